Background: an optimization exercise with open tools, aiming at small area, a short achievable clock period and few clock cycles per item. Do not read the settings as production practice.
Where RTL was checked, it was by simulation tests only, not by an equivalence proof against the original.
Order is by start time. A run may have started before the one above it ended, and the first run may already hold edits.
The series may have gaps, and a smaller design here may also do less where the tests do not look.
Only the layout flow was run in run 2; the RTL was not checked for function there.

==> design.v <==
module ex_mdu #(
  parameter int MUL_CYCLES = 4
) (
  input  logic        clk,
  input  logic        rst,
  input  logic        start,
  input  logic [2:0]  op,
  input  logic [31:0] src_a,
  input  logic [31:0] src_b,
  input  logic        flush,
  input  logic        ex_hold,
  output logic        busy,
  output logic        done,
  output logic [31:0] hi,
  output logic [31:0] lo
);
  localparam int MCW = (MUL_CYCLES > 1) ? $clog2(MUL_CYCLES) : 1;
  localparam logic [MCW-1:0] MC_LAST = MCW'(MUL_CYCLES - 1);
  typedef enum logic [1:0] {S_IDLE, S_MUL, S_DIV, S_DONE} state_t;
  state_t          r_state;
  logic [4:0]      r_cnt;
  logic [MCW-1:0]  r_mcnt;
  logic [31:0]     r_a;
  logic [31:0]     r_b;
  logic [31:0]     r_rem;
  logic            r_signed;
  logic            r_neg_q;
  logic            r_neg_r;
  logic [31:0]     r_hi;
  logic [31:0]     r_lo;
  logic            w_sgn;
  logic            w_a_neg;
  logic            w_b_neg;
  logic [31:0]     w_a_mag;
  logic [31:0]     w_b_mag;
  logic [63:0]     w_ax;
  logic [63:0]     w_bx;
  logic [63:0]     w_prod;
  logic [32:0]     w_sh;
  logic            w_ge;
  logic [31:0]     w_diff;
  logic [31:0]     w_rem_n;
  logic [31:0]     w_quo_n;
  logic [31:0]     w_q_fix;
  logic [31:0]     w_r_fix;
  assign w_sgn   = ~op[0];
  assign w_a_neg = w_sgn & src_a[31];
  assign w_b_neg = w_sgn & src_b[31];
  assign w_a_mag = w_a_neg ? (32'd0 - src_a) : src_a;
  assign w_b_mag = w_b_neg ? (32'd0 - src_b) : src_b;
  assign w_ax   = {{32{r_signed & r_a[31]}}, r_a};
  assign w_bx   = {{32{r_signed & r_b[31]}}, r_b};
  assign w_prod = w_ax * w_bx;
  assign w_sh    = {r_rem, r_a[31]};
  assign w_ge    = (w_sh >= {1'b0, r_b});
  assign w_diff  = w_sh[31:0] - r_b;
  assign w_rem_n = w_ge ? w_diff : w_sh[31:0];
  assign w_quo_n = {r_a[30:0], w_ge};
  assign w_q_fix = r_neg_q ? (32'd0 - w_quo_n) : w_quo_n;
  assign w_r_fix = r_neg_r ? (32'd0 - w_rem_n) : w_rem_n;
  assign busy = ~flush & ((r_state == S_MUL) | (r_state == S_DIV) |
                          ((r_state == S_IDLE) & start & ~op[2]));
  assign done = (r_state == S_DONE);
  assign hi   = r_hi;
  assign lo   = r_lo;
  always_ff @(posedge clk) begin
    if (rst) begin
      r_state  <= S_IDLE;
      r_cnt    <= 5'd0;
      r_mcnt   <= '0;
      r_a      <= 32'd0;
      r_b      <= 32'd0;
      r_rem    <= 32'd0;
      r_signed <= 1'b0;
      r_neg_q  <= 1'b0;
      r_neg_r  <= 1'b0;
      r_hi     <= 32'd0;
      r_lo     <= 32'd0;
    end else if (flush) begin
      r_state <= S_IDLE;
      r_cnt   <= 5'd0;
      r_mcnt  <= '0;
    end else begin
      case (r_state)
        S_IDLE: begin
          if (start) begin
            if (!op[2]) begin
              r_cnt    <= 5'd0;
              r_mcnt   <= '0;
              r_rem    <= 32'd0;
              r_signed <= w_sgn;
              r_neg_q  <= w_a_neg ^ w_b_neg;
              r_neg_r  <= w_a_neg;
              if (!op[1]) begin
                r_a     <= src_a;
                r_b     <= src_b;
                r_state <= S_MUL;
              end else if (src_b == 32'd0) begin
                r_a     <= src_a;
                r_b     <= src_b;
                r_hi    <= src_a;
                r_lo    <= 32'hFFFF_FFFF;
                r_state <= S_DONE;
              end else begin
                r_a     <= w_a_mag;
                r_b     <= w_b_mag;
                r_state <= S_DIV;
              end
            end else if (op == 3'd4) begin
              r_hi <= src_a;
            end else if (op == 3'd5) begin
              r_lo <= src_a;
            end
          end
        end
        S_MUL: begin
          if (r_mcnt == MC_LAST) begin
            r_hi    <= w_prod[63:32];
            r_lo    <= w_prod[31:0];
            r_mcnt  <= '0;
            r_state <= S_DONE;
          end else begin
            r_mcnt <= r_mcnt + MCW'(1);
          end
        end
        S_DIV: begin
          r_a   <= w_quo_n;
          r_rem <= w_rem_n;
          r_cnt <= r_cnt + 5'd1;
          if (r_cnt == 5'd31) begin
            r_hi    <= w_r_fix;
            r_lo    <= w_q_fix;
            r_state <= S_DONE;
          end
        end
        S_DONE: begin
          if (!ex_hold) r_state <= S_IDLE;
        end
        default: r_state <= S_IDLE;
      endcase
    end
  end
endmodule
==> run.sh <==
#!/bin/bash
# synth_recipe.tcl (not shown) runs the flow's synth.tcl, then flattens the netlist and writes it again
# the make line also repeats each setting of config.mk as NAME=value (left out here)
make -C /OpenROAD-flow-scripts/flow DESIGN_CONFIG=/design/flow/config.mk WORK_HOME=/design/flow/orfs CLKGATE_MAP_FILE= SYNTH_SCRIPT=/design/flow/synth_recipe.tcl finish
==> config.mk <==
export PLATFORM = sky130hd
export DESIGN_NAME = ex_mdu
export DESIGN_NICKNAME = ex_mdu
export VERILOG_FILES = /design/flow/design.v
export SDC_FILE = /design/flow/constraint.sdc
export NUM_CORES = 4
export LEC_CHECK = 0
export CAP_MARGIN = 20
export CORE_MARGIN = 2
export CORE_UTILIZATION = 40
export SLEW_MARGIN = 20
==> constraint.sdc <==
create_clock -name core_clock -period 9.0 [get_ports {clk}]
set_input_delay 1.8000 -clock core_clock [delete_from_list [all_inputs] [get_ports {clk}]]
set_output_delay 1.8000 -clock core_clock [all_outputs]
set_load 0.01 [all_outputs]
==> results.txt, run 1 <==
H-tree levels: 4
Worst-path maximum fanout: 32
Most frequent cells in the layout: 1185 x inv_1, 1126 x fa_1, 971 x nand2_1, 317 x and2_1, 306 x nor2_1
Drt total wl: 171000 microns
Post-synthesis simple-gate area fraction: 0.173
Post-synthesis sequential area ratio: 0.0670
Fraction of synthesized cell area in xor and xnor cells: 0.0324
Fmax: 116 MHz
Critical path class: flop to flop
Final Cycle Share: 0.960
Post-DP HPWL: 140000 microns
Synth top area share: 0.439
Maximum clock path buffer count: 2
Post-synth EDFFs: 0
Final Skew: 0.0226 ns
Reg clk slew, reported paths: 0.08 ns
Post-Syn Instances: 6071
Overall die height: 362 microns
Fill count: 12741
Most common cell after layout, fill and taps aside: inv_1
CTS sink cnt: 172
Min Tclk post-route: 8.64 ns
Syn Nets: 7525
Largest family of logic cells by synthesized area: adder cells
Rel. slew slack: 0.304
Max_cap viols: 0
Slew of the pin with the lowest slew margin: 1.04 ns
Final Hold Viols: 0
CP Data Arrival Time: 9.02 ns
Number of global-route vias before repair: 44023
Area of the mapped netlist: 51400 sq um
Final Setup Violations: 0
Compound-cell area share of the yosys netlist: 0.106
Final net count: 7488
Final Slew Violations: 0
CORE AREA: 128000 sq um
Synth unique cells: 101
Hold crit path type: flop to flop
CTS buffer count: 17
Skew-Pair Late Insertion Delay: 0.48 ns
Avg Inst Size Synth: 8.46 sq um
Pin count of the biggest net entering global routing: 80
Ports: 138
Primary FF master, synth: dfxtp_1
CP Data Required Time: 9.38 ns
Total GRT Usage: 0.266
Synthesis warning total: 1
Drc violations: 0
Seq cells post-synth: 172
Largest cells by area after synthesis: fa_1 44%, inv_1 8.7%, nand2_1 7.1%
CP startpoint kind: flop
Fraction of the mapped netlist area in adder cells: 0.501
GRT overflow: 0
TritonRoute pass-1 iters: 6
Slowest stage delay, CP: 0.54 ns
Number of DRC markers in iteration 0: 3348
Area growth from synthesis to layout: 8.67%
First-pass GRT wire length: 267000 microns
Die area: 131000 sq um
Via count: 42426
Initial Util: 0.403
RSZ-0062 raised after global routing: yes
Most Frequent Cell on Critical Path: fa_1
CTS tree: done
Mux cell area share after synthesis: 0.00395
Fin Setup TNS: 0 ns
Crit end category: flop
CP max-delay cell: fa_1
Post-DRT Antenna Nets: 0
Post-synth ARST share: 0
Share of post-route cells with drive strength above 1: 0.0529
Placement Rows: 131
Root Buffer Master: clkbuf_16
Initial antenna violation count: 8
Wirelength per Cell: 22.2 microns
Sequential cell area: 3460 sq um
PortBufs: 137
Multi-input logic area: 42100 sq um
Die W: 362 microns
Final GP Congestion: 0.975
Cell taking the most area after synthesis: fa_1
Status: timing/DRC/antenna clean
Vias/cell: 5.50
## cells by family after synthesis
| logic type | count (synthesis) |
|---|---|
| DFF | 172 |
| adders and majority gates | 1382 |
| muxes | 19 |
| xor gates and xnor gates | 190 |
| buffers and inverters | 1573 |
| and+or+nand+nor | 1941 |
| AOI/OAI and AO/OA | 794 |
## per-layer routing
layer  vias to the layer above  part of all wire  track usage
met5                         -           0.00027            0
met4                         8             0.042       0.0952
met2                      1561              0.48        0.448
met1                     21915              0.41        0.353
met3                       325             0.065       0.0338
li1                      18617                 -            -
## final cells by class
class | count | share of cell area
Sequential cell | 172 | 0.0621
Timing Repair Buffer | 328 | 0.0556
Inverter | 1189 | 0.0800
Antenna cell | 2 | 0.0000897
Tap cell | 1662 | 0.0373
Clock buffer | 17 | 0.00762
Multi-Input combinational cell | 4326 | 0.754
Clock inverter | 15 | 0.00377
## Yosys cell counts (9+ instances only)
| cell | number |
|---|---|
| a41oi_1 | 11 |
| nor3b_1 | 11 |
| a21oi_1 | 211 |
| o21ai_0 | 137 |
| buf_1 | 49 |
| dfxtp_1 | 172 |
| xor2_1 | 76 |
| ha_1 | 256 |
| or4_1 | 14 |
| nand4_1 | 27 |
| xnor2_1 | 114 |
| buf_2 | 14 |
| nor3_1 | 50 |
| nor2_1 | 309 |
| o211ai_1 | 40 |
| o41ai_1 | 16 |
| and3_1 | 38 |
| or2_2 | 15 |
| a22oi_1 | 24 |
| o31a_1 | 9 |
| a211oi_1 | 55 |
| nor2b_1 | 14 |
| nand2b_1 | 20 |
| nand3_1 | 60 |
| inv_1 | 1185 |
| o21a_1 | 16 |
| mux2i_1 | 11 |
| clkbuf_1 | 317 |
| a311oi_1 | 24 |
| nor4_1 | 25 |
| a221oi_1 | 32 |
| or3_1 | 42 |
| fa_1 | 1126 |
| nand2_1 | 971 |
| and2_1 | 317 |
| a31oi_1 | 21 |
| o21bai_1 | 16 |
| a21o_1 | 45 |
| o31ai_1 | 36 |
## what timing repair did
action | in CTS | in global routing
gates resized for setup | 3 | 23
setup buffers | 0 | 0
hold buffers | 0 | 0
setup endpoints to repair | 2 | 18
## stage by stage
stage          setup WS [ns]  hold WS [ns]  std cells  instance area (sq um)   util
2_1_floorplan          0.869         0.449       6071                  51400      -
3_3_place_gp          -0.162         0.443       7677                  55100  0.432
3_5_place_dp         -0.0551         0.448       7677                  55100  0.432
4_1_cts               0.0344         0.459       7709                  55800  0.437
5_1_grt              -0.0250         0.488       7710                  55800  0.438
6_report               0.363         0.460       7711                  55800  0.438
## path summary, 6_finish.rpt
path | from | endpoint | slack, ns | cells after the start
worst min-delay path | r_hi[14] | r_hi[14] | 0.46 | 2
worst min register to register | r_hi[14] | r_hi[14] | 0.46 | 2
worst max register to register | r_b[6] | r_hi[20] | 0.36 | 29
worst max-delay path | r_b[6] | r_hi[20] | 0.36 | 29
## worst max-delay path, delay by kind of cell, from the launching register on
family	cells	cell delay, ns
DFF	1	0.39
adders and majority gates	9	4.36
and+or+nand+nor	5	0.96
buffers and inverters	8	0.85
xor gates and xnor gates	1	0.40
AOI/OAI and AO/OA	6	1.50
## registers in the layout, summed over array words and instances, names as in the netlist
register	cells
r_a	32
r_b	32
r_cnt	5
r_signed	1
r_lo	32
r_hi	32
r_mcnt	2
r_rem	32
r_neg_q	1
r_state	2
r_neg_r	1
Testbench counts, summed over its fixed seeds: cycles 51,361, ops 3,200.
Power of run 1 is not shown: the default activity estimate is doubtful for this run.
==> run 2: changes to the inputs <==
==> design.v (replaced) <==
module ex_mdu (
  input  logic        clk,
  input  logic        rst,
  input  logic        start,
  input  logic [2:0]  op,
  input  logic [31:0] src_a,
  input  logic [31:0] src_b,
  input  logic        flush,
  input  logic        ex_hold,
  output logic        busy,
  output logic        done,
  output logic [31:0] hi,
  output logic [31:0] lo
);
  localparam int SW = 41;    
  typedef enum logic [2:0] {S_IDLE, S_MUL, S_PRE, S_DIV, S_FIXR, S_FIXQ, S_DONE} state_t;
  state_t      r_state;
  logic [4:0]  r_cnt;   
  logic [32:0] r_a;     
  logic [32:0] r_p;     
  logic [31:0] r_b;     
  logic [3:0]  r_one;   
  logic [3:0]  r_two;
  logic [3:0]  r_neg;
  logic        r_x5;    
  logic        r_an;    
  logic        r_nq;    
  logic [31:0] r_hi;
  logic [31:0] r_lo;
  logic w_sgn, w_go, w_last;
  assign w_sgn  = ~op[0];
  assign w_go   = (r_state == S_IDLE) & start;
  assign w_last = (r_cnt == 5'd0);
  logic [32:0]   w_pin;
  logic [SW-1:0] w_row [0:5];
  logic [SW-1:0] w_sum;
  assign w_pin = (r_state == S_FIXQ) ? 33'd0 : r_p;
  always_comb begin
    logic [33:0] xe, m;
    xe = {r_a[32], r_a};
    for (int i = 0; i < 6; i++) w_row[i] = '0;
    for (int i = 0; i < 4; i++) begin
      m = ({34{r_one[i]}} & xe) | ({34{r_two[i]}} & {xe[32:0], 1'b0});
      m = m ^ {34{r_neg[i]}};
      m[33] = ~m[33];
      w_row[i] = SW'(m) << (2*i);
    end
    w_row[4] = {8'b0, ~w_pin[32], w_pin[31:0]};
    w_row[3][0] = r_neg[0];
    w_row[3][2] = r_neg[1];
    w_row[3][4] = r_neg[2];
    w_row[5] = SW'(-(41'h1 << 32) - (41'h1 << 33) - (41'h1 << 35) - (41'h1 << 37) - (41'h1 << 39));
    w_row[5][6] = r_neg[3];
  end
  assign w_sum = w_row[0] + w_row[1] + w_row[2] + w_row[3] + w_row[4] + w_row[5];
  logic [8:0] w_bb;
  logic [3:0] w_one, w_two, w_neg;
  always_comb begin
    for (int i = 0; i < 4; i++) begin
      w_one[i] = w_bb[2*i+1] ^ w_bb[2*i];
      w_two[i] = (w_bb[2*i+2] & ~w_bb[2*i+1] & ~w_bb[2*i]) | (~w_bb[2*i+2] & w_bb[2*i+1] & w_bb[2*i]);
      w_neg[i] = w_bb[2*i+2];
    end
  end
  logic [31:0] w_xa, w_xb;
  logic [5:0]  w_la, w_lb;
  logic        w_qzero;
  logic [5:0]  w_dd;
  logic [4:0]  w_d;
  logic        w_q;
  logic        w_zero;
  function automatic logic [5:0] bitlen(input logic [31:0] x);
    logic [5:0] n;
    integer i;
    n = 6'd0;
    for (i = 0; i < 32; i = i + 1) if (x[i]) n = i[5:0] + 6'd1;
    bitlen = n;
  endfunction
  assign w_xa    = r_an ? ~r_p[31:0] : r_p[31:0];
  assign w_xb    = r_a[32] ? ~r_a[31:0] : r_a[31:0];
  assign w_la    = bitlen(w_xa) + {5'd0, r_an};
  assign w_lb    = bitlen(w_xb);
  assign w_qzero = (w_la < w_lb);
  assign w_dd    = w_la - w_lb;
  assign w_d     = w_dd[5] ? 5'd31 : w_dd[4:0];
  assign w_zero = (w_sum[33:0] == 34'd0);
  assign w_q    = r_an ? (w_sum[SW-1] | w_zero) : ~w_sum[SW-1];
  logic [32:0] w_p_n;
  logic [31:0] w_b_n;
  logic        w_res;    
  logic        w_tofixq;
  always_comb begin
    w_p_n = r_p;
    w_b_n = r_b;
    case (r_state)
      S_IDLE: begin
        w_p_n = op[1] ? {w_sgn & src_a[31], src_a} : 33'd0;
        w_b_n = op[1] ? 32'd0 : src_a;
      end
      S_MUL: begin
        if (r_x5 & w_last) begin
          w_p_n = w_sum[32:0];
        end else begin
          w_p_n = w_sum[40:8];
          w_b_n = {w_sum[7:0], r_b[31:8]};
        end
      end
      S_DIV: begin
        w_p_n = w_sum[32:0];
        w_b_n = {r_b[30:0], w_q};
      end
      S_FIXR: w_p_n = w_sum[32:0];
      default: ;
    endcase
  end
  always_comb begin
    w_bb = 9'd0;
    case (r_state)
      S_IDLE: w_bb = {src_a[7:0], 1'b0};
      S_MUL:  w_bb = (r_x5 & (r_cnt == 5'd1)) ? {8'd0, r_b[7]} : {r_b[15:8], r_b[7]};
      default: ;
    endcase
  end
  assign w_tofixq = r_nq & (((r_state == S_DIV) & w_last & w_q) | (r_state == S_FIXR));
  assign w_res = ~flush & (((r_state == S_MUL) & w_last) |
                           ((r_state == S_DIV) & w_last & w_q & ~r_nq) |
                           ((r_state == S_FIXR) & ~r_nq) |
                           ((r_state == S_PRE) & w_qzero) | (r_state == S_FIXQ));
  assign busy = ~flush & ((r_state == S_MUL) | (r_state == S_PRE) | (r_state == S_DIV) |
                          (r_state == S_FIXR) | (r_state == S_FIXQ) | (w_go & ~op[2]));
  assign done = (r_state == S_DONE);
  assign hi   = r_hi;
  assign lo   = r_lo;
  always_ff @(posedge clk) begin
    r_p <= w_p_n;
    r_b <= w_b_n;
    if (r_state == S_IDLE || r_state == S_MUL) begin
      r_one <= w_one;
      r_two <= w_two;
      r_neg <= w_neg;
    end else begin
      r_one <= 4'b0001;
      r_two <= 4'b0000;
      case (r_state)
        S_PRE:   r_neg <= {3'b000, ~r_nq};
        S_DIV:   r_neg <= {3'b000, (w_last & w_q) | (w_q ^ r_nq)};
        default: r_neg <= 4'b0001;
      endcase
    end
    if (w_go) begin
      r_a   <= {w_sgn & src_b[31], src_b};
      r_an  <= w_sgn & src_a[31];
      r_nq  <= w_sgn & (src_a[31] ^ src_b[31]);
      r_x5  <= op[0] & src_a[31];
      r_cnt <= (op[0] & src_a[31]) ? 5'd4 : 5'd3;
    end else begin
      r_cnt <= r_cnt - 5'd1;
      case (r_state)
        S_PRE: begin
          r_a   <= r_a << w_d;
          r_cnt <= w_d;
        end
        S_DIV:  if (w_tofixq) r_a <= {1'b0, w_b_n};
                else if (!w_last) r_a <= {r_a[32], r_a[32:1]};
        S_FIXR: r_a <= {1'b0, w_b_n};
        default: ;
      endcase
    end
    if (rst) begin
      r_state <= S_IDLE;
      r_hi    <= 32'd0;
      r_lo    <= 32'd0;
    end else begin
      if (w_res) begin
        r_hi <= w_p_n[31:0];
        r_lo <= (r_state == S_FIXQ) ? w_sum[31:0] : w_b_n;
      end
      if (flush) begin
        r_state <= S_IDLE;
      end else begin
        case (r_state)
          S_IDLE: begin
            if (start) begin
              if (!op[2]) begin
                if (!op[1]) begin
                  r_state <= S_MUL;
                end else if (src_b == 32'd0) begin
                  r_hi    <= src_a;
                  r_lo    <= 32'hFFFF_FFFF;
                  r_state <= S_DONE;
                end else begin
                  r_state <= S_PRE;
                end
              end else if (op == 3'd4) begin
                r_hi <= src_a;
              end else if (op == 3'd5) begin
                r_lo <= src_a;
              end
            end
          end
          S_MUL:  if (w_last) r_state <= S_DONE;
          S_PRE:  r_state <= w_qzero ? S_DONE : S_DIV;
          S_DIV:  if (w_last) r_state <= !w_q ? S_FIXR : (r_nq ? S_FIXQ : S_DONE);
          S_FIXR: r_state <= r_nq ? S_FIXQ : S_DONE;
          S_FIXQ: r_state <= S_DONE;
          S_DONE: if (!ex_hold) r_state <= S_IDLE;
          default: r_state <= S_IDLE;
        endcase
      end
    end
  end
endmodule
--- a/config.mk
+++ b/config.mk
@@ -7,2 +7,3 @@
 export LEC_CHECK = 0
+export ABC_CLOCK_PERIOD_IN_PS = 4500
 export CAP_MARGIN = 20
@@ -10,2 +11,3 @@
 export CORE_UTILIZATION = 40
+export SETUP_SLACK_MARGIN = 4.2
 export SLEW_MARGIN = 20
==> run 2 against run 1 <==
Against the previous run: critical path depth down 3; non-clock buffer count increased by 128; clock-buffer cell count rose by 1; register-to-register slack better by 2.2 ns; clock skew rose by 0.0012 ns; core utilization is 12 points higher; die area is 58% lower; sequential share of layout area is 7.7 points higher.
==> results.txt, run 2 <==
Status: timing/DRC/antenna clean
Final Hold Viols: 0
Final Setup Violations: 0
Root Buffer Master: clkbuf_16
Most Frequent Cell on Critical Path: buf_12
Final WS setup: 2.55 ns
Top cells by count, synth: 339 x nor2_1, 196 x inv_1, 196 x nand2_1
Post-synth EDFFs: 37
Cell with the most instances after synthesis: nor2_1
Post-DRT Antenna Nets: 0
H-tree levels: 4
Worst hold slack: 0.533 ns
Vias/cell: 6.52
Final GP Congestion: 0.975
Post-synth ARST share: 0
Most frequent cells in the layout: 287 x nor2_1, 217 x buf_4, 193 x inv_1, 189 x nand2_1, 150 x xnor2_1
Final net count: 3228
FF-to-FF Start: r_state[1]
Number of DRC markers in iteration 0: 3052
Placement Rows: 84
Wirelength per Cell: 28.6 microns
TritonRoute pass-1 iters: 8
Largest cells by area after synthesis: dfxtp_1 14%, fa_1 9.1%, xnor2_1 6.5%
Post-Syn Instances: 2732
Via count: 23882
CTS sink cnt: 185
RSZ-0062 raised after global routing: yes
Worst setup slack after placement: 1.55 ns
Synthesis warning total: 2
Critical path class: flop to flop
Synth unique cells: 82
Reg clk slew, reported paths: 0.08 ns
Syn Nets: 2996
Area growth from synthesis to layout: 38.7%
Biggest regs: r_a x33, r_p x33
Number of global-route vias before repair: 22933
Area of the mapped netlist: 21400 sq um
Most common cell after layout, fill and taps aside: nor2_1
Synth top area share: 0.139
Avg Inst Size Synth: 7.82 sq um
PortBufs: 137
Maximum clock path buffer count: 2
Overall die height: 235 microns
Post-DP HPWL: 73000 microns
CP startpoint kind: flop
Cell taking the most area after synthesis: dfxtp_1
Fill count: 4702
CP Data Arrival Time: 6.79 ns
Initial antenna violation count: 1
Final Skew: 0.0237 ns
Share of post-route cells with drive strength above 1: 0.265
Final Cycle Share: 0.716
Crit end category: flop
Final Slew Violations: 0
Worst-path maximum fanout: 8
First-pass GRT wire length: 151000 microns
Hold crit path type: flop to flop
Drc violations: 0
Die area: 55300 sq um
Drt total wl: 105000 microns
Primary FF master, synth: dfxtp_1
Min Tclk post-route: 6.45 ns
Fmax: 155 MHz
CP startpoint: r_state[1]
Ports: 138
Min-Delay Startpoint: r_hi[5]
Slew of the pin with the lowest slew margin: 1.19 ns
Post-route core utilization: 0.562
Slowest stage delay, CP: 0.49 ns
Initial Util: 0.406
Seq cells post-synth: 185
Fin Setup TNS: 0 ns
CTS buffer count: 17
CTS tree: done
Total GRT Usage: 0.361
GRT overflow: 0
Pin count of the biggest net entering global routing: 70
Rel. slew slack: 0.209
Die W: 235 microns
CP max-delay cell: fa_1
Ant. Diodes: 0
CORE AREA: 52700 sq um
Max_cap viols: 0
Post-synthesis sequential area ratio: 0.191
Skew-Pair Late Insertion Delay: 0.48 ns
CP Data Required Time: 9.35 ns
[run 2: layout make-up]
cell class	count	area, sq um	area share
clock buffers	18	429	0.0145
well taps	688	861	0.0291
clock inverters	14	135	0.00456
inverters	201	757	0.0256
multi-input cells	2103	18500	0.624
repair buffers	456	4840	0.163
flip-flops and latches	185	4130	0.139
[run 2: repair_timing]
item                                    in CTS  in global routing
setup buffers                              150                 68
gates resized for setup                    413                199
pin swaps                                   72                 89
gates cloned                                22                  4
hold buffers                                 0                  0
endpoints found under the setup margin     173                168
[run 2: path summary, 6_finish.rpt]
kind | end | slack, ns | depth (start not counted)
setup reg to reg | r_lo[9] | 2.55 | 26
hold reg to reg | r_hi[5] | 0.53 | 2
hold / removal | r_hi[5] | 0.53 | 2
setup / recovery | r_lo[9] | 2.55 | 26
[run 2: per-layer routing]
| metal | part of all wire | wire, microns | GRT usage |
|---|---|---|---|
| met5 | 0 | 0 | 0 |
| met4 | 0.060 | 6300 | 0.189 |
| met3 | 0.093 | 9760 | 0.0626 |
| met2 | 0.45 | 47500 | 0.574 |
| met1 | 0.39 | 41200 | 0.469 |
[run 2: worst max-delay path: cells and delay by family (launching register included)]
| family | cells | cell delay [ns] |
|---|---|---|
| fa+ha+maj | 4 | 1.80 |
| buf+inv | 9 | 1.14 |
| compound gates | 7 | 1.74 |
| flops | 1 | 0.36 |
| simple gates | 6 | 1.23 |
[run 2: cell families (layout without fill, tap and decap cells)]
family / count (synthesis) / in the layout / synth area share
buffers and inverters: 445 / 689 / 0.0817
and+or+nand+nor: 796 / 796 / 0.170
xor gates and xnor gates: 186 / 186 / 0.0763
muxes: 116 / 116 / 0.0572
adders and majority gates: 192 / 192 / 0.147
DFF: 185 / 185 / 0.191
AOI/OAI and AO/OA: 812 / 813 / 0.277
[run 2: metrics by stage]
step	area [sq um]	cells
CTS	27900	3593
floorplan	21900	2732
global placement	23600	3389
finish	29600	3665
detailed placement	23600	3389
global route	29600	3665
Power of run 2 is not shown: default switching activity piles up to over one toggle a cycle in this logic, so the estimate is an artifact.
==> run 3: changes to the inputs <==
==> design.v (replaced) <==
module ex_mdu (
  input  logic        clk,
  input  logic        rst,
  input  logic        start,
  input  logic [2:0]  op,
  input  logic [31:0] src_a,
  input  logic [31:0] src_b,
  input  logic        flush,
  input  logic        ex_hold,
  output logic        busy,
  output logic        done,
  output logic [31:0] hi,
  output logic [31:0] lo
);
  localparam int SW = 41;    
  typedef enum logic [3:0] {
    S_IDLE, S_MUL, S_RES, S_EXT, S_PRE, S_ALN, S_DIV, S_FIXR, S_FIXQ, S_DONE
  } state_t;
  state_t      r_state;
  logic [5:0]  r_cnt;   
  logic [32:0] r_a;     
  logic [32:0] r_p;     
  logic [32:0] r_c;     
  logic [7:0]  r_sl;    
  logic [7:0]  r_cl;
  logic [31:0] r_b;     
  logic [3:0]  r_one;   
  logic [3:0]  r_two;
  logic [3:0]  r_neg;
  logic        r_x5;    
  logic        r_an;    
  logic        r_nq;    
  logic        r_pz;    
  logic        r_res;   
  logic [31:0] r_hi;
  logic [31:0] r_lo;
  logic w_sgn, w_go, w_last;
  assign w_sgn  = ~op[0];
  assign w_go   = (r_state == S_IDLE) & start;
  assign w_last = (r_cnt[4:0] == 5'd0);
  logic [SW-1:0] w_row [0:6];
  logic [SW-1:0] w_s, w_c;
  logic [8:0]    w_v;        
  assign w_v = {1'b0, r_sl} + {1'b0, r_cl};
  always_comb begin
    logic [33:0] xe, m;
    xe = {r_a[32], r_a};
    for (int i = 0; i < 7; i++) w_row[i] = '0;
    for (int i = 0; i < 4; i++) begin
      m = ({34{r_one[i]}} & xe) | ({34{r_two[i]}} & {xe[32:0], 1'b0});
      m = m ^ {34{r_neg[i]}};
      m[33] = ~m[33];
      w_row[i] = SW'(m) << (2*i);
    end
    w_row[3][0] = r_neg[0];
    w_row[3][2] = r_neg[1];
    w_row[3][4] = r_neg[2];
    w_row[4] = SW'(r_p);
    w_row[5] = SW'(r_c);
    w_row[6] = SW'(41'd85 << 32);
    w_row[6][6] = r_neg[3];
    w_row[6][0] = w_v[8];
  end
  function automatic logic [2*SW-1:0] csa(input logic [SW-1:0] a, b, c);
    csa = {(((a & b) | (a & c) | (b & c)) << 1), a ^ b ^ c};
  endfunction
  always_comb begin
    logic [SW-1:0] s1, c1, s2, c2, s3, c3, s4, c4;
    {c1, s1} = csa(w_row[0], w_row[1], w_row[2]);
    {c2, s2} = csa(w_row[3], w_row[4], w_row[5]);
    {c3, s3} = csa(s1, c1, s2);
    {c4, s4} = csa(c2, w_row[6], s3);
    {w_c, w_s} = csa(s4, c4, c3);
  end
  logic [33:0] w_aa, w_ab, w_sum;
  logic [34:0] w_sum1;
  logic        w_ci;
  assign w_aa   = {r_p[32] & ~r_pz, r_p & {33{~r_pz}}};
  assign w_ab   = r_res ? {1'b0, r_c} : ({r_a[32], r_a} ^ {34{r_neg[0]}});
  assign w_ci   = r_res ? w_v[8] : r_neg[0];
  assign w_sum1 = {w_aa, 1'b1} + {w_ab, w_ci};
  assign w_sum  = w_sum1[34:1];
  logic w_zero;
  assign w_zero = ((w_aa ^ w_ab) == {w_aa[32:0] | w_ab[32:0], w_ci});
  logic w_q;
  assign w_q = r_an ? (w_sum[33] | w_zero) : ~w_sum[33];
  logic [31:0] w_xa, w_xb, w_sm;
  logic [5:0]  w_za, w_zb;
  logic        w_qz;
  function automatic logic [5:0] clz32(input logic [31:0] x);
    logic [15:0] v1; logic [15:0] p1;
    logic [7:0]  v2; logic [15:0] p2;
    logic [3:0]  v3; logic [11:0] p3;
    logic [1:0]  v4; logic [7:0]  p4;
    logic [4:0]  p5;
    for (int j = 0; j < 16; j++) begin
      v1[j] = x[2*j+1] | x[2*j];
      p1[j] = ~x[2*j+1];
    end
    for (int j = 0; j < 8; j++) begin
      v2[j] = v1[2*j+1] | v1[2*j];
      p2[2*j+:2] = v1[2*j+1] ? {1'b0, p1[2*j+1]} : {1'b1, p1[2*j]};
    end
    for (int j = 0; j < 4; j++) begin
      v3[j] = v2[2*j+1] | v2[2*j];
      p3[3*j+:3] = v2[2*j+1] ? {1'b0, p2[2*(2*j+1)+:2]} : {1'b1, p2[2*(2*j)+:2]};
    end
    for (int j = 0; j < 2; j++) begin
      v4[j] = v3[2*j+1] | v3[2*j];
      p4[4*j+:4] = v3[2*j+1] ? {1'b0, p3[3*(2*j+1)+:3]} : {1'b1, p3[3*(2*j)+:3]};
    end
    p5 = v4[1] ? {1'b0, p4[7:4]} : {1'b1, p4[3:0]};
    clz32 = (v4[1] | v4[0]) ? {1'b0, p5} : 6'd32;
  endfunction
  assign w_xa = (w_sgn & src_a[31]) ? {~src_a[30:0], 1'b1} : src_a;
  assign w_xb = (w_sgn & src_b[31]) ? ~src_b : src_b;
  assign w_za = clz32(r_c[31:0]);
  assign w_zb = clz32(r_b);
  always_comb begin
    w_sm = r_c[31:0];
    for (int k = 1; k < 32; k = k * 2) w_sm = w_sm | (w_sm >> k);
  end
  assign w_qz = |(r_b & ~w_sm);
  logic [5:0] w_dd;
  logic [4:0] w_d;
  assign w_dd = w_zb - w_za;
  assign w_d  = w_dd[5] ? 5'd31 : w_dd[4:0];
  logic [32:0] w_p_n;
  logic [31:0] w_b_n;
  logic        w_hwe, w_lwe;    
  always_comb begin
    w_p_n = r_p;
    w_b_n = r_b;
    case (r_state)
      S_IDLE: begin
        w_p_n = op[1] ? {w_sgn & src_a[31], src_a} : 33'h1_0000_0000;
        w_b_n = op[1] ? w_xb : src_a;
      end
      S_MUL: begin
        w_p_n = w_s[40:8];
        w_b_n = {w_v[7:0], r_b[31:8]};
      end
      S_RES: begin
        w_p_n = w_sum[32:0];
        w_b_n = {w_v[7:0], r_b[31:8]};
      end
      S_EXT, S_DIV: begin
        w_p_n = w_sum[32:0];
        if (r_state == S_DIV) w_b_n = {r_b[30:0], w_q};
      end
      S_PRE:  w_b_n = 32'd0;
      S_FIXR: if (r_one[0]) w_p_n = w_sum[32:0];    
      default: ;
    endcase
  end
  assign w_lwe = ~flush & (((r_state == S_RES) & ~r_x5) | (r_state == S_EXT) |
                           ((r_state == S_PRE) & w_qz) |
                           ((r_state == S_DIV) & w_last & ~r_nq) | (r_state == S_FIXQ));
  assign w_hwe = w_lwe | ((r_state == S_FIXR) & ~r_nq);
  logic [8:0] w_bb;
  logic [3:0] w_one, w_two, w_neg;
  assign w_bb = (r_state == S_IDLE) ? {src_a[7:0], 1'b0} : {r_b[15:8], r_b[7]};
  always_comb begin
    for (int i = 0; i < 4; i++) begin
      w_one[i] = w_bb[2*i+1] ^ w_bb[2*i];
      w_two[i] = (w_bb[2*i+2] & ~w_bb[2*i+1] & ~w_bb[2*i]) | (~w_bb[2*i+2] & w_bb[2*i+1] & w_bb[2*i]);
      w_neg[i] = w_bb[2*i+2];
    end
  end
  assign busy = ~flush & (((r_state != S_IDLE) & (r_state != S_DONE)) | (w_go & ~op[2]));
  assign done = (r_state == S_DONE);
  assign hi   = r_hi;
  assign lo   = r_lo;
  always_ff @(posedge clk) begin
    r_p  <= w_p_n;
    r_b  <= w_b_n;
    r_pz <= (r_state == S_FIXR);
    r_res <= (r_state == S_MUL) & w_last;
    if (r_state == S_IDLE || r_state == S_MUL) begin
      r_one <= w_one;
      r_two <= w_two;
      r_neg <= w_neg;
    end else begin
      r_one <= {3'b000, ~((r_state == S_DIV) & w_last & w_q)};
      r_two <= 4'b0000;
      case (r_state)
        S_ALN:   r_neg <= {3'b000, ~r_nq};
        S_DIV:   r_neg <= {3'b000, w_q ^ r_nq};
        S_RES:   r_neg <= 4'b0000;
        default: r_neg <= 4'b0001;
      endcase
    end
    r_c  <= {1'b0, w_xa & {32{op[1]}}};
    r_sl <= 8'd0;
    r_cl <= 8'd0;
    if (r_state == S_MUL) begin
      r_c  <= w_c[40:8];
      r_sl <= w_s[7:0];
      r_cl <= w_c[7:0];
    end else if (r_state != S_IDLE) begin
      r_c  <= r_c;
    end
    if (w_go) begin
      r_a   <= {w_sgn & src_b[31], src_b};
      r_an  <= w_sgn & src_a[31];
      r_nq  <= w_sgn & (src_a[31] ^ src_b[31]);
      r_x5  <= op[0] & src_a[31];
      r_cnt <= 6'd3;
    end else begin
      r_cnt <= r_cnt - 6'd1;
      case (r_state)
        S_PRE: r_cnt <= {1'b0, w_d};
        S_ALN: begin
          r_a   <= r_a << r_cnt[4:0];
          r_cnt <= r_cnt;
        end
        S_DIV:  if (!w_last) r_a <= {r_a[32], r_a[32:1]};
        S_FIXR: r_a <= {1'b0, r_b};
        default: ;
      endcase
    end
    if (rst) begin
      r_state <= S_IDLE;
      r_hi    <= 32'd0;
      r_lo    <= 32'd0;
    end else begin
      if (w_hwe) r_hi <= w_p_n[31:0];
      if (w_lwe) r_lo <= (r_state == S_FIXQ) ? w_sum[31:0] : w_b_n;
      if (flush) begin
        r_state <= S_IDLE;
      end else begin
        case (r_state)
          S_IDLE: begin
            if (start) begin
              if (!op[2]) begin
                if (!op[1]) begin
                  r_state <= S_MUL;
                end else if (src_b == 32'd0) begin
                  r_hi    <= src_a;
                  r_lo    <= 32'hFFFF_FFFF;
                  r_state <= S_DONE;
                end else begin
                  r_state <= S_PRE;
                end
              end else if (op == 3'd4) begin
                r_hi <= src_a;
              end else if (op == 3'd5) begin
                r_lo <= src_a;
              end
            end
          end
          S_MUL:  if (w_last) r_state <= S_RES;
          S_RES:  r_state <= r_x5 ? S_EXT : S_DONE;
          S_EXT:  r_state <= S_DONE;
          S_PRE:  r_state <= w_qz ? S_DONE : S_ALN;
          S_ALN:  r_state <= S_DIV;
          S_DIV:  if (w_last) r_state <= (r_nq | ~w_q) ? S_FIXR : S_DONE;
          S_FIXR: r_state <= r_nq ? S_FIXQ : S_DONE;
          S_FIXQ: r_state <= S_DONE;
          S_DONE: if (!ex_hold) r_state <= S_IDLE;
          default: r_state <= S_IDLE;
        endcase
      end
    end
  end
endmodule
--- a/config.mk
+++ b/config.mk
@@ -7,3 +7,2 @@
 export LEC_CHECK = 0
-export ABC_CLOCK_PERIOD_IN_PS = 4500
 export CAP_MARGIN = 20
@@ -11,3 +10,3 @@
 export CORE_UTILIZATION = 40
-export SETUP_SLACK_MARGIN = 4.2
+export SETUP_SLACK_MARGIN = 4.3
 export SLEW_MARGIN = 20
==> run 3 against run 2 <==
Against the previous run: global-route usage rose by 1.9 points; sequential share of layout area rose by 5.3 points; synthesized cell count rose by 12%; final area fell by 4.5%; clock-buffer cell count rose by 26; via count rose by 7.5%; flip-flop and latch count rose by 50; non-clock buffer count fell by 207; largest cell class unchanged; highest routed layer unchanged; clock skew rose by 0.033 ns; routed wire length rose by 19%.
==> results.txt, run 3 <==
Pin count of the biggest net entering global routing: 75
Top cells by count, synth: 268 x nor2_1, 256 x inv_1, 248 x nand2_1
CTS tree: done
Total GRT Usage: 0.380
Cell with the most instances after synthesis: nor2_1
Number of global-route vias before repair: 23816
Slowest stage delay, CP: 0.74 ns
GRT overflow: 0
CP Data Arrival Time: 5.24 ns
Max_cap viols: 0
Most common cell after layout, fill and taps aside: nor2_1
Sequence of cells on the critical path: clkbuf_8, o21ai_0, ha_1, xor2_1, nand4_1, nor3_1, nand3_1, o21a_1, nand3_1, o311a_1, or2_2, ha_1, inv_1, a221o_1, o21ai_0, a21oi_1
Final Cycle Share: 0.527
Share of post-route cells with drive strength above 1: 0.0837
Drc violations: 0
Hold crit path type: flop to flop
CP max-delay cell: o21ai_0
Biggest regs: r_a x33, r_c x33, r_p x33
Maximum clock path buffer count: 3
Seq cells post-synth: 235
CTS buffer count: 30
TritonRoute pass-1 iters: 10
Initial antenna violation count: 5
First-pass GRT wire length: 175000 microns
Skew-Pair Late Insertion Delay: 0.64 ns
Crit end category: flop
Area growth from synthesis to layout: 13.7%
Largest cells by area after synthesis: dfxtp_1 13%, fa_1 11%, edfxtp_1 8.5%
Synthesis warning total: 2
Final GP Congestion: 1.09
Fill count: 6110
Post-Syn Instances: 3072
Most frequent cells in the layout: 267 x nor2_1, 255 x inv_1, 248 x nand2_1, 233 x o21ai_0, 183 x a21oi_1
Final Skew: 0.0563 ns
Number of DRC markers in iteration 0: 3785
Worst setup slack after placement: 3.64 ns
Ports: 138
CP Data Required Time: 9.50 ns
Via count: 25665
Worst-path maximum fanout: 71
Reg clk slew, reported paths: 0.07 ns
Final Setup Violations: 0
Fmax: 211 MHz
Hold buffer count at cts: 0
Post-DP HPWL: 92400 microns
Critical path class: flop to flop
Avg Inst Size Synth: 8.10 sq um
RSZ-0062 raised after global routing: no
Rel. slew slack: 0.122
Die W: 253 microns
Overall die height: 253 microns
Post-DRT Antenna Nets: 0
Post-synth EDFFs: 70
CORE AREA: 61600 sq um
Initial Util: 0.404
Fin Setup TNS: 0 ns
H-tree levels: 1
Synth unique cells: 80
CP startpoint kind: flop
Multi-input logic area: 17500 sq um
Min Tclk post-route: 4.74 ns
Post-synth ARST share: 0
Synth top area share: 0.133
Syn Nets: 3404
Drt total wl: 125000 microns
Primary FF master, synth: dfxtp_1
Cell taking the most area after synthesis: dfxtp_1
Vias/cell: 6.52
Slew of the pin with the lowest slew margin: 1.28 ns
CTS sink cnt: 235
Final WS setup: 4.26 ns
Final Slew Violations: 0
Sequential cell area: 5430 sq um
Status: timing/DRC/antenna clean
Final net count: 3402
Wirelength per Cell: 31.8 microns
PortBufs: 137
Final Hold Viols: 0
Area of the mapped netlist: 24900 sq um
Die area: 64200 sq um
Root Buffer Master: clkbuf_16
Placement Rows: 91
Post-synthesis sequential area ratio: 0.217
[run 3: metrics by stage]
stage / hold slack (ns) / instances / cell area [sq um] / utilization
after floorplan: 0.441 / 3072 / 24900 / -
after global placement: 0.452 / 3835 / 26800 / 0.435
after detailed placement: 0.462 / 3835 / 26800 / 0.435
after CTS: 0.470 / 3908 / 28000 / 0.455
after global routing: 0.489 / 3930 / 28300 / 0.459
final: 0.477 / 3935 / 28300 / 0.459
[run 3: layout make-up]
type | instances | area share
Antenna cell | 5 | 0.000442
Clock buffer | 44 | 0.0317
Tap cell | 837 | 0.0370
Sequential cell | 235 | 0.192
Clock inverter | 11 | 0.00504
Timing Repair Buffer | 249 | 0.0813
Inverter | 258 | 0.0344
Multi-Input combinational cell | 2296 | 0.618
[run 3: worst paths after layout]
check	from	to	slack, ns	cells past startpoint
hold reg to reg	r_p[9]	r_p[9]	0.48	2
hold / removal	r_p[9]	r_p[9]	0.48	2
setup / recovery	r_res	r_state[2]	4.26	16
setup reg to reg	r_res	r_state[2]	4.26	16
[run 3: worst max-delay path: cells and delay by family (launching register included)]
| kind | cells | cell delay, ns |
|---|---|---|
| compound gates | 6 | 1.69 |
| simple gates | 5 | 1.05 |
| fa+ha+maj | 2 | 0.67 |
| xor+xnor | 1 | 0.52 |
| buf+inv | 2 | 0.34 |
| flops | 1 | 0.31 |
[run 3: kinds of logic after synthesis]
| family | Yosys count | synth area share |
|---|---|---|
| multiplexers | 67 | 0.0376 |
| flip-flops | 235 | 0.217 |
| AO/OA/AOI/OAI | 935 | 0.253 |
| buffers and inverters | 542 | 0.0843 |
| XOR/XNOR | 278 | 0.0979 |
| AND/OR/NAND/NOR | 755 | 0.139 |
| adder cells (fa/ha/maj) | 260 | 0.171 |
[run 3: per-layer routing]
| layer | vias up | GRT usage | wire length (microns) |
|---|---|---|---|
| li1 | 10845 | - | - |
| met1 | 12593 | 0.532 | 49900 |
| met2 | 1919 | 0.526 | 50200 |
| met3 | 308 | 0.103 | 17400 |
| met4 | 0 | 0.202 | 7490 |
| met5 | - | 0 | 0 |
[run 3: timing repair]
| item | in CTS | in global routing |
|---|---|---|
| endpoints found under the setup margin | 51 | 23 |
| gates cloned | 1 | 0 |
| pin swaps | 1 | 1 |
| setup buffers | 17 | 22 |
| resized for setup | 8 | 16 |
Testbench counts for the RTL of run 3, summed over its fixed seeds: cycles 24,537, ops 3,200.
Power of run 3 is not shown: the default activity estimate is doubtful for this run.
==> run 4: changes to the inputs <==
--- a/design.v
+++ b/design.v
@@ -25,2 +25,3 @@
   logic [7:0]  r_cl;
+  logic        r_cy;    
   logic [31:0] r_b;     
@@ -34,2 +35,3 @@
   logic        r_res;   
+  logic        r_sub;   
   logic [31:0] r_hi;
@@ -42,4 +44,6 @@
   logic [SW-1:0] w_s, w_c;
-  logic [8:0]    w_v;        
-  assign w_v = {1'b0, r_sl} + {1'b0, r_cl};
+  logic [7:0]    w_v;        
+  logic [8:0]    w_vn;       
+  assign w_v  = r_sl + r_cl;
+  assign w_vn = {1'b0, w_s[7:0]} + {1'b0, w_c[7:0]};
   always_comb begin
@@ -61,3 +65,3 @@
     w_row[6][6] = r_neg[3];
-    w_row[6][0] = w_v[8];
+    w_row[6][0] = r_cy;
   end
@@ -78,4 +82,4 @@
   assign w_aa   = {r_p[32] & ~r_pz, r_p & {33{~r_pz}}};
-  assign w_ab   = r_res ? {1'b0, r_c} : ({r_a[32], r_a} ^ {34{r_neg[0]}});
-  assign w_ci   = r_res ? w_v[8] : r_neg[0];
+  assign w_ab   = r_res ? {1'b0, r_c} : ({r_a[32], r_a} ^ {34{r_sub}});
+  assign w_ci   = r_res ? r_cy : r_sub;
   assign w_sum1 = {w_aa, 1'b1} + {w_ab, w_ci};
@@ -185,9 +189,10 @@
       r_two <= 4'b0000;
-      case (r_state)
-        S_ALN:   r_neg <= {3'b000, ~r_nq};
-        S_DIV:   r_neg <= {3'b000, w_q ^ r_nq};
-        S_RES:   r_neg <= 4'b0000;
-        default: r_neg <= 4'b0001;
-      endcase
-    end
+      r_neg <= 4'b0000;
+    end
+    case (r_state)
+      S_ALN:   r_sub <= ~r_nq;
+      S_DIV:   r_sub <= w_q ^ r_nq;
+      S_FIXR:  r_sub <= 1'b1;
+      default: r_sub <= 1'b0;
+    endcase
     r_c  <= {1'b0, w_xa & {32{op[1]}}};
@@ -195,2 +200,3 @@
     r_cl <= 8'd0;
+    r_cy <= 1'b0;
     if (r_state == S_MUL) begin
@@ -199,2 +205,3 @@
       r_cl <= w_c[7:0];
+      r_cy <= w_vn[8];
     end else if (r_state != S_IDLE) begin
--- a/config.mk
+++ b/config.mk
@@ -9,4 +9,4 @@
 export CORE_MARGIN = 2
-export CORE_UTILIZATION = 40
-export SETUP_SLACK_MARGIN = 4.3
+export CORE_UTILIZATION = 55
+export SETUP_SLACK_MARGIN = 4.8
 export SLEW_MARGIN = 20
==> run 4 against run 3 <==
Against the previous run: final cell count is 3.2% lower; largest cell class unchanged; flip-flop and latch count is 2 higher; still clean; sequential share of layout area is 0.55 points lower; register-to-register slack better by 0.49 ns; via count is 3.0% higher; clock skew is 0.032 ns lower; critical path depth is 2 lower.
==> results.txt, run 4 <==
Status: timing/DRC/antenna clean
Drc violations: 0
Met1 Wirelength: 43400 microns
Largest cells by area after synthesis: dfxtp_1 13%, fa_1 11%, edfxtp_1 8.3%
Fmax: 235 MHz
Compound-cell area share of the yosys netlist: 0.235
Seq cells post-synth: 237
PortBufs: 137
Biggest regs: r_a x33, r_c x33, r_p x33
Mux cell area share after synthesis: 0.0494
CP Data Arrival Time: 4.71 ns
Finished Cell Area: 29400 sq um
Area growth from synthesis to layout: 16.5%
Via count: 26434
Top Layer Used: met5
Most common cell after layout, fill and taps aside: nand2_1
Die area: 47600 sq um
Pin count of the biggest net entering global routing: 103
Post-synth EDFFs: 70
Area of the mapped netlist: 25200 sq um
Overall die height: 218 microns
Post-DRT Antenna Nets: 0
Share of post-route cells with drive strength above 1: 0.132
Total GRT Usage: 0.488
Rel. slew slack: 0.234
Critical path class: flop to flop
Avg Inst Size Synth: 8.05 sq um
Post-placement cell area: 26700 sq um
Synth unique cells: 87
Fin Setup TNS: 0 ns
Final GP Congestion: 1.08
Final Hold Viols: 0
CP startpoint: r_a[28]
Placement Rows: 78
Skew-Pair Late Insertion Delay: 0.62 ns
Max_cap viols: 0
Die W: 218 microns
First-pass GRT wire length: 168000 microns
CTS buffer count: 31
Final Cycle Share: 0.473
Synthesis warning total: 2
Initial Util: 0.557
Number of DRC markers in iteration 0: 5199
Initial antenna violation count: 7
Worst-path maximum fanout: 6
Synth top area share: 0.133
Top cells by count, synth: 354 x nand2_1, 288 x inv_1, 243 x nor2_1
Crit end category: flop
Ports: 138
Drt total wl: 120000 microns
FF-to-FF Start: r_a[28]
Slew of the pin with the lowest slew margin: 1.14 ns
Min Tclk post-route: 4.25 ns
Cell with the most instances after synthesis: nand2_1
Post-synthesis simple-gate area fraction: 0.145
CTS tree: done
RSZ-0062 raised after global routing: yes
Final Skew: 0.0243 ns
Fraction of the mapped netlist area in adder cells: 0.171
TritonRoute pass-1 iters: 13
Final net count: 3516
Hold buffer count at cts: 0
Syn Nets: 3470
Final Setup Violations: 0
Post-Syn Instances: 3134
Root Buffer Master: clkbuf_16
Primary FF master, synth: dfxtp_1
Post-synthesis sequential area ratio: 0.216
Reg clk slew, reported paths: 0.06 ns
Largest family of logic cells by synthesized area: compound AO/OA/AOI/OAI gates
Fraction of synthesized cell area in xor and xnor cells: 0.0958
CP startpoint kind: flop
CP Data Required Time: 9.46 ns
Cell taking the most area after synthesis: dfxtp_1
Met3 routed WL: 19500 microns
GRT overflow: 0
Vias/cell: 6.94
CORE AREA: 45300 sq um
Hold crit path type: flop to flop
Wirelength per Cell: 31.4 microns
Final Slew Violations: 0
Post-DP HPWL: 84800 microns
Min-Delay Startpoint: r_hi[14]
Routed met2 length: 47100 microns
Number of global-route vias before repair: 24340
Post-synth ARST share: 0
Post-route core utilization: 0.649
H-tree levels: 1
Maximum clock path buffer count: 3
CTS sink cnt: 237
Most frequent cells in the layout: 352 x nand2_1, 282 x inv_1, 236 x nor2_1, 175 x o21ai_0, 158 x xnor2_1
==> run 4: cell types whose count changed in the layout (fill, tap and decap cells not counted), sizes merged, moves of 17 or more <==
| cell | before | now |
|---|---|---|
| inv | 256 | 290 |
| xor2 | 132 | 113 |
| mux2i | 36 | 57 |
| buf | 113 | 158 |
| nand2 | 249 | 355 |
| a221oi | 46 | 11 |
| a21oi | 187 | 138 |
| nor2 | 268 | 243 |
| xnor2 | 146 | 163 |
==> run 4: layer usage <==
metal,vias up,track usage
met5,-,0.0125
met1,12537,0.651
met2,2316,0.673
met4,6,0.295
li1,11082,-
met3,493,0.171
==> run 4: through the flow <==
step / cells / hold slack, ns / worst slack [ns]
after floorplan: 3134 / 0.454 / 4.83
after global placement: 3649 / 0.469 / 3.88
after detailed placement: 3649 / 0.471 / 3.80
after CTS: 3763 / 0.486 / 4.73
after global routing: 3803 / 0.504 / 4.67
final: 3808 / 0.490 / 4.75
==> run 4: timing repair <==
item,CTS,global route
resized for setup,101,145
hold endpoints to repair,0,0
pin swaps,13,64
setup endpoints to repair,58,56
setup buffers,56,38
gates cloned,2,2
==> run 4: critical path, stage by stage (launching register included) <==
cell,delay [ns]
edfxtp_1,0.40
buf_4,0.20
buf_4,0.18
a22oi_2,0.15
xor2_1,0.21
fa_1,0.48
fa_1,0.51
inv_1,0.07
ha_4,0.26
fa_2,0.50
a222oi_1,0.40
o21ai_1,0.12
or3_4,0.42
nor2_4,0.12
o32ai_1,0.08
==> run 4: path summary, 6_finish.rpt <==
| path | slack [ns] | cells after the start | end |
|---|---|---|---|
| worst min-delay path | 0.49 | 2 | r_hi[14] |
| worst max register to register | 4.75 | 14 | r_hi[21] |
| worst min register to register | 0.49 | 2 | r_hi[14] |
| worst max-delay path | 4.75 | 14 | r_hi[21] |
==> run 4: final cells by class <==
type / instances / area [sq um]
clock inverters: 9 / 82.6
fillers: 3940 / 15900
inverters: 290 / 1090
well taps: 600 / 751
repair buffers: 293 / 2840
multi-input cells: 2327 / 18200
flip-flops and latches: 237 / 5480
clock buffers: 47 / 930
diodes: 5 / 12.5
==> run 4: cell families (layout without fill, tap and decap cells) <==
group           after synthesis  in the layout
compound gates              865            866
simple gates                823            824
buf+inv                     572            639
xor+xnor                    276            276
fa+ha+maj                   264            264
flops                       237            237
mux                          97             97
other cells                   0              5
Testbench counts for the RTL of run 4, summed over its fixed seeds: cycles 24,537, ops 3,200.
Power of run 4 is not shown: the default activity estimate is doubtful for this run.
==> run 5: changes to the inputs <==
--- a/design.v
+++ b/design.v
@@ -16,3 +16,3 @@
   typedef enum logic [3:0] {
-    S_IDLE, S_MUL, S_RES, S_EXT, S_PRE, S_ALN, S_DIV, S_FIXR, S_FIXQ, S_DONE
+    S_IDLE, S_MUL, S_RES, S_EXT, S_PRE, S_DIV, S_FIXR, S_FIXQ, S_DONE
   } state_t;
@@ -90,3 +90,3 @@
   assign w_q = r_an ? (w_sum[33] | w_zero) : ~w_sum[33];
-  logic [31:0] w_xa, w_xb, w_sm;
+  logic [31:0] w_xa, w_xb;
   logic [5:0]  w_za, w_zb;
@@ -120,12 +120,8 @@
   assign w_xb = (w_sgn & src_b[31]) ? ~src_b : src_b;
-  assign w_za = clz32(r_c[31:0]);
-  assign w_zb = clz32(r_b);
-  always_comb begin
-    w_sm = r_c[31:0];
-    for (int k = 1; k < 32; k = k * 2) w_sm = w_sm | (w_sm >> k);
-  end
-  assign w_qz = |(r_b & ~w_sm);
+  assign w_za = clz32(w_xa);
+  assign w_zb = clz32(w_xb);
+  assign w_qz = (r_cnt < r_c[5:0]);    
   logic [5:0] w_dd;
   logic [4:0] w_d;
-  assign w_dd = w_zb - w_za;
+  assign w_dd = r_cnt - r_c[5:0];
   assign w_d  = w_dd[5] ? 5'd31 : w_dd[4:0];
@@ -140,3 +136,3 @@
         w_p_n = op[1] ? {w_sgn & src_a[31], src_a} : 33'h1_0000_0000;
-        w_b_n = op[1] ? w_xb : src_a;
+        w_b_n = op[1] ? 32'd0 : src_a;
       end
@@ -154,3 +150,2 @@
       end
-      S_PRE:  w_b_n = 32'd0;
       S_FIXR: if (r_one[0]) w_p_n = w_sum[32:0];    
@@ -192,3 +187,3 @@
     case (r_state)
-      S_ALN:   r_sub <= ~r_nq;
+      S_PRE:   r_sub <= ~r_nq;
       S_DIV:   r_sub <= w_q ^ r_nq;
@@ -197,3 +192,3 @@
     endcase
-    r_c  <= {1'b0, w_xa & {32{op[1]}}};
+    r_c  <= {27'd0, w_za & {6{op[1]}}};
     r_sl <= 8'd0;
@@ -214,3 +209,3 @@
       r_x5  <= op[0] & src_a[31];
-      r_cnt <= 6'd3;
+      r_cnt <= op[1] ? w_zb : 6'd3;
     end else begin
@@ -218,6 +213,5 @@
       case (r_state)
-        S_PRE: r_cnt <= {1'b0, w_d};
-        S_ALN: begin
-          r_a   <= r_a << r_cnt[4:0];
-          r_cnt <= r_cnt;
+        S_PRE: begin
+          r_a   <= r_a << w_d;
+          r_cnt <= {1'b0, w_d};
         end
@@ -261,4 +255,3 @@
           S_EXT:  r_state <= S_DONE;
-          S_PRE:  r_state <= w_qz ? S_DONE : S_ALN;
-          S_ALN:  r_state <= S_DIV;
+          S_PRE:  r_state <= w_qz ? S_DONE : S_DIV;
           S_DIV:  if (w_last) r_state <= (r_nq | ~w_q) ? S_FIXR : S_DONE;
==> run 5 against run 4 <==
Against the previous run: setup slack worse by 0.030 ns; register-to-register slack worse by 0.03 ns; final area down 2.1%; first-iteration DRC count down 16%; flip-flop and latch count up 1; sequential share of layout area up 0.39 points; still clean on timing, DRC and antenna; hold slack better by 0.0060 ns; area after synthesis down 2.4%.
==> results.txt, run 5 <==
Status: timing/DRC/antenna clean
Via count: 25337
RSZ-0062 raised after global routing: yes
Critical path class: flop to flop
Final GP Congestion: 0.988
Largest family of logic cells by synthesized area: compound AO/OA/AOI/OAI gates
Post-synth EDFFs: 70
Root Buffer Master: clkbuf_16
Area growth from synthesis to layout: 16.9%
Post-route core utilization: 0.651
Slew of the pin with the lowest slew margin: 1.09 ns
Wirelength per Cell: 29.8 microns
Biggest regs: r_a x33, r_c x33, r_p x33
CTS sink cnt: 238
Max_cap viols: 0
Worst R2R End: r_state[2]
Initial antenna violation count: 8
Cell taking the most area after synthesis: dfxtp_1
GRT overflow: 0
Post-synthesis simple-gate area fraction: 0.145
Final Cycle Share: 0.476
Primary FF master, synth: dfxtp_1
Post-DP HPWL: 77600 microns
Worst-path maximum fanout: 6
Ports: 138
Area of the mapped netlist: 24600 sq um
Hold crit path type: flop to flop
Overall die height: 216 microns
Fmax: 233 MHz
Post-Syn Instances: 3000
Hold buffer count at cts: 0
Fill count: 3613
Most frequent cells in the layout: 276 x inv_1, 272 x nand2_1, 232 x nor2_1, 159 x dfxtp_1, 138 x xnor2_1
Number of global-route vias before repair: 23410
Fraction of synthesized cell area in xor and xnor cells: 0.0882
CORE AREA: 44200 sq um
Finished Cell Area: 28800 sq um
Final net count: 3405
Worst setup slack after placement: 3.10 ns
TritonRoute pass-1 iters: 10
Final WS setup: 4.72 ns
Mux cell area share after synthesis: 0.0309
CTS buffer count: 30
Final Skew: 0.0174 ns
Compound-cell area share of the yosys netlist: 0.246
Share of post-route cells with drive strength above 1: 0.123
Flop2flop setup slack: 4.72 ns
CTS tree: done
Post-synth ARST share: 0
Top cells by count, synth: 276 x inv_1, 276 x nand2_1, 236 x nor2_1
Synth top area share: 0.137
Total GRT Usage: 0.455
Synthesis warning total: 2
Drc violations: 0
Synth unique cells: 107
WHS Endpoint: r_hi[13]
Initial Util: 0.557
Die area: 46500 sq um
Worst reg-to-reg path cell count: 18
Most common cell after layout, fill and taps aside: inv_1
Vias/cell: 6.88
Post-DRT Antenna Nets: 0
Fraction of the mapped netlist area in adder cells: 0.175
Largest cells by area after synthesis: dfxtp_1 14%, fa_1 11%, edfxtp_1 8.5%
CP Data Required Time: 9.48 ns
Final Hold Viols: 0
CP Data Arrival Time: 4.76 ns
Final Slew Violations: 0
PortBufs: 137
Min-Delay Startpoint: r_hi[13]
Fin Setup TNS: 0 ns
WHS Path Cells: 2
Seq cells post-synth: 238
H-tree levels: 1
Post-synthesis sequential area ratio: 0.222
Drt total wl: 110000 microns
Post-placement cell area: 26000 sq um
Min Tclk post-route: 4.28 ns
Final Setup Violations: 0
Skew-Pair Late Insertion Delay: 0.61 ns
Placement Rows: 77
Syn Nets: 3337
Avg Inst Size Synth: 8.21 sq um
Die W: 216 microns
First-pass GRT wire length: 158000 microns
Crit end category: flop
Maximum clock path buffer count: 3
CP startpoint kind: flop
Reg clk slew, reported paths: 0.06 ns
Number of DRC markers in iteration 0: 4376
Pin count of the biggest net entering global routing: 55
Rel. slew slack: 0.273
FF-to-FF Start: r_a[1]
-- run 5: routing by layer --
| layer | share of wire | track usage |
|---|---|---|
| met5 | 0.00063 | 0 |
| met4 | 0.076 | 0.260 |
| met3 | 0.14 | 0.121 |
| met2 | 0.42 | 0.667 |
| met1 | 0.37 | 0.604 |
-- run 5: cells by family (layout without fill, tap and decap cells) --
| group | after synthesis | after routing |
|---|---|---|
| AOI/OAI and AO/OA | 847 | 847 |
| and+or+nand+nor | 780 | 782 |
| buffers and inverters | 550 | 638 |
| adders and majority gates | 265 | 265 |
| xor gates and xnor gates | 248 | 248 |
| DFF | 238 | 238 |
| muxes | 72 | 72 |
| other | 0 | 3 |
-- run 5: worst max-delay path, stage by stage, from the launching register on --
cell and delay [ns]:
edfxtp_1 0.44, buf_4 0.19, xnor2_1 0.13, o21ai_2 0.18
ha_2 0.36, a211oi_4 0.32, o21ai_2 0.12, a31o_1 0.30
a211oi_4 0.34, a31oi_4 0.15, a221o_1 0.43, xor2_2 0.18
o22ai_4 0.30, ha_4 0.19, nor2_1 0.05, a21oi_2 0.13
o21ai_0 0.10, o21ai_1 0.16, a21oi_1 0.08
-- run 5: how the worst max path moves through the flow --
stage / from / endpoint / slack, ns
6_report: r_a[1] / r_state[2] / 4.72
5_1_grt: r_a[11] / r_hi[10] / 4.65
3_5_place_dp: src_a[31] / r_c[1] / 3.10
4_1_cts: op[0] / r_c[1] / 4.64
2_1_floorplan: r_sub / r_state[3] / 4.85
3_3_place_gp: src_a[31] / r_c[1] / 3.16
-- run 5: repair_timing --
action,4_1_cts,5_1_grt
cloned,4,5
endpoints found under the setup margin,76,65
setup buffers,43,59
pin swaps,9,45
resized for setup,89,165
-- run 5: layout make-up --
| class | instances | area, sq um | share of cell area |
|---|---|---|---|
| Tap cell | 592 | 741 | 0.0257 |
| Clock buffer | 44 | 920 | 0.0319 |
| Antenna cell | 3 | 7.51 | 0.000261 |
| Sequential cell | 238 | 5480 | 0.190 |
| Timing Repair Buffer | 303 | 2990 | 0.104 |
| Multi-Input combinational cell | 2214 | 17500 | 0.608 |
| Clock inverter | 10 | 103 | 0.00356 |
| Inverter | 281 | 1060 | 0.0367 |
-- run 5: metrics by stage --
stage / hold WS [ns] / cells
6_report: 0.496 / 3685
5_1_grt: 0.511 / 3682
4_1_cts: 0.496 / 3618
3_5_place_dp: 0.486 / 3517
3_3_place_gp: 0.460 / 3517
2_1_floorplan: 0.444 / 3000
Testbench counts for the RTL of run 5, summed over its fixed seeds: cycles 23,783, ops 3,200.
Power of run 5 is not shown: the default activity estimate is doubtful for this run.
==> run 6: changes to the inputs <==
==> flow/run.sh (new file) <==
#!/bin/bash
# The standard layout (standard.sh, all steps), except that the port
# buffers which global placement puts on every input and output are buf_2 cells
# instead of the default choice. The make output goes to standard.log here.
set -euo pipefail
export BUFFER_PORTS_ARGS="-buffer_cell sky130_fd_sc_hd__buf_2"
bash standard.sh > standard.log 2>&1
==> standard.sh (new file) <==
#!/bin/bash
# synth_recipe.tcl (not shown) runs the flow's synth.tcl, then flattens the netlist and writes it again
# the make line also repeats each setting of config.mk as NAME=value (left out here)
make -C /OpenROAD-flow-scripts/flow DESIGN_CONFIG=/design/flow/config.mk WORK_HOME=/design/flow/orfs CLKGATE_MAP_FILE= SYNTH_SCRIPT=/design/flow/synth_recipe.tcl "${@:-finish}"
removed: run.sh
==> run 6 against run 5 <==
Against the previous run: still clean; routed wire length shrank 1.8%; sequential share of layout area up 0.81 points; clock skew increased by 0.012 ns; final cell count decreased by 0.73%; register-to-register slack improved by 0.06 ns; hold slack worse by 0.012 ns; via count decreased by 1.2%; critical path type unchanged; largest cell class unchanged.
==> results.txt, run 6 <==
Initial Util: 0.557
Hold buffer count at cts: 0
RSZ-0062 raised after global routing: yes
Crit end category: flop
Root Buffer Master: clkbuf_16
Flop2flop setup slack: 4.77 ns
Share of post-route cells with drive strength above 1: 0.154
Sequence of cells on the critical path: xnor2_1, o21ai_2, ha_4, a2111oi_4, o21ai_4, a31o_4, a211oi_4, a31oi_4, a221o_1, a211oi_2, o22ai_2, buf_6, ha_2, nor2_1, a21oi_2, a2111oi_2
Final Cycle Share: 0.469
Biggest regs: r_a x33, r_c x33, r_p x33
Skew-Pair Late Insertion Delay: 0.63 ns
Fmax: 237 MHz
Top cells by count, synth: 276 x inv_1, 276 x nand2_1, 236 x nor2_1
Critical path class: flop to flop
Ports: 138
Worst-path maximum fanout: 4
Final Hold Viols: 0
Max_cap viols: 0
Status: timing/DRC/antenna clean
Post-DP HPWL: 77400 microns
First-pass GRT wire length: 155000 microns
Vias/cell: 6.84
CP startpoint kind: flop
Final Setup Violations: 0
Post-synth ARST share: 0
Final Slew Violations: 0
Post-synth EDFFs: 70
H-tree levels: 1
Slew of the pin with the lowest slew margin: 0.926 ns
CTS sink cnt: 238
CP Data Required Time: 9.51 ns
CP startpoint: r_a[6]
Post-DRT Antenna Nets: 0
Synth unique cells: 107
CTS buffer count: 30
Critical path buffers and inverters: 1
Slowest stage delay, CP: 0.54 ns
Hold crit path type: flop to flop
Reg clk slew, reported paths: 0.07 ns
TritonRoute pass-1 iters: 9
Die W: 216 microns
Synthesis warning total: 2
Rel. slew slack: 0.377
CORE AREA: 44200 sq um
Drc violations: 0
Drt total wl: 108000 microns
Final GP Congestion: 1.00
Initial antenna violation count: 4
Pin count of the biggest net entering global routing: 54
Most frequent cells in the layout: 276 x inv_1, 275 x nand2_1, 231 x nor2_1, 162 x dfxtp_1, 140 x xnor2_1
Fill count: 3849
Fin Setup TNS: 0 ns
Die area: 46500 sq um
Largest cells by area after synthesis: dfxtp_1 14%, fa_1 11%, edfxtp_1 8.5%
Primary FF master, synth: dfxtp_1
Via count: 25029
Avg Inst Size Synth: 8.21 sq um
Area of the mapped netlist: 24600 sq um
Seq cells post-synth: 238
Overall die height: 216 microns
Final net count: 3374
Wirelength per Cell: 29.5 microns
Area growth from synthesis to layout: 12.1%
FF-to-FF Start: r_a[6]
Maximum clock path buffer count: 3
PortBufs: 137
Top delay family on crit path: compound AO/OA/AOI/OAI gates
Post-Syn Instances: 3000
Final Skew: 0.0297 ns
Min Tclk post-route: 4.23 ns
Synth top area share: 0.137
Syn Nets: 3337
Number of global-route vias before repair: 23094
Total GRT Usage: 0.445
Post-synthesis sequential area ratio: 0.222
GRT overflow: 0
Number of DRC markers in iteration 0: 4052
CTS tree: done
Min-Delay Startpoint: r_hi[13]
Placement Rows: 77
CP Data Arrival Time: 4.74 ns
Most common cell after layout, fill and taps aside: inv_1
Cell taking the most area after synthesis: dfxtp_1
CP max-delay cell: edfxtp_1
[run 6: final timing paths]
kind,cells after the start,end
worst max register to register,16,r_state[1]
worst min-delay path,2,r_hi[13]
worst max-delay path,16,r_state[1]
worst min register to register,2,r_hi[13]
[run 6: kinds of logic after synthesis]
group / Yosys count / synth area share
mux: 72 / 0.0309
fa+ha+maj: 265 / 0.175
flops: 238 / 0.222
simple gates: 780 / 0.145
xor+xnor: 248 / 0.0882
compound gates: 847 / 0.246
buf+inv: 550 / 0.0925
[run 6: stage by stage]
| stage | std cells | setup WS, ns | utilization | instance area (sq um) | hold WS, ns |
|---|---|---|---|---|---|
| 2_1_floorplan | 3000 | 4.85 | - | 24600 | 0.444 |
| 3_3_place_gp | 3515 | 3.98 | 0.572 | 25300 | 0.463 |
| 3_5_place_dp | 3515 | 3.89 | 0.572 | 25300 | 0.470 |
| 4_1_cts | 3610 | 4.80 | 0.605 | 26700 | 0.481 |
| 5_1_grt | 3653 | 4.70 | 0.624 | 27600 | 0.505 |
| 6_report | 3658 | 4.77 | 0.624 | 27600 | 0.484 |
[run 6: cell type report]
cell class,instances,area [sq um],share of cell area
Multi-Input combinational cell,2213,17300,0.628
Sequential cell,238,5480,0.198
Timing Repair Buffer,273,1980,0.0718
Inverter,281,1060,0.0384
Clock buffer,39,837,0.0303
Tap cell,592,741,0.0268
Clock inverter,17,144,0.00521
Antenna cell,5,12.5,0.000453
[run 6: per-layer routing]
| layer | share of wire | GRT usage | vias to the layer above |
|---|---|---|---|
| met5 | 0 | 0 | - |
| met4 | 0.066 | 0.229 | 0 |
| met3 | 0.14 | 0.121 | 384 |
| met2 | 0.42 | 0.655 | 1932 |
| met1 | 0.38 | 0.599 | 12073 |
| li1 | - | - | 10640 |
[run 6: what timing repair did]
item	4_1_cts	5_1_grt
gates cloned	2	4
pin swaps	4	40
setup endpoints to repair	79	56
setup buffers	37	39
resized for setup	58	121
[run 6: tightest hold or removal path, cell delays in order, from the launching register on]
cell	delay (ns)
dfxtp_1	0.31
nand2_1	0.05
a311oi_1	0.07
Power of run 6 is not shown: the default activity estimate is doubtful for this run.
==> run 7: changes to the inputs <==
==> flow/run.sh (replaced) <==
#!/bin/bash
# The standard layout (standard.sh, all steps), except that the port
# buffers which global placement puts on every input and output are buf_1 cells
# instead of the default choice. The make output goes to standard.log here.
set -euo pipefail
export BUFFER_PORTS_ARGS="-buffer_cell sky130_fd_sc_hd__buf_1"
bash standard.sh > standard.log 2>&1
--- a/config.mk
+++ b/config.mk
@@ -10,2 +10,3 @@
 export CORE_UTILIZATION = 55
+export CTS_BUF_LIST = sky130_fd_sc_hd__clkbuf_8
 export SETUP_SLACK_MARGIN = 4.8
==> run 7 against run 6 <==
Against the previous run: still clean on timing, DRC and antenna; maximum frequency shrank 0.55%; via count grew 1.3%; synthesized cell count is the same; flip-flop and latch count is the same; first-iteration DRC count grew 13%; area after synthesis is the same; global-route usage grew 0.52 points; hold slack gained 0.0052 ns; sequential share of layout area grew 0.16 points; non-clock buffer count grew 9; clock skew grew 0.050 ns; setup slack lost 0.024 ns; critical endpoint is now r_state[2].
==> results.txt, run 7 <==
Via count: 25359
CTS tree: done
RSZ-0062 raised after global routing: yes
Slew of the pin with the lowest slew margin: 1.16 ns
Reg clk slew, reported paths: 0.06 ns
CP Data Required Time: 9.57 ns
TritonRoute pass-1 iters: 9
Status: timing/DRC/antenna clean
CP startpoint kind: flop
Overall die height: 216 microns
CTS sink cnt: 238
Post-synth ARST share: 0
Final Skew: 0.0797 ns
Die area: 46500 sq um
Top cells by count, synth: 276 x inv_1, 276 x nand2_1, 236 x nor2_1
Placement Rows: 77
Critical path class: flop to flop
Fin Setup TNS: 0 ns
Avg Inst Size Synth: 8.21 sq um
First-pass GRT wire length: 156000 microns
Post-synthesis sequential area ratio: 0.222
Flop2flop setup slack: 4.75 ns
PortBufs: 137
WHS Path Cells: 2
Cell taking the most area after synthesis: dfxtp_1
Most frequent cells in the layout: 301 x inv_1, 274 x nand2_1, 232 x nor2_1, 162 x dfxtp_1, 139 x xnor2_1
Ports: 138
Drt total wl: 108000 microns
Seq cells post-synth: 238
Drc violations: 0
Max_cap viols: 0
Worst-path maximum fanout: 9
Primary FF master, synth: dfxtp_1
Final Slew Violations: 0
H-tree levels: 2
Worst R2R End: r_state[2]
Initial antenna violation count: 4
Min Tclk post-route: 4.25 ns
Rel. slew slack: 0.227
FF-to-FF Start: r_a[9]
Post-synth EDFFs: 70
Number of global-route vias before repair: 23623
Share of post-route cells with drive strength above 1: 0.112
Most common cell after layout, fill and taps aside: inv_1
WHS Endpoint: r_hi[13]
Vias/cell: 6.86
Final Cycle Share: 0.472
Crit end category: flop
Largest cells by area after synthesis: dfxtp_1 14%, fa_1 11%, edfxtp_1 8.5%
Synth top area share: 0.137
Post-DRT Antenna Nets: 0
Syn Nets: 3337
CTS buffer count: 48
Maximum clock path buffer count: 3
Die W: 216 microns
Fmax: 235 MHz
Total GRT Usage: 0.450
Final WS setup: 4.75 ns
Biggest regs: r_a x33, r_c x33, r_p x33
Final Setup Violations: 0
CP startpoint: r_a[9]
Area growth from synthesis to layout: 11.2%
Post-Syn Instances: 3000
Final GP Congestion: 1.01
Root Buffer Master: clkbuf_8
CORE AREA: 44200 sq um
Synthesis warning total: 2
Post-DP HPWL: 77500 microns
Hold crit path type: flop to flop
Skew-Pair Late Insertion Delay: 0.69 ns
Final net count: 3400
Area of the mapped netlist: 24600 sq um
Wirelength per Cell: 29.2 microns
Number of DRC markers in iteration 0: 4581
Synth unique cells: 107
Min-Delay Startpoint: r_hi[13]
Worst reg-to-reg path cell count: 19
Initial Util: 0.557
Hold buffer count at cts: 0
CP Data Arrival Time: 4.82 ns
Worst setup slack after placement: 4.01 ns
GRT overflow: 0
Pin count of the biggest net entering global routing: 53
Final Hold Viols: 0
-- run 7: per-stage QoR --
step | instances | area (sq um) | hold WS, ns | util
floorplan | 3000 | 24600 | 0.444 | -
global placement | 3521 | 25200 | 0.459 | 0.569
detailed placement | 3521 | 25200 | 0.479 | 0.569
CTS | 3674 | 26800 | 0.489 | 0.606
global route | 3694 | 27400 | 0.512 | 0.619
finish | 3694 | 27400 | 0.490 | 0.619
-- run 7: worst max-delay path by stage --
stage	end	cells after the start
detailed placement	r_hi[29]	11
CTS	r_hi[10]	13
floorplan	r_state[3]	17
finish	r_state[2]	19
global placement	r_lo[30]	11
global route	r_state[2]	18
-- run 7: what timing repair did --
action,in CTS,in global routing
gates cloned,2,2
hold endpoints to repair,0,0
endpoints found under the setup margin,69,67
pin swaps,4,29
gates resized for setup,35,126
setup buffers,63,17
-- run 7: cell type report --
| cell class | instances | area [sq um] |
|---|---|---|
| Inverter | 281 | 1060 |
| Clock inverter | 33 | 180 |
| Multi-Input combinational cell | 2212 | 17300 |
| Clock buffer | 55 | 757 |
| Antenna cell | 1 | 2.50 |
| Tap cell | 592 | 741 |
| Fill cell | 3872 | 16800 |
| Sequential cell | 238 | 5480 |
| Timing Repair Buffer | 282 | 1880 |
-- run 7: kinds of logic (layout without fill, tap and decap cells) --
group                    Yosys count  after routing  synth area share
buffers and inverters            550            651            0.0925
flip-flops                       238            238             0.222
AO/OA/AOI/OAI                    847            847             0.246
other                              0              1                 0
XOR/XNOR                         248            248            0.0882
AND/OR/NAND/NOR                  780            780             0.145
adder cells (fa/ha/maj)          265            265             0.175
multiplexers                      72             72            0.0309
-- run 7: worst max-delay path, cell delays in order, from the launching register on --
cell	delay (ns)
edfxtp_1	0.50
buf_4	0.20
xnor2_1	0.11
o21ai_1	0.25
ha_1	0.45
xnor2_1	0.21
nor4_1	0.30
nand4_1	0.19
nor4_4	0.35
a21boi_0	0.16
o21ai_0	0.11
o211ai_1	0.15
o22ai_2	0.21
buf_4	0.19
ha_2	0.19
nor2_1	0.04
a21oi_1	0.15
o21ai_0	0.13
o21ai_1	0.15
a21oi_1	0.08
-- run 7: routing by layer --
metal	GRT usage	up-vias	wire length (microns)
li1	-	10696	-
met1	0.612	12232	40800
met2	0.652	2049	44500
met3	0.124	378	15900
met4	0.234	4	6820
met5	0	-	31
Power of run 7 is not shown: the default activity estimate is doubtful for this run.

re-timing with driven ports:
How much do the figures lean on ideal ports? The routed layouts below were timed once more, with nothing changed but the port constraints. Step 1, drivers: a clkbuf_16 drives clk and a buf_2 each remaining input, both assumed. Step 2 adds t to the input delays and takes it off the output delays; t is the mean of the earliest and latest rising clock arrival at the registers after step 1. Input paths then give back, and output paths get back, about the clock's delay inside the block. Three values: no drivers, after step 1, after step 2; two values: the first two.
| run | shift t [ns] | setup WS [ns] | cell pins on the clock port's net |
|---|---|---|---|
| run 1 | 0.514 | 0.363 / 0.363 / 0.363 | 1 |
| run 2 | 0.525 | 2.552 / 2.552 / 2.552 | 1 |
| run 3 | 0.672 | 4.260 / 4.260 / 3.705 | 1 |
| run 4 | 0.665 | 4.746 / 4.746 / 4.315 | 1 |
| run 5 | 0.656 | 4.716 / 4.716 / 4.334 | 1 |
| run 6 | 0.674 | 4.775 / 4.775 / 4.329 | 1 |
| run 7 | 0.708 | 4.751 / 4.751 / 4.251 | 1 |
After both steps setup and hold are still met in every run listed. The setup slack of run 3, which loses most, moves by 0.000 ns with the drivers and by -0.555 ns with both steps.
